From an optimization exercise on the open Yosys and OpenROAD flow, aimed at small area; shortcuts taken in it are not production practice. Where RTL was checked, it was by simulation tests only, not by an equivalence proof against the original. Order is by start time. A run may have started before the one above it ended, and the first run may already hold edits. Not every run is shown, and edits may drop behaviour that the tests do not exercise. Only the layout flow was run in runs 2 to 4; the RTL was not checked for function there. Power and IR drop assume default switching activity.

==> flow/design.v <==
`timescale 1ns/10ps
package core_pkg;
    localparam int WORD_W    = 32;
    localparam int REG_IDX_W = 5;
    typedef logic [WORD_W-1:0]    word_t;
    typedef logic [REG_IDX_W-1:0] reg_idx_t;
    typedef logic [4:0]           opcode_t;
    typedef logic [4:0]           alu_op_t;
    localparam opcode_t OP_RTYPE = 5'd0;
    localparam opcode_t OP_J     = 5'd1;
    localparam opcode_t OP_BNE   = 5'd2;
    localparam opcode_t OP_ADDI  = 5'd5;
    localparam alu_op_t ALU_ADD = 5'd0;
    localparam alu_op_t ALU_SUB = 5'd1;
    localparam alu_op_t ALU_AND = 5'd2;
    localparam alu_op_t ALU_OR  = 5'd3;
    localparam int OPCODE_MSB = 31;
    localparam int OPCODE_LSB = 27;
    localparam int RD_MSB     = 26;
    localparam int RD_LSB     = 22;
    localparam int RS_MSB     = 21;
    localparam int RS_LSB     = 17;
    localparam int RT_MSB     = 16;
    localparam int RT_LSB     = 12;
    localparam int FUNC_MSB   = 6;
    localparam int FUNC_LSB   = 2;
    localparam int IMM_MSB    = 16;
    localparam int IMM_W      = 17;
    localparam int TARGET_MSB = 26;
    localparam word_t NOP_WORD = '0;
endpackage
`timescale 1ns/10ps
module pipe_core
#(
    parameter logic [31:0] RESET_PC = '0,
    parameter int    NUM_REGS = 32
) (
    input  logic        clock,
    input  logic        rst_n,
    output logic [31:0] imem_addr,
    input  logic [31:0] imem_data,
    output logic        wb_en,
    output logic [4:0]  wb_reg,
    output logic [31:0] wb_data
);
    localparam int NSLOT = 31;
    localparam logic [1:0] S_CLR = 2'd0;
    localparam logic [1:0] S_C0  = 2'd1;
    localparam logic [1:0] S_C1  = 2'd2;
    localparam logic [1:0] S_W   = 2'd3;
    logic [1:0]  state;
    logic [4:0]  rot;           
    logic [31:0] pc;
    logic [31:0] a;
    logic [31:0] slot [NSLOT];
    logic [4:0]  op, rd, rs, rt, func;
    logic [31:0] imm, target;
    assign op     = imem_data[31:27];
    assign rd     = imem_data[26:22];
    assign rs     = imem_data[21:17];
    assign rt     = imem_data[16:12];
    assign func   = imem_data[6:2];
    assign imm    = {{15{imem_data[16]}}, imem_data[16:0]};
    assign target = {5'b0, imem_data[26:0]};
    logic is_r, is_addi, is_bne, is_j;
    assign is_r    = (op == 5'd0);
    assign is_addi = (op == 5'd5);
    assign is_bne  = (op == 5'd2);
    assign is_j    = (op == 5'd1);
    logic [4:0] raddr;
    always_comb begin
        case (state)
            S_C0:    raddr = rs;
            S_C1:    raddr = is_bne ? rd : rt;
            default: raddr = rd;
        endcase
    end
    logic [5:0] psum;
    logic [4:0] pos;
    assign psum = {1'b0, raddr} + {1'b0, rot};
    assign pos  = (psum >= 6'd31) ? 5'(psum - 6'd31) : psum[4:0];
    logic [31:0] port;
    always_comb begin
        port = '0;
        for (int s = 0; s < NSLOT; s++) begin
            if (pos == 5'(s)) port = port | slot[s];
        end
        if (raddr == 5'd0) port = '0;
    end
    logic at_head;
    assign at_head = (pos == 5'd30) || (pos == 5'd5) || (pos == 5'd10) ||
                     (pos == 5'd15) || (pos == 5'd20) || (pos == 5'd25);
    logic wr, done;
    assign wr   = (is_r || is_addi) && (rd != 5'd0);
    assign done = !wr || at_head;
    logic        in_w, sub, use_imm, taken;
    logic [31:0] x, y, sum, res;
    assign in_w    = (state == S_W);
    assign taken   = is_bne && (a != 32'd0);
    assign sub     = !in_w && (is_bne || (is_r && func == 5'd1));
    assign use_imm = in_w ? taken : is_addi;
    assign x   = in_w ? pc : a;
    assign y   = use_imm ? imm : (in_w ? 32'd0 : port);
    assign sum = x + (y ^ {32{sub}}) + {31'd0, (in_w || sub)};
    always_comb begin
        if (is_r) begin
            case (func)
                5'd0, 5'd1: res = sum;
                5'd2:       res = a & port;
                5'd3:       res = a | port;
                default:    res = '0;
            endcase
        end else begin
            res = sum;
        end
    end
    always_ff @(posedge clock or negedge rst_n) begin
        if (!rst_n) begin
            state <= S_CLR;
            rot   <= '0;
            pc    <= RESET_PC;
        end else begin
            rot <= (rot == 5'd30) ? 5'd0 : rot + 5'd1;
            case (state)
                S_CLR: if (rot == 5'd6) state <= S_C0;
                S_C0:  state <= S_C1;
                S_C1:  state <= S_W;
                default: if (done) begin
                    state <= S_C0;
                    pc    <= is_j ? target : sum;
                end
            endcase
        end
    end
    always_ff @(posedge clock) begin
        case (state)
            S_CLR:   a <= '0;
            S_C0:    a <= port;
            S_C1:    a <= res;
            default: ;
        endcase
    end
    logic wr_now;
    assign wr_now = in_w && wr;
    logic clr;
    assign clr = (state == S_CLR);
    always_ff @(posedge clock) begin
        for (int s = 0; s < NSLOT; s++) begin
            if ((s == 0 || s == 6 || s == 11 || s == 16 || s == 21 || s == 26) &&
                (clr || (wr_now && pos == 5'((s + NSLOT - 1) % NSLOT)))) begin
                slot[s] <= a;
            end else begin
                slot[s] <= slot[(s + NSLOT - 1) % NSLOT];
            end
        end
    end
    assign imem_addr = pc;
    assign wb_en     = wr_now && at_head;
    assign wb_reg    = rd;
    assign wb_data   = a;
endmodule
==> flow/run.sh <==
#!/bin/bash
# synth_recipe.tcl (not shown) runs the flow's synth.tcl, then flattens the netlist and writes it again
# the make line also repeats each setting of config.mk as NAME=value (left out here)
make -C /OpenROAD-flow-scripts/flow DESIGN_CONFIG=/design/flow/config.mk WORK_HOME=/design/flow/orfs CLKGATE_MAP_FILE= SYNTH_SCRIPT=/design/flow/synth_recipe.tcl finish
==> flow/config.mk <==
export PLATFORM = sky130hd
export DESIGN_NAME = pipe_core
export DESIGN_NICKNAME = pipe_core
export VERILOG_FILES = /design/flow/design.v
export SDC_FILE = /design/flow/constraint.sdc
export NUM_CORES = 4
export LEC_CHECK = 0
export CAP_MARGIN = 20
export CELL_PAD_IN_SITES_DETAIL_PLACEMENT = 2
export CORE_MARGIN = 2
export CORE_UTILIZATION = 22
export PLACE_DENSITY = 0.35
export SLEW_MARGIN = 20
==> flow/constraint.sdc <==
create_clock -name core_clock -period 10.0 [get_ports {clock}]
set_input_delay 2.0000 -clock core_clock [delete_from_list [all_inputs] [get_ports {clock}]]
set_output_delay 2.0000 -clock core_clock [all_outputs]
set_load 0.01 [all_outputs]
==> results.toml, run 1 <==
[run_status]
outcome = "finished clean"

[layout]
instances_no_fill = 6210
area_growth_pct = 37.7
nets = 3994
fin_util = 0.304
fill_cells = 17700
layout_common_cells = "dfxtp_1 (992), buf_4 (603), a22oi_1 (240)"
final_common_cell = "dfxtp_1"
layout-drive-gt1-share = 0.322

[placement]
io_buffers = 103
hpwl_um = 141000
numPlacedInstances = 5934
gp_congestion = 0.867

[setup_path]
rr_worst_depth = 44
cp_slowest_cell = "fa_2"
startpoint = "imem_data[28]"
start_kind = "primary input"
reg2reg_slack_ps = 1100
path_buf_inv = 11
reg2reg_to = "pc[31]"
reg2reg_from = "state[0]"
crit_required_ps = 10650
crit_fanout = 6
path_delay_family = "compound AO/OA/AOI/OAI gates"
arrival_ps = 10220
critPathMaxStageDelay_ps = 560
end_kind = "register"
cpMostUsedCell = "buf_4"
path_class = "primary input to register"

[sta]
timing.fmax_ghz = 0.104
finalSetupViolations = 0
rsz0062_at_grt = "false"
worst_clock_skew_ps = 30.5
hold_slack_ps = 334
finalSetupTns_ps = 0
period_needed_ps = 9570
tightestPinTransition_ps = 1140
finalHoldViolations = 0
final.period_utilization = 0.957
relSlewSlack = 0.236
slew_violations = 0

[worst_hold_path]
hp-class = "register to register"
hold_end = "slot[1][13]"
min_path_cells = 0
hp-start = "slot[0][13]"

[synth]
syn_area_per_cell_um2 = 11.4
ys_types = 94
yosys_register_bits = 1063
seq_area_frac_synth = 0.591
synth-edff-count = 32
synth_cells = 3237
synth_nets = 3319
synthFlopType = "dfxtp_1"
syn-cell-area_um2 = 36900
async_flop_share = 0.0367
ys_warn_count = 2

[clocking]
clkLatencyLatePin_ps = 740
h-tree-depth = 3
clk_pin_slew_ps = 70
hold_buffers = 0
cts-root-buf = "clkbuf_16"
cts_buffers = 113
clockBufferDepth = 3
clkSinkCount = 1063
tritoncts = "built"

[floorplanning]
dieWidth_um = 413
die_h_um = 413
row_count = 150
core_region_area_um2 = 167000
io_pins = 104
dieArea_um2 = 171000
start_util = 0.221

[global_routing]
grt_pass1_wl_um = 266000
antenna_found_initial = 10
grt_start_max_net_pins = 65
grt_pass1_vias = 33200
grt-ovfl-total = 0
grtUsageTotal = 0.221

[drt]
drt_first_pass_iters = 6
wl_um = 192000
drt-initial-drc-count = 2540
vias_per_cell = 4.95
top_layer = "met4"
vias = 30800
remaining_drc_errors = 0
dr_wl_met2_um = 92300
wl_met1_um = 86600
wl_met3_um = 7650
wire_per_inst_um = 30.9
drtAntennaViolNets = 0

[job]
cap_viol_max_count = 0
==> synthesized netlist by cell type, drive strengths merged (29+ instances only) <==
library cell,n,area share
a21o,30,0.0061
a21oi,131,0.018
a222oi,44,0.012
a22o,59,0.014
a22oi,245,0.050
buf,96,0.012
clkbuf,129,0.013
dfrtp,39,0.026
dfxtp,992,0.54
edfxtp,32,0.026
ha,45,0.015
mux2,218,0.067
mux2i,37,0.010
nand2,201,0.021
nand3,52,0.0076
nor2,96,0.0099
nor3,35,0.0048
nor4,29,0.0053
o21ai,181,0.025
o22ai,66,0.011
xnor2,53,0.013
==> logic make-up (layout without fill, tap and decap cells) <==
group | count (synthesis) | in the layout | synth area share
AO/OA/AOI/OAI | 1019 | 1019 | 0.199
multiplexers | 255 | 255 | 0.0766
adder cells (fa/ha/maj) | 49 | 49 | 0.0172
other | 0 | 3 | 0
flip-flops | 1063 | 1063 | 0.591
XOR/XNOR | 73 | 73 | 0.0177
buffers and inverters | 249 | 1015 | 0.0276
AND/OR/NAND/NOR | 529 | 529 | 0.0705
==> stage by stage <==
stage	worst slack [ps]	instance area (µm²)
2_1_floorplan	111	36900
6_report	428	50700
5_1_grt	119	50700
3_5_place_dp	-2180	45200
3_3_place_gp	-2210	45200
4_1_cts	3.90	50100
==> metal layers <==
metal | track usage | vias up
met5 | 0 | -
met2 | 0.377 | 834
met4 | 0.0636 | 0
li1 | - | 13600
met3 | 0.0250 | 221
met1 | 0.292 | 16200
==> area by class of cell <==
| type | count | area [µm²] | area share |
|---|---|---|---|
| diodes | 3 | 7.51 | 0.000148 |
| clock buffers | 157 | 3270 | 0.0644 |
| well taps | 2204 | 2760 | 0.0543 |
| repair buffers | 785 | 6930 | 0.137 |
| flip-flops and latches | 1063 | 21800 | 0.429 |
| multi-input cells | 1925 | 15200 | 0.300 |
| inverters | 24 | 90.1 | 0.00178 |
| clock inverters | 49 | 657 | 0.0129 |
==> how the worst max path moves through the flow <==
stage                     endpoint  slack (ps)  cells after the start
after global placement       a[31]       -2210                     40
after CTS                    a[30]           4                     43
after floorplan              a[31]         110                     33
after detailed placement     a[30]       -2180                     42
after global routing        pc[30]         120                     48
final                       pc[31]         430                     41
==> repair_timing <==
item / in CTS / in global routing
setup buffers: 30 / 37
gates resized for setup: 128 / 77
setup endpoints to repair: 48 / 24
cloned: 1 / 0
pin swaps: 47 / 70
==> worst register-to-register path: cells and delay by family (launching register included) <==
kind	cells	cell delay [ps]
AND/OR/NAND/NOR	5	910
flip-flops	1	460
AO/OA/AOI/OAI	20	3980
adder cells (fa/ha/maj)	3	940
buffers and inverters	15	2380
multiplexers	1	180
==> registers in the layout, indices dropped and copies added, names as in the netlist <==
signal  count
slot      992
pc         32
rot         5
state       2
a          32
Power of run 1 is left out: the tool's default activity adds up to more than one toggle a clock period on the data nets, which glitch-free logic cannot reach.
==> run 2: changes to the inputs <==
--- a/flow/design.v
+++ b/flow/design.v
@@ -44,12 +44,15 @@
     output logic [31:0] wb_data
 );
     localparam int NSLOT = 31;
-    localparam logic [1:0] S_CLR = 2'd0;
-    localparam logic [1:0] S_C0  = 2'd1;
-    localparam logic [1:0] S_C1  = 2'd2;
-    localparam logic [1:0] S_W   = 2'd3;
-    logic [1:0]  state;
+    localparam logic [2:0] S_CLR = 3'd0;
+    localparam logic [2:0] S_D   = 3'd1;
+    localparam logic [2:0] S_C0  = 3'd2;
+    localparam logic [2:0] S_C1  = 3'd3;
+    localparam logic [2:0] S_W   = 3'd4;
+    logic [2:0]  state;
     logic [4:0]  rot;           
+    logic [4:0]  rot_n;
+    logic [4:0]  pos;           
     logic [31:0] pc;
     logic [31:0] a;
     logic [31:0] slot [NSLOT];
@@ -67,29 +70,36 @@
     assign is_addi = (op == 5'd5);
     assign is_bne  = (op == 5'd2);
     assign is_j    = (op == 5'd1);
-    logic [4:0] raddr;
+    logic [4:0] naddr;
     always_comb begin
         case (state)
-            S_C0:    raddr = rs;
-            S_C1:    raddr = is_bne ? rd : rt;
-            default: raddr = rd;
+            S_C0:    naddr = is_bne ? rd : rt;
+            S_D:     naddr = rs;
+            default: naddr = rd;
         endcase
     end
+    assign rot_n = (rot == 5'd30) ? 5'd0 : rot + 5'd1;
     logic [5:0] psum;
-    logic [4:0] pos;
-    assign psum = {1'b0, raddr} + {1'b0, rot};
-    assign pos  = (psum >= 6'd31) ? 5'(psum - 6'd31) : psum[4:0];
+    logic [4:0] pos_n;
+    assign psum  = {1'b0, naddr} + {1'b0, rot_n};
+    assign pos_n = (naddr == 5'd0) ? 5'd31 :
+                   (psum >= 6'd31) ? 5'(psum - 6'd31) : psum[4:0];
     logic [31:0] port;
     always_comb begin
         port = '0;
         for (int s = 0; s < NSLOT; s++) begin
             if (pos == 5'(s)) port = port | slot[s];
         end
-        if (raddr == 5'd0) port = '0;
     end
+    function automatic logic is_head(int s);
+        is_head = (s == 0 || s == 5 || s == 10 || s == 15 || s == 19 || s == 23 || s == 27);
+    endfunction
     logic at_head;
-    assign at_head = (pos == 5'd30) || (pos == 5'd5) || (pos == 5'd10) ||
-                     (pos == 5'd15) || (pos == 5'd20) || (pos == 5'd25);
+    always_comb begin
+        at_head = 1'b0;
+        for (int s = 0; s < NSLOT; s++)
+            if (is_head(s) && pos == 5'((s + NSLOT - 1) % NSLOT)) at_head = 1'b1;
+    end
     logic wr, done;
     assign wr   = (is_r || is_addi) && (rd != 5'd0);
     assign done = !wr || at_head;
@@ -118,15 +128,18 @@
         if (!rst_n) begin
             state <= S_CLR;
             rot   <= '0;
+            pos   <= '0;
             pc    <= RESET_PC;
         end else begin
-            rot <= (rot == 5'd30) ? 5'd0 : rot + 5'd1;
+            rot <= rot_n;
+            pos <= pos_n;
             case (state)
-                S_CLR: if (rot == 5'd6) state <= S_C0;
+                S_CLR: if (rot == 5'd6) state <= S_D;
+                S_D:   state <= S_C0;
                 S_C0:  state <= S_C1;
                 S_C1:  state <= S_W;
                 default: if (done) begin
-                    state <= S_C0;
+                    state <= S_D;
                     pc    <= is_j ? target : sum;
                 end
             endcase
@@ -146,7 +159,7 @@
     assign clr = (state == S_CLR);
     always_ff @(posedge clock) begin
         for (int s = 0; s < NSLOT; s++) begin
-            if ((s == 0 || s == 6 || s == 11 || s == 16 || s == 21 || s == 26) &&
+            if (is_head(s) &&
                 (clr || (wr_now && pos == 5'((s + NSLOT - 1) % NSLOT)))) begin
                 slot[s] <= a;
             end else begin
--- a/flow/config.mk
+++ b/flow/config.mk
@@ -6,8 +6,8 @@
 export NUM_CORES = 4
 export LEC_CHECK = 0
 export CAP_MARGIN = 20
-export CELL_PAD_IN_SITES_DETAIL_PLACEMENT = 2
+export CELL_PAD_IN_SITES_DETAIL_PLACEMENT = 1
 export CORE_MARGIN = 2
-export CORE_UTILIZATION = 22
-export PLACE_DENSITY = 0.35
+export CORE_UTILIZATION = 55
+export PLACE_DENSITY = 0.65
 export SLEW_MARGIN = 20
==> run 2 against run 1 <==
Effect of this change:
- sequential share of layout area increased by 10 points
- first-iteration DRC count up 26%
- clock-buffer cell count shrank 10
- worst setup slack improved by 1900 ps
- critical endpoint is now wb_en
==> results.toml, run 2 <==
[clocking]
cts_setup_buffers = 0
hold_buffers = 0
clkSinkCount = 1069
h-tree-depth = 3
clkLatencyLatePin_ps = 700
cts_buffers = 104
tritoncts = "built"
cts_resized = 0
clockBufferDepth = 3
cts-root-buf = "clkbuf_16"
clk_pin_slew_ps = 70

[synth]
synth_common_cells = "dfxtp_1 (992), a22oi_1 (351), mux2_2 (239)"
synth_cells = 3062
synthFlopType = "dfxtp_1"
ys_warn_count = 2
seq_area_frac_synth = 0.611
syn-cell-area_um2 = 35900
synth.most_common_cell = "dfxtp_1"
syn_area_per_cell_um2 = 11.7
synth_area_leaders = "dfxtp_1 (55%), mux2_2 (7.5%), a22oi_1 (7.3%), dfrtp_1 (3.1%), edfxtp_1 (2.7%)"
synth_top_area_cell = "dfxtp_1"
async_flop_share = 0.0421
synth_nets = 3137
ys_types = 85
yosys_register_bits = 1069
yosys.area.top_type_share = 0.553
synth-edff-count = 32

[placement]
hpwl_um = 88000
gp_congestion = 0.996
io_buffers = 103

[floorplanning]
dieWidth_um = 259
core_region_area_um2 = 64500
dieArea_um2 = 67300
io_pins = 104
die_h_um = 259
row_count = 93
start_util = 0.557

[layout]
area_growth_pct = 15.5
fill_cells = 6296
regMostFlops = "slot"
final_common_cell = "dfxtp_1"
reg_top3 = "slot: 992 flops, a: 32 flops, pc: 32 flops"
largest_register_ff_count = 992
layout_common_cells = "dfxtp_1 (992), a22oi_1 (351), mux2_2 (239)"
diodes = 0
layout-drive-gt1-share = 0.171
nets = 3208

[global_routing]
antenna_found_initial = 1
grtUsageTotal = 0.419
grt-ovfl-total = 0
grt_pass1_vias = 29900
grt_start_max_net_pins = 46
grt_pass1_wl_um = 206000

[setup_path]
arrival_ps = 5620
path_class = "primary input to primary output"
start_kind = "primary input"
crit_required_ps = 8000
end_kind = "primary output"
crit_fanout = 11

[sta]
finalHoldViolations = 0
final.period_utilization = 0.762
tightestPinTransition_ps = 1300
period_needed_ps = 7620
relSlewSlack = 0.130
worst_clock_skew_ps = 45.5
rsz0062_at_grt = "false"
timing.fmax_ghz = 0.131
finalSetupTns_ps = 0
finalSetupViolations = 0
slew_violations = 0

[job]
cap_viol_max_count = 0

[drt]
drt-initial-drc-count = 3204
vias = 28300
vias_per_cell = 6.94
drtAntennaViolNets = 0
wl_met3_um = 13600
wl_met1_um = 55200
dr_wl_met2_um = 65400
wl_um = 143000
remaining_drc_errors = 0
top_layer = "met5"
wire_per_inst_um = 35.1
drt_first_pass_iters = 6

[worst_hold_path]
hp-class = "register to register"

[run_status]
outcome = "finished clean"
-- run 2: kinds of logic (layout without fill, tap and decap cells) --
logic type / Yosys count / after routing / synth area share
AOI/OAI and AO/OA: 752 / 752 / 0.154
xor gates and xnor gates: 63 / 63 / 0.0154
adders and majority gates: 53 / 53 / 0.0184
buffers and inverters: 235 / 393 / 0.0291
DFF: 1069 / 1069 / 0.611
muxes: 263 / 263 / 0.0822
and+or+nand+nor: 627 / 627 / 0.0900
-- run 2: layout make-up --
| type | count | area (µm²) | share of cell area |
|---|---|---|---|
| sequential | 1069 | 21900 | 0.529 |
| inverter | 24 | 90.1 | 0.00217 |
| timing repair buffer | 176 | 1590 | 0.0384 |
| clock buffer | 147 | 3080 | 0.0743 |
| tap | 855 | 1070 | 0.0258 |
| clock inverter | 46 | 417 | 0.0100 |
| multi-input combinational | 1758 | 13300 | 0.320 |
-- run 2: final timing paths --
path / start / endpoint / slack (ps) / cells past startpoint
max: imem_data[30] / wb_en / 2380 / 7
min: slot[17][10] / slot[18][10] / 320 / 0
max reg2reg: pos[1] / a[21] / 2930 / 16
min reg2reg: slot[17][10] / slot[18][10] / 320 / 0
max in group asynchronous: rst_n / pc[1] / 8070 / 2
min in group asynchronous: rst_n / state[1] / 1420 / 2
-- run 2: worst max-delay path, cell delays in order --
cell and delay [ps]:
clkdlybuf4s50_1 490, nor4_1 610, nand2b_1 570, a21oi_1 410
nand2_1 510, nor2_1 410, clkdlybuf4s50_1 610
-- run 2: metrics by stage --
step	worst slack (ps)	instances	utilization	cell area [µm²]	hold slack (ps)
finish	2380	4075	0.643	41500	323
global route	2340	4075	0.643	41500	324
CTS	2520	4074	0.643	41400	318
detailed placement	2250	3881	0.588	37900	330
global placement	2430	3881	0.588	37900	326
floorplan	3840	3062	-	35900	323
-- run 2: metal layers --
layer,track usage,vias to the layer above
met3,0.0937,520
met1,0.526,14400
met2,0.666,1761
met5,0,-
met4,0.241,2
li1,-,11600
Power of run 2 is not shown: the default activity estimate is doubtful for this run.
==> run 3: changes to the inputs <==
--- a/flow/config.mk
+++ b/flow/config.mk
@@ -9,5 +9,6 @@
 export CELL_PAD_IN_SITES_DETAIL_PLACEMENT = 1
 export CORE_MARGIN = 2
 export CORE_UTILIZATION = 55
+export GPL_TIMING_DRIVEN = 0
 export PLACE_DENSITY = 0.65
 export SLEW_MARGIN = 20
==> run 3 against run 2 <==
Effect of this change:
- still clean on timing, DRC and antenna
- sequential share of layout area down 0.64 points
- worst hold slack worse by 6.1 ps
- design area up 1.2%
- routed wire length up 14%
- synthesized cell count unchanged
- final cell count up 3.7%
- worst setup slack worse by 810 ps
- utilization up 0.79 points
==> results.toml, run 3 <==
[run_status]
outcome = "finished clean"

[clocking]
cts_setup_buffers = 0
clkSinkCount = 1069
tritoncts = "built"
cts_resized = 0
h-tree-depth = 3
cts_buffers = 104
hold_buffers = 0
clkLatencyLatePin_ps = 700
clk_pin_slew_ps = 70
clockBufferDepth = 3
cts-root-buf = "clkbuf_16"

[setup_path]
path_class = "register to register"
critPathMaxStageDelay_ps = 940
start_kind = "register"
cp_slowest_cell = "buf_1"
crit_required_ps = 10410
path_cells = "buf_6, nand3b_1, nor2_1, buf_2, buf_2, buf_1, a22oi_1, nand3_1, nor3_1, nand2_1, xnor2_1, a311o_1, fa_1, fa_1, nor2b_1, o2111ai_1, nand3_1, a21boi_0, or3_1, and2_1, a311oi_1, a31oi_1"
path_buf_inv = 4
crit_fanout = 10
path_delay_family = "simple AND/OR/NAND/NOR gates"
end_kind = "register"
arrival_ps = 8840

[synth]
synthFlopType = "dfxtp_1"
synth_common_cells = "dfxtp_1 (992), a22oi_1 (351), mux2_2 (239)"
seq_area_frac_synth = 0.611
async_flop_share = 0.0421
syn-cell-area_um2 = 35900
synth.most_common_cell = "dfxtp_1"
yosys.area.top_type_share = 0.553
synth_cells = 3062
yosys_register_bits = 1069
syn_area_per_cell_um2 = 11.7
synth_area_leaders = "dfxtp_1 (55%), mux2_2 (7.5%), a22oi_1 (7.3%), dfrtp_1 (3.1%), edfxtp_1 (2.7%)"
ys_warn_count = 2
synth_nets = 3137
synth_top_area_cell = "dfxtp_1"
synth-edff-count = 32
ys_types = 85

[layout]
layout_common_cells = "dfxtp_1 (992), a22oi_1 (351), mux2_2 (239)"
reg_top3 = "slot: 992 flops, a: 32 flops, pc: 32 flops"
area_growth_pct = 16.9
fill_cells = 6393
nets = 3353
regMostFlops = "slot"
final_common_cell = "dfxtp_1"
largest_register_ff_count = 992
design_area_um2 = 42000
layout-drive-gt1-share = 0.171

[sta]
relSlewSlack = 0.104
rsz0062_at_grt = "false"
finalSetupTns_ps = 0
finalHoldViolations = 0
tightestPinTransition_ps = 1340
slew_violations = 0
finalSetupViolations = 0
final.period_utilization = 0.844
worst_clock_skew_ps = 55.1
timing.fmax_ghz = 0.119
period_needed_ps = 8440

[placement]
place_area_um2 = 38100
gp_congestion = 0.980
io_buffers = 102
hpwl_um = 106000

[global_routing]
grt_pass1_vias = 31400
antenna_found_initial = 0
grt_pass1_wl_um = 228000
grt_start_max_net_pins = 46
grtUsageTotal = 0.475
grt-ovfl-total = 0

[drt]
wl_um = 164000
wire_per_inst_um = 38.7
drt-initial-drc-count = 4014
vias = 30200
vias_per_cell = 7.15
drtAntennaViolNets = 0
remaining_drc_errors = 0
drt_first_pass_iters = 7

[worst_hold_path]
hp-class = "register to register"

[floorplanning]
io_pins = 104
core_region_area_um2 = 64500
start_util = 0.557
row_count = 93
die_h_um = 259
dieWidth_um = 259
dieArea_um2 = 67300

[job]
cap_viol_max_count = 0
-- run 3: cell types whose count changed in the layout (fill, tap and decap cells not counted), moves of 7 or more --
| cell | previous run | this run |
|---|---|---|
| clkbuf_1 | 17 | 98 |
| buf_2 | 1 | 77 |
| buf_4 | 72 | 16 |
| nor2_4 | 32 | 1 |
| nor2_1 | 83 | 105 |
| buf_1 | 0 | 21 |
| clkbuf_2 | 0 | 12 |
| bufinv_16 | 3 | 12 |
| nor2_2 | 1 | 10 |
| clkinv_2 | 29 | 22 |
| o31ai_4 | 7 | 0 |
-- run 3: layer usage --
layer | wire [µm] | GRT usage
met1 | 60700 | 0.589
met2 | 70200 | 0.712
met3 | 19000 | 0.137
met4 | 13600 | 0.340
met5 | 0 | 0
-- run 3: kinds of logic after synthesis --
group / share of synthesized area
DFF: 0.611
AOI/OAI and AO/OA: 0.154
and+or+nand+nor: 0.0900
muxes: 0.0822
buffers and inverters: 0.0291
xor gates and xnor gates: 0.0154
adders and majority gates: 0.0184
-- run 3: worst paths after layout --
check | start | cells after the start | to | slack, ps
worst max register to register | pos[3] | 22 | a[28] | 1560
worst min-delay path | slot[0][30] | 0 | slot[1][30] | 320
worst min register to register | slot[0][30] | 0 | slot[1][30] | 320
max in group asynchronous | rst_n | 1 | pc[21] | 8150
worst max-delay path | pos[3] | 22 | a[28] | 1560
min in group asynchronous | rst_n | 1 | state[2] | 1340
-- run 3: final cells by class --
cell class	instances	area (µm²)	share of cell area
Sequential cell	1069	21900	0.523
Multi-Input combinational cell	1758	13000	0.309
Clock buffer	145	3100	0.0739
Timing Repair Buffer	110	1120	0.0266
Tap cell	855	1070	0.0255
Buffer	211	971	0.0231
Clock inverter	52	684	0.0163
Inverter	24	90.1	0.00215
Antenna cell	1	2.50	0.0000596
-- run 3: metrics by stage --
stage          setup WS (ps)  hold slack (ps)   util  std cells
2_1_floorplan           3840              323      -       3062
3_3_place_gp            1700              327  0.589       4019
3_5_place_dp            1590              331  0.591       4024
4_1_cts                 1970              306  0.650       4221
5_1_grt                 1710              312  0.651       4224
6_report                1560              317  0.651       4225
Power of run 3 is not shown: the default activity estimate is doubtful for this run.
==> run 4: changes to the inputs <==
==> flow/flow/run.sh (new file) <==
#!/bin/bash
# Own flow: the standard layout, except that the combinational logic is
# mapped by abc with an area-oriented script (flow/area.abc) instead of the
# delay-oriented one. Registers come from the same dfflibmap step as the
# standard synthesis, so their names and cell types are unchanged.
set -euo pipefail
W=$(pwd)
# synthesis script: synth_recipe.tcl with abc's -script argument redirected
{
  cat <<EOT
proc abc {args} {
  set i [lsearch -exact \$args -script]
  if {\$i >= 0} { lset args [expr {\$i + 1}] $W/flow/area.abc }
  yosys abc {*}\$args
}
EOT
  cat "$W/synth_recipe.tcl"
} > "$W/own_synth.tcl"
sed "s#SYNTH_SCRIPT=[^ ]*#SYNTH_SCRIPT=$W/own_synth.tcl#" "$W/standard.sh" > "$W/own_standard.sh"
bash "$W/own_standard.sh" synth > "$W/synth.log" 2>&1
bash "$W/standard.sh" > "$W/layout.log" 2>&1
==> flow/flow/area.abc (new file) <==
&get -n
&st
&dch
&nf -a
&st
&dch
&nf -a
&put
topo
stime -c
==> flow/standard.sh (new file) <==
#!/bin/bash
# synth_recipe.tcl (not shown) runs the flow's synth.tcl, then flattens the netlist and writes it again
# the make line also repeats each setting of config.mk as NAME=value (left out here)
make -C /OpenROAD-flow-scripts/flow DESIGN_CONFIG=/design/flow/config.mk WORK_HOME=/design/flow/orfs CLKGATE_MAP_FILE= SYNTH_SCRIPT=/design/flow/synth_recipe.tcl "${@:-finish}"
--- a/flow/config.mk
+++ b/flow/config.mk
@@ -9,6 +9,5 @@
 export CELL_PAD_IN_SITES_DETAIL_PLACEMENT = 1
 export CORE_MARGIN = 2
 export CORE_UTILIZATION = 55
-export GPL_TIMING_DRIVEN = 0
 export PLACE_DENSITY = 0.65
 export SLEW_MARGIN = 20
removed: flow/run.sh
==> run 4 against run 3 <==
Effect of this change:
- first-iteration DRC count increased by 1.1%
- critical path depth up 2
- highest routed layer is now met5
- non-clock buffer count down 139
- register-to-register slack improved by 100 ps
- clock skew shrank 31 ps
- still clean
- worst hold slack gained 26 ps
- sequential cell count is the same
==> results.toml, run 4 <==
[setup_path]
crit_required_ps = 10360
path_class = "register to register"
crit_fanout = 14
end_kind = "register"
arrival_ps = 8690
start_kind = "register"

[placement]
gp_congestion = 0.983
hpwl_um = 82900
io_buffers = 103
numPlacedInstances = 3704

[drt]
vias_per_cell = 7.13
remaining_drc_errors = 0
drt_first_pass_iters = 9
vias = 27700
drtAntennaViolNets = 0
wire_per_inst_um = 35.5
drt-initial-drc-count = 4057
wl_um = 138000

[sta]
worst_clock_skew_ps = 24.1
finalSetupTns_ps = 0
finalSetupViolations = 0
tightestPinTransition_ps = 1110
slew_violations = 0
timing.fmax_ghz = 0.120
final.period_utilization = 0.833
relSlewSlack = 0.256
hold_slack_ps = 343
rsz0062_at_grt = "false"
finalHoldViolations = 0
period_needed_ps = 8330

[synth]
synth_common_cells = "dfxtp_1 (992), mux2_1 (224), nand2_1 (202)"
syn-cell-area_um2 = 33800
async_flop_share = 0.0421
synth_area_leaders = "dfxtp_1 (59%), mux2_1 (7.5%), a222oi_1 (4.6%), a22oi_1 (4.2%), dfrtp_1 (3.3%)"
seq_area_frac_synth = 0.649
synth_cells = 2745
synth_top_area_cell = "dfxtp_1"
synth.most_common_cell = "dfxtp_1"
yosys_register_bits = 1069
syn_area_per_cell_um2 = 12.3
ys_warn_count = 2
synthFlopType = "dfxtp_1"
synth-edff-count = 32
ys_types = 50
yosys.area.top_type_share = 0.587
synth_nets = 2820

[clocking]
cts-root-buf = "clkbuf_16"
hold_buffers = 0
clockBufferDepth = 3
clkSinkCount = 1069
cts_setup_buffers = 0
cts_resized = 0
clk_pin_slew_ps = 60
h-tree-depth = 3
tritoncts = "built"
clkLatencyLatePin_ps = 670
cts_buffers = 99

[job]
cap_viol_max_count = 0

[floorplanning]
io_pins = 104
dieWidth_um = 252
start_util = 0.558
core_region_area_um2 = 60600
dieArea_um2 = 63500
row_count = 90
die_h_um = 252

[layout]
layout-drive-gt1-share = 0.0981
regMostFlops = "slot"
nets = 3098
area_growth_pct = 18.9
largest_register_ff_count = 992
seq_area_um2 = 21900
multi_input_area_um2 = 12100
layout_common_cells = "dfxtp_1 (992), mux2_1 (224), nand2_1 (202)"
diodes = 0
final_common_cell = "dfxtp_1"
instances_no_fill = 3890
fill_cells = 5798
reg_top3 = "slot: 992 flops, a: 32 flops, pc: 32 flops"

[global_routing]
grt_start_max_net_pins = 59
grtUsageTotal = 0.430
antenna_found_initial = 4
grt_pass1_vias = 29100
grt-ovfl-total = 0
grt_pass1_wl_um = 199000

[worst_hold_path]
hp-class = "register to register"

[run_status]
outcome = "finished clean"
[run 4: cell types whose count changed after synthesis, moves of 39 or more]
cell,delta
mux2_2,-239
mux2_1,+210
a22oi_1,-161
a222oi_1,+137
clkbuf_1,-96
buf_2,-76
and3_1,-64
nand2_1,+52
a21oi_1,+50
nor2_1,+45
nand3_1,-43
o21ai_0,+39
[run 4: metal layers]
metal	wire length [µm]	vias to the layer above	GRT usage	part of all wire
li1	-	11100	-	-
met1	53000	14000	0.570	0.38
met5	54	-	0	0.00039
met3	16900	533	0.109	0.12
met4	8560	8	0.234	0.062
met2	59800	2031	0.645	0.43
[run 4: cell families after synthesis]
family                     synth area share
DFF                                   0.649
xor gates and xnor gates             0.0166
muxes                                0.0755
buffers and inverters               0.00278
AOI/OAI and AO/OA                     0.158
adders and majority gates            0.0161
and+or+nand+nor                      0.0823
[run 4: worst max-delay path: stages (launching register included)]
cell	delay (ps)
dfrtp_1	770
clkinv_1	670
nand3_1	530
nor2_4	240
a22o_1	320
a221oi_1	250
and4_1	270
nand4_1	310
a22oi_1	320
xor2_1	130
fa_1	460
fa_1	470
nand2b_1	180
a211oi_1	310
o211ai_1	180
a21oi_1	280
o211a_1	240
o21ai_0	190
o31a_1	390
o31a_1	360
o31a_1	390
o31ai_1	340
xor2_1	140
a22oi_1	200
o21ai_0	100
[run 4: final timing paths]
check | from | end | slack, ps | depth (start not counted)
max | pos[4] | a[30] | 1670 | 24
min | slot[1][10] | slot[2][10] | 340 | 0
max reg2reg | pos[4] | a[30] | 1670 | 24
min reg2reg | slot[1][10] | slot[2][10] | 340 | 0
max in group asynchronous | rst_n | pc[30] | 7990 | 2
min in group asynchronous | rst_n | rot[1] | 1460 | 2
[run 4: through the flow]
stage	worst slack, ps	instance area (µm²)	utilization
2_1_floorplan	815	33800	-
3_5_place_dp	1410	36700	0.605
5_1_grt	1430	40200	0.663
3_3_place_gp	1520	36700	0.605
4_1_cts	1850	40200	0.663
6_report	1670	40200	0.663
[run 4: layout make-up]
class,instances,area share
clock inverter,38,0.0106
inverter,15,0.00140
timing repair buffer,182,0.0402
clock buffer,148,0.0769
tap,782,0.0243
multi-input combinational,1656,0.301
sequential,1069,0.546
Power of run 4 is not shown: the default activity estimate is doubtful for this run.
==> run 5: changes to the inputs <==
--- a/flow/design.v
+++ b/flow/design.v
@@ -103,36 +103,40 @@
     logic wr, done;
     assign wr   = (is_r || is_addi) && (rd != 5'd0);
     assign done = !wr || at_head;
-    logic        in_w, sub, use_imm, taken;
+    logic        in_w, in_c1, taken, sub, cin;
+    logic        x_pc, x_a, y_imm, y_tgt, y_port;
     logic [31:0] x, y, sum, res;
-    assign in_w    = (state == S_W);
-    assign taken   = is_bne && (a != 32'd0);
-    assign sub     = !in_w && (is_bne || (is_r && func == 5'd1));
-    assign use_imm = in_w ? taken : is_addi;
-    assign x   = in_w ? pc : a;
-    assign y   = use_imm ? imm : (in_w ? 32'd0 : port);
-    assign sum = x + (y ^ {32{sub}}) + {31'd0, (in_w || sub)};
+    assign in_w   = (state == S_W);
+    assign in_c1  = (state == S_C1);
+    assign taken  = is_bne && (a != 32'd0);
+    assign x_pc   = in_w && !is_j;
+    assign x_a    = in_c1;
+    assign y_imm  = in_w ? taken : (in_c1 && is_addi);
+    assign y_tgt  = in_w && is_j;
+    assign y_port = (state == S_C0) || (in_c1 && !is_addi);
+    assign sub    = in_c1 && (is_bne || (is_r && func == 5'd1));
+    assign cin    = x_pc || sub;
+    assign x   = ({32{x_pc}} & pc) | ({32{x_a}} & a);
+    assign y   = ({32{y_imm}} & imm) | ({32{y_tgt}} & target) | ({32{y_port}} & port);
+    assign sum = x + (y ^ {32{sub}}) + {31'd0, cin};
     always_comb begin
-        if (is_r) begin
+        res = sum;
+        if (in_c1 && is_r) begin
             case (func)
                 5'd0, 5'd1: res = sum;
-                5'd2:       res = a & port;
-                5'd3:       res = a | port;
+                5'd2:       res = x & y;
+                5'd3:       res = x | y;
                 default:    res = '0;
             endcase
-        end else begin
-            res = sum;
         end
     end
     always_ff @(posedge clock or negedge rst_n) begin
         if (!rst_n) begin
             state <= S_CLR;
             rot   <= '0;
-            pos   <= '0;
             pc    <= RESET_PC;
         end else begin
             rot <= rot_n;
-            pos <= pos_n;
             case (state)
                 S_CLR: if (rot == 5'd6) state <= S_D;
                 S_D:   state <= S_C0;
@@ -140,18 +144,14 @@
                 S_C1:  state <= S_W;
                 default: if (done) begin
                     state <= S_D;
-                    pc    <= is_j ? target : sum;
+                    pc    <= sum;
                 end
             endcase
         end
     end
     always_ff @(posedge clock) begin
-        case (state)
-            S_CLR:   a <= '0;
-            S_C0:    a <= port;
-            S_C1:    a <= res;
-            default: ;
-        endcase
+        pos <= pos_n;
+        if (state != S_D && state != S_W) a <= res;
     end
     logic wr_now;
     assign wr_now = in_w && wr;
==> flow/run.sh (new file) <==
#!/bin/bash
# synth_recipe.tcl (not shown) runs the flow's synth.tcl, then flattens the netlist and writes it again
# the make line also repeats each setting of config.mk as NAME=value (left out here)
make -C /OpenROAD-flow-scripts/flow DESIGN_CONFIG=/design/flow/config.mk WORK_HOME=/design/flow/orfs CLKGATE_MAP_FILE= SYNTH_SCRIPT=/design/flow/synth_recipe.tcl finish
--- a/flow/config.mk
+++ b/flow/config.mk
@@ -9,5 +9,8 @@
 export CELL_PAD_IN_SITES_DETAIL_PLACEMENT = 1
 export CORE_MARGIN = 2
 export CORE_UTILIZATION = 55
+export CTS_BUF_LIST = sky130_fd_sc_hd__clkbuf_16
+export CTS_CLUSTER_DIAMETER = 60
+export CTS_CLUSTER_SIZE = 30
 export PLACE_DENSITY = 0.65
 export SLEW_MARGIN = 20
removed: flow/flow/run.sh
removed: flow/flow/area.abc
removed: flow/standard.sh
==> run 5 against run 4 <==
Effect of this change:
- critical endpoint unchanged
- critical path type unchanged
- via count decreased by 3.8%
- synthesized cell count grew 7.8%
- worst setup slack better by 1300 ps
- clock skew grew 11 ps
- critical path depth is 7 lower
- still clean
==> results.toml, run 5 <==
[floorplanning]
start_util = 0.553
core_region_area_um2 = 64000
die_h_um = 258
row_count = 93
dieArea_um2 = 66400
io_pins = 104
dieWidth_um = 258

[synth]
syn_area_per_cell_um2 = 12.0
synth_nets = 3033
synth_area_leaders = "dfxtp_1 (56%), a22oi_1 (8.4%), mux2_2 (7.4%), dfrtp_1 (2.8%), edfxtp_1 (2.7%)"
ys_types = 75
yosys_register_bits = 1069
async_flop_share = 0.0374
synth_common_cells = "dfxtp_1 (997), a22oi_1 (394), mux2_2 (234)"
yosys.area.top_type_share = 0.564
synth-edff-count = 32
ys_warn_count = 2
synth.most_common_cell = "dfxtp_1"
syn-cell-area_um2 = 35400
synth_top_area_cell = "dfxtp_1"
synthFlopType = "dfxtp_1"
seq_area_frac_synth = 0.619
synth_cells = 2958

[placement]
gp_congestion = 0.920
hpwl_um = 82400
io_buffers = 103

[sta]
tightestPinTransition_ps = 1250
finalSetupTns_ps = 0
final.period_utilization = 0.702
finalHoldViolations = 0
slew_violations = 0
worst_clock_skew_ps = 35.5
finalSetupViolations = 0
timing.fmax_ghz = 0.142
period_needed_ps = 7020
rsz0062_at_grt = "false"
relSlewSlack = 0.164

[layout]
layout_common_cells = "dfxtp_1 (997), a22oi_1 (394), mux2_2 (234)"
largest_register_ff_count = 992
layout-drive-gt1-share = 0.157
regMostFlops = "slot"
fin_util = 0.619
nets = 3089
final_common_cell = "dfxtp_1"
area_growth_pct = 11.9
reg_top3 = "slot: 992 flops, a: 32 flops, pc: 32 flops"
fill_cells = 6375

[power_and_ir_drop]
finalPower_mw = 14.6
power.density_nw_per_um2 = 367
p_leak_nw = 16.1
irDropWorstVdd_mv = 0.242

[drt]
wire_per_inst_um = 33.9
vias_per_cell = 6.83
drtAntennaViolNets = 0
wl_um = 133000
vias = 26700
drt-initial-drc-count = 3095
drt_first_pass_iters = 8
remaining_drc_errors = 0

[run_status]
outcome = "finished clean"

[clocking]
cts_buffers = 54
cts-root-buf = "clkbuf_16"
hold_buffers = 0
clk_pin_slew_ps = 110
cts_resized = 0
cts_setup_buffers = 0
clkSinkCount = 1069
tritoncts = "built"
h-tree-depth = 2
clkLatencyLatePin_ps = 670
clockBufferDepth = 3

[setup_path]
path_class = "register to register"
crit_required_ps = 10400
crit_fanout = 20
end_kind = "register"
start_kind = "register"
arrival_ps = 7420

[global_routing]
grt-ovfl-total = 0
antenna_found_initial = 6
grt_pass1_vias = 27800
grt_start_max_net_pins = 41
grt_pass1_wl_um = 191000
grtUsageTotal = 0.391

[worst_hold_path]
hp-class = "register to register"

[job]
cap_viol_max_count = 0
## run 5: critical path, cell delays in order, from the launching register on
cell and delay (ps):
dfxtp_1 610, nand2b_1 820, nor2_4 410, a22oi_1 340, nand3_1 160, nor4_2 1060
a2bb2oi_1 350, xor2_1 140, fa_1 460, fa_1 480, nand2b_1 190, a21oi_1 230
o31ai_1 170, a21oi_1 260, o211ai_1 230, a211oi_1 510, mux2i_1 240, o21ai_0 90
## run 5: metal layers
layer,track usage,up-vias,part of all wire
met5,0,-,0.00031
met4,0.186,6,0.054
met3,0.0872,419,0.10
met2,0.616,1553,0.45
met1,0.512,13600,0.40
li1,-,11100,-
## run 5: final cells by class
class,count,area [µm²],share of cell area
Antenna cell,1,2.50,0.0000632
Timing Repair Buffer,179,1620,0.0408
Tap cell,855,1070,0.0270
Clock inverter,39,568,0.0143
Inverter,41,154,0.00388
Sequential cell,1069,21900,0.553
Clock buffer,57,1430,0.0360
Multi-Input combinational cell,1669,12900,0.325
## run 5: final timing paths
path | start | to | slack (ps) | cells after the start
worst max register to register | pos[1] | a[30] | 2980 | 17
worst max-delay path | pos[1] | a[30] | 2980 | 17
min in group asynchronous | rst_n | pc[4] | 1430 | 2
worst min register to register | slot[2][16] | slot[3][16] | 330 | 0
worst min-delay path | slot[2][16] | slot[3][16] | 330 | 0
max in group asynchronous | rst_n | state[0] | 8090 | 2
## run 5: stage by stage
stage,std cells,cell area (µm²),hold slack [ps],setup WS [ps]
after CTS,3908,39600,341,3100
after global placement,3812,37600,325,3050
after floorplan,2958,35400,323,3940
final,3910,39600,331,2980
after global routing,3909,39600,344,2800
after detailed placement,3812,37600,330,2810
## run 5: cell families (layout without fill, tap and decap cells)
family / after synthesis / count (layout) / synth area share
and+or+nand+nor: 600 / 600 / 0.0920
xor gates and xnor gates: 67 / 67 / 0.0166
buffers and inverters: 220 / 316 / 0.0278
AOI/OAI and AO/OA: 702 / 702 / 0.148
adders and majority gates: 64 / 64 / 0.0216
other: 0 / 1 / 0
DFF: 1069 / 1069 / 0.619
muxes: 236 / 236 / 0.0750
## run 5: power by group
group	switching (mW)	internal, mW	total, mW	leakage, nW
Clock	1.58	1.18	2.76	0.968
Combinational	2.90	1.62	4.53	5.99
Sequential	1.25	6.01	7.27	9.19
==> run 6: changes to the inputs <==
--- a/flow/config.mk
+++ b/flow/config.mk
@@ -9,8 +9,8 @@
 export CELL_PAD_IN_SITES_DETAIL_PLACEMENT = 1
 export CORE_MARGIN = 2
 export CORE_UTILIZATION = 55
-export CTS_BUF_LIST = sky130_fd_sc_hd__clkbuf_16
-export CTS_CLUSTER_DIAMETER = 60
-export CTS_CLUSTER_SIZE = 30
+export CTS_BUF_LIST = sky130_fd_sc_hd__clkbuf_8
+export CTS_CLUSTER_DIAMETER = 50
+export CTS_CLUSTER_SIZE = 16
 export PLACE_DENSITY = 0.65
 export SLEW_MARGIN = 20
==> run 6 against run 5 <==
Effect of this change:
- still clean on timing, DRC and antenna
- critical path depth shrank 10
- worst hold slack better by 9.6 ps
- power decreased by 0.74%
- critical path type is now primary input to primary output
- critical endpoint is now wb_en
==> results.toml, run 6 <==
[layout]
fill_cells = 6480
layout-drive-gt1-share = 0.171
area_growth_pct = 11.7
regMostFlops = "slot"
reg_top3 = "slot: 992 flops, a: 32 flops, pc: 32 flops"
nets = 3129
final_common_cell = "dfxtp_1"
largest_register_ff_count = 992
layout_common_cells = "dfxtp_1 (997), a22oi_1 (394), mux2_2 (234)"

[run_status]
outcome = "finished clean"

[floorplanning]
io_pins = 104
dieWidth_um = 258
dieArea_um2 = 66400
row_count = 93
start_util = 0.553
die_h_um = 258
core_region_area_um2 = 64000

[clocking]
clk_pin_slew_ps = 100
tritoncts = "built"
clkSinkCount = 1069
cts_buffers = 93
clockBufferDepth = 3
clkLatencyLatePin_ps = 770
cts_setup_buffers = 0
h-tree-depth = 3
cts-root-buf = "clkbuf_8"
cts_resized = 0
hold_buffers = 0

[synth]
synth_area_leaders = "dfxtp_1 (56%), a22oi_1 (8.4%), mux2_2 (7.4%), dfrtp_1 (2.8%), edfxtp_1 (2.7%)"
yosys_register_bits = 1069
seq_area_frac_synth = 0.619
syn_area_per_cell_um2 = 12.0
synth_common_cells = "dfxtp_1 (997), a22oi_1 (394), mux2_2 (234)"
async_flop_share = 0.0374
synth-edff-count = 32
yosys.area.top_type_share = 0.564
synth_top_area_cell = "dfxtp_1"
ys_warn_count = 2
synth_nets = 3033
synth_cells = 2958
syn-cell-area_um2 = 35400
synthFlopType = "dfxtp_1"
synth.most_common_cell = "dfxtp_1"
ys_types = 75

[sta]
timing.fmax_ghz = 0.144
worst_clock_skew_ps = 48.8
finalSetupTns_ps = 0
final.period_utilization = 0.696
relSlewSlack = 0.132
hold_slack_ps = 341
period_needed_ps = 6960
finalSetupViolations = 0
finalHoldViolations = 0
rsz0062_at_grt = "false"
slew_violations = 0
tightestPinTransition_ps = 1290

[drt]
vias = 26900
wire_per_inst_um = 33.4
remaining_drc_errors = 0
drtAntennaViolNets = 0
vias_per_cell = 6.77
wl_um = 133000
drt-initial-drc-count = 3081
drt_first_pass_iters = 8

[setup_path]
path_cells = "clkdlybuf4s50_1, nor3_1, o21ai_0, a21oi_1, nand2_1, nor2_1, clkdlybuf4s50_1"
start_kind = "primary input"
reg2reg_to = "a[30]"
cp.depth = 7
path_class = "primary input to primary output"
cpMostUsedCell = "clkdlybuf4s50_1"
arrival_ps = 4960
reg2reg_slack_ps = 3050
rr_worst_depth = 17
reg2reg_from = "pos[1]"
startpoint = "imem_data[28]"
crit_required_ps = 8000
path_buf_inv = 2
end_kind = "primary output"
path_delay_family = "simple AND/OR/NAND/NOR gates"
critPathCapture = "wb_en"
crit_fanout = 8
critPathMaxStageDelay_ps = 610
cp_slowest_cell = "clkdlybuf4s50_1"

[global_routing]
grtUsageTotal = 0.391
grt_pass1_vias = 27900
antenna_found_initial = 4
grt_pass1_wl_um = 191000
grt-ovfl-total = 0
grt_start_max_net_pins = 41

[power_and_ir_drop]
power.density_nw_per_um2 = 365
p_leak_nw = 16.2
irDropWorstVdd_mv = 0.216

[placement]
gp_congestion = 0.920
io_buffers = 103
hpwl_um = 82400

[job]
cap_viol_max_count = 0

[worst_hold_path]
hp-class = "register to register"
[run 6: how the worst min path moves through the flow]
stage / from / end / slack [ps] / cells past startpoint
2_1_floorplan: slot[10][11] / slot[11][11] / 320 / 0
3_3_place_gp: slot[11][25] / slot[12][25] / 320 / 0
3_5_place_dp: slot[24][23] / slot[25][23] / 330 / 0
4_1_cts: slot[20][25] / slot[21][25] / 340 / 0
5_1_grt: slot[19][19] / slot[20][19] / 340 / 0
6_report: slot[5][7] / slot[6][7] / 340 / 0
[run 6: cell families after synthesis]
group,after synthesis,share of synthesized area
DFF,1069,0.619
AOI/OAI and AO/OA,702,0.148
and+or+nand+nor,600,0.0920
muxes,236,0.0750
buffers and inverters,220,0.0278
xor gates and xnor gates,67,0.0166
adders and majority gates,64,0.0216
[run 6: area by class of cell]
type | count | area [µm²] | area share
clock inverters | 60 | 581 | 0.0147
inverters | 41 | 154 | 0.00389
well taps | 855 | 1070 | 0.0270
repair buffers | 180 | 1630 | 0.0412
flip-flops and latches | 1069 | 21900 | 0.554
diodes | 2 | 5.00 | 0.000126
multi-input cells | 1669 | 12900 | 0.325
clock buffers | 98 | 1350 | 0.0341
[run 6: where the power goes]
group	switching (mW)	internal (mW)
registers	1.24	6.01
logic	2.90	1.63
clock network	1.59	1.08
[run 6: metal layers]
metal  global-route usage  vias up  wire [µm]
met4                0.188        0       7060
met1                0.519    13700      53100
met5                    0        -          0
li1                     -    11200          -
met3               0.0831      412      13300
met2                0.612     1554      59200
[run 6: stage by stage]
stage                      util  area (µm²)  power [mW]  setup slack (ps)  std cells
final                     0.618       39600        14.4              3040       3974
after global routing      0.618       39600        14.8              2870       3974
after CTS                 0.618       39500        14.2              3110       3970
after detailed placement  0.587       37600        11.5              2810       3812
after global placement    0.587       37600        11.4              3050       3812
after floorplan               -       35400        9.16              3940       2958
==> run 7: changes to the inputs <==
==> flow/flow/run.sh (new file) <==
#!/bin/bash
# Own flow: the standard layout (standard.sh) with two changes:
#  - synthesis maps the combinational logic with abc's area-oriented script
#    flow/area.abc instead of the delay-oriented one; registers come from the
#    same dfflibmap step as the standard synthesis, so their names and cell
#    types are unchanged
#  - port buffers are buf_1 instead of clkdlybuf4s50_1
# Each step's output goes to its own log file here.
set -euo pipefail
W=$(pwd)
{
  cat <<EOT
proc abc {args} {
  set i [lsearch -exact \$args -script]
  if {\$i >= 0} { lset args [expr {\$i + 1}] $W/flow/area.abc }
  yosys abc {*}\$args
}
EOT
  cat "$W/synth_recipe.tcl"
} > "$W/own_synth.tcl"
sed -e "s#SYNTH_SCRIPT=[^ ]*#SYNTH_SCRIPT=$W/own_synth.tcl 'BUFFER_PORTS_ARGS=-buffer_cell sky130_fd_sc_hd__buf_1'#" \
    "$W/standard.sh" > "$W/own_standard.sh"
bash "$W/own_standard.sh" synth > "$W/synth.log" 2>&1
bash "$W/own_standard.sh" > "$W/layout.log" 2>&1
==> flow/flow/area.abc (new file) <==
&get -n
&st
&dch
&nf -a
&st
&dch
&nf -a
&put
topo
stime -c
==> flow/standard.sh (new file) <==
#!/bin/bash
# synth_recipe.tcl (not shown) runs the flow's synth.tcl, then flattens the netlist and writes it again
# the make line also repeats each setting of config.mk as NAME=value (left out here)
make -C /OpenROAD-flow-scripts/flow DESIGN_CONFIG=/design/flow/config.mk WORK_HOME=/design/flow/orfs CLKGATE_MAP_FILE= SYNTH_SCRIPT=/design/flow/synth_recipe.tcl "${@:-finish}"
removed: flow/run.sh
==> run 7 against run 6 <==
Effect of this change:
- fmax is 17% lower
- non-clock buffer count shrank 13
- sequential share of layout area increased by 3.5 points
- first-iteration DRC count is 17% higher
- largest power group unchanged
- die area is 6.3% lower
- register-to-register slack lost 1200 ps
- clock skew decreased by 0.88 ps
- synthesized cell count down 13%
- highest routed layer unchanged
- critical endpoint is now a[28]
- clock power is essentially flat
- sequential cell count unchanged
==> results.toml, run 7 <==
[run_status]
outcome = "finished clean"

[job]
cap_viol_max_count = 0

[drt]
vias_per_cell = 7.04
remaining_drc_errors = 0
drt-initial-drc-count = 3609
wire_per_inst_um = 34.8
drtAntennaViolNets = 0
drt_first_pass_iters = 8
wl_um = 127000
vias = 25700

[clocking]
clkSinkCount = 1069
cts_resized = 0
clk_pin_slew_ps = 100
cts_setup_buffers = 0
clkLatencyLatePin_ps = 740
cts_buffers = 90
h-tree-depth = 3
tritoncts = "built"
cts-root-buf = "clkbuf_8"
hold_buffers = 0
clockBufferDepth = 3

[setup_path]
crit_fanout = 12
crit_required_ps = 10460
path_cells = "buf_1, or3_1, nor3_1, and2_0, a22o_2, xor2_1, fa_1, fa_1, nand2b_1, a211oi_1, o211ai_1, a21oi_1, o21ai_0, o21ai_0, a21oi_1, o31ai_1, a21oi_1, o21ai_0, xnor2_1, o32ai_1"
reg2reg_slack_ps = 1860
cp_slowest_cell = "nor3_1"
critPathMaxStageDelay_ps = 810
path_class = "primary input to register"
arrival_ps = 8800
end_kind = "register"
start_kind = "primary input"

[power_and_ir_drop]
power.density_nw_per_um2 = 380
irDropWorstVdd_mv = 0.185
p_leak_nw = 14.5

[placement]
hpwl_um = 77600
io_buffers = 103
gp_congestion = 0.927

[synth]
synth_nets = 2635
syn-cell-area_um2 = 33200
ys_types = 51
yosys.area.top_type_share = 0.602
synthFlopType = "dfxtp_1"
synth_cells = 2560
syn_area_per_cell_um2 = 13.0
async_flop_share = 0.0374
synth-edff-count = 32
synth_common_cells = "dfxtp_1 (997), mux2_1 (224), a22oi_1 (180)"
seq_area_frac_synth = 0.661
synth_top_area_cell = "dfxtp_1"
ys_warn_count = 2
yosys_register_bits = 1069
synth_area_leaders = "dfxtp_1 (60%), mux2_1 (7.6%), a222oi_1 (4.9%), a22oi_1 (4.1%), dfrtp_1 (3.0%)"
synth.most_common_cell = "dfxtp_1"

[sta]
relSlewSlack = 0.210
finalSetupTns_ps = 0
worst_clock_skew_ps = 48.0
final.period_utilization = 0.834
rsz0062_at_grt = "false"
period_needed_ps = 8340
tightestPinTransition_ps = 1180
finalSetupViolations = 0
slew_violations = 0
timing.fmax_ghz = 0.120
finalHoldViolations = 0
hold_slack_ps = 335

[floorplanning]
io_pins = 104
row_count = 90
core_region_area_um2 = 60000
die_h_um = 250
dieArea_um2 = 62300
dieWidth_um = 250
start_util = 0.553

[worst_hold_path]
hp-class = "register to register"

[layout]
nets = 2889
final_common_cell = "dfxtp_1"
fin_util = 0.620
regMostFlops = "slot"
reg_top3 = "slot: 992 flops, a: 32 flops, pc: 32 flops"
layout_common_cells = "dfxtp_1 (997), mux2_1 (224), a22oi_1 (180)"
layout-drive-gt1-share = 0.0862
largest_register_ff_count = 992
area_growth_pct = 12.2

[global_routing]
grt-ovfl-total = 0
antenna_found_initial = 4
grt_pass1_vias = 26800
grtUsageTotal = 0.402
grt_start_max_net_pins = 65
grt_pass1_wl_um = 183000
-- run 7: path summary, 6_finish.rpt --
check,startpoint,depth (start not counted),end
setup / recovery,imem_data[31],20,a[28]
hold / removal,slot[23][6],0,slot[24][6]
setup reg to reg,pos[4],23,a[28]
hold reg to reg,slot[23][6],0,slot[24][6]
max in group asynchronous,rst_n,2,pc[3]
min in group asynchronous,rst_n,2,pc[13]
-- run 7: layout make-up --
class / instances / area [µm²]
diodes: 2 / 5.00
clock buffers: 96 / 1320
clock inverters: 49 / 584
fillers: 5864 / 22800
inverters: 18 / 67.6
multi-input cells: 1468 / 11400
flip-flops and latches: 1069 / 21900
well taps: 782 / 978
repair buffers: 167 / 910
-- run 7: metal layers --
metal	global-route usage	up-vias	wire length (µm)
met2	0.610	1805	55500
met1	0.527	13000	48900
li1	-	10500	-
met5	0	-	0
met3	0.0997	446	15300
met4	0.228	0	7520
-- run 7: power breakdown --
group | total (mW) | internal, mW | switching [mW] | leakage (nW)
clock network | 2.68 | 1.18 | 1.50 | 0.992
logic | 3.99 | 1.35 | 2.65 | 4.36
registers | 7.47 | 6.14 | 1.33 | 9.19
total | 14.1 | 8.67 | 5.48 | 14.5
-- run 7: metrics by stage --
step | power (mW) | std cells | setup slack, ps | cell area [µm²]
floorplan | 9.12 | 2560 | 2050 | 33200
global placement | 11.0 | 3502 | 1440 | 35200
detailed placement | 11.3 | 3504 | 1180 | 35300
CTS | 13.9 | 3649 | 1910 | 37200
global route | 14.6 | 3650 | 1370 | 37200
finish | 14.1 | 3651 | 1660 | 37200
-- run 7: worst max-delay path: cells and delay by family --
| family | cells | cell delay [ps] |
|---|---|---|
| buffers and inverters | 1 | 80 |
| and+or+nand+nor | 4 | 2200 |
| adders and majority gates | 2 | 930 |
| xor gates and xnor gates | 2 | 320 |
| AOI/OAI and AO/OA | 11 | 3280 |
-- run 7: cell families (layout without fill, tap and decap cells) --
kind of cell,count (synthesis),in the layout,share of synthesized area
XOR/XNOR,69,69,0.0182
other,0,2,0
buffers and inverters,23,330,0.00317
flip-flops,1069,1069,0.661
multiplexers,224,224,0.0761
AO/OA/AOI/OAI,684,684,0.160
adder cells (fa/ha/maj),41,41,0.0161
AND/OR/NAND/NOR,450,450,0.0656
==> run 8: changes to the inputs <==
==> flow/flow/area.abc (replaced) <==
strash
ifraig
scorr
dc2
strash
&get -n
&st
&dch -f
&nf -a -R 1000
&st
&dch -f
&nf -a -R 1000
&put
topo
stime -c
==> run 8 against run 7 <==
Effect of this change:
- design area about the same
- utilization rose by 0.96 points
- critical endpoint is now a[30]
- critical path type is now register to register
- via count fell by 1.1%
==> results.toml, run 8 <==
[run_status]
outcome = "finished clean"

[sta]
finalSetupViolations = 0
worst_clock_skew_ps = 40.6
tightestPinTransition_ps = 1170
timing.fmax_ghz = 0.108
slew_violations = 0
finalHoldViolations = 0
relSlewSlack = 0.221
final.period_utilization = 0.922
period_needed_ps = 9220

[setup_path]
rr_worst_depth = 37
critPathMaxStageDelay_ps = 660
start_kind = "register"
cp_slowest_cell = "nor4_1"
crit_required_ps = 10440
end_kind = "register"
reg2reg_slack_ps = 780
crit_fanout = 11
cpMostUsedCell = "o21ai_0"
path_class = "register to register"
arrival_ps = 9660

[synth]
synthFlopType = "dfxtp_1"
synth.most_common_cell = "dfxtp_1"
ys_types = 45
synth_nets = 2604
yosys_register_bits = 1069
async_flop_share = 0.0374
synth_area_leaders = "dfxtp_1 (61%), mux2_1 (7.7%), a222oi_1 (4.6%), a22oi_1 (3.9%), dfrtp_1 (3.0%)"
syn_area_per_cell_um2 = 13.0
synth_top_area_cell = "dfxtp_1"
seq_area_frac_synth = 0.666
synth_common_cells = "dfxtp_1 (997), mux2_1 (224), a22oi_1 (170)"
yosys.area.top_type_share = 0.606
ys_warn_count = 2
synth_cells = 2529
synth-edff-count = 32
syn-cell-area_um2 = 32900

[layout]
layout-drive-gt1-share = 0.0981
fill_cells = 5811
seq_area_um2 = 21900
fin_util = 0.629
nets = 2882
area_growth_pct = 13.0
largest_register_ff_count = 992
final_common_cell = "dfxtp_1"
regMostFlops = "slot"
multi_input_area_um2 = 11200
design_area_um2 = 37200
layout_common_cells = "dfxtp_1 (997), mux2_1 (224), a22oi_1 (170)"
reg_top3 = "slot: 992 flops, a: 32 flops, pc: 32 flops"

[clocking]
tritoncts = "built"
clkLatencyLatePin_ps = 740
cts_buffers = 92
clkSinkCount = 1069
cts-root-buf = "clkbuf_8"
hold_buffers = 0
h-tree-depth = 3
clockBufferDepth = 3
clk_pin_slew_ps = 100

[power_and_ir_drop]
power.density_nw_per_um2 = 376
irDropWorstVdd_mv = 0.234
p_leak_nw = 14.8

[drt]
drt-initial-drc-count = 3859
vias_per_cell = 6.99
drt_first_pass_iters = 24
wl_um = 126000
vias = 25400
wire_per_inst_um = 34.6
drtAntennaViolNets = 0
remaining_drc_errors = 0

[global_routing]
grt-ovfl-total = 0
grt_start_max_net_pins = 65
grtUsageTotal = 0.398
antenna_found_initial = 6
grt_pass1_wl_um = 180000
grt_pass1_vias = 25900

[placement]
io_buffers = 103
gp_congestion = 0.953
place_area_um2 = 35200
hpwl_um = 80600

[floorplanning]
io_pins = 104
row_count = 89
die_h_um = 249
dieArea_um2 = 61900
core_region_area_um2 = 59100
start_util = 0.557
dieWidth_um = 249

[job]
cap_viol_max_count = 0

[worst_hold_path]
min_path_cells = 0
hp-class = "register to register"
[run 8: per-layer routing]
metal,track usage,share of wire,vias to the layer above
met5,0,0.00010,-
met4,0.187,0.050,2
met3,0.0825,0.11,399
met2,0.612,0.44,1752
met1,0.541,0.40,12900
li1,-,-,10400
[run 8: final cells by class]
cell class,instances,area share
Clock inverter,47,0.0149
Tap cell,773,0.0260
Sequential cell,1069,0.589
Antenna cell,3,0.000202
Multi-Input combinational cell,1433,0.302
Inverter,22,0.00222
Clock buffer,103,0.0381
Timing Repair Buffer,189,0.0278
[run 8: path summary, 6_finish.rpt]
path / from / end
min in group asynchronous: rst_n / pc[14]
worst max-delay path: a[19] / a[30]
worst min-delay path: slot[3][5] / slot[4][5]
worst min register to register: slot[3][5] / slot[4][5]
max in group asynchronous: rst_n / pc[1]
worst max register to register: a[19] / a[30]
[run 8: where the power goes]
group | switching (mW) | total (mW) | internal, mW
clock | 1.53 | 2.70 | 1.17
combinational | 2.49 | 3.78 | 1.29
sequential | 1.36 | 7.52 | 6.16
[run 8: metrics by stage]
stage	cells	power [mW]	TNS, ps	worst slack (ps)	hold slack (ps)
floorplan	2529	9.02	0	746	326
finish	3639	14.0	0	778	339
detailed placement	3486	11.1	0	135	336
global route	3639	14.4	-16.9	-16.9	344
global placement	3486	10.9	0	228	332
CTS	3636	13.8	0	650	338
[run 8: what timing repair did]
item | CTS | global route
resized for setup | 0 | 7
endpoints found under the setup margin | 0 | 2
setup buffers | 0 | 0
[run 8: logic make-up (layout without fill, tap and decap cells)]
| kind of cell | Yosys count | count (layout) | synth area share |
|---|---|---|---|
| DFF | 1069 | 1069 | 0.666 |
| AOI/OAI and AO/OA | 672 | 672 | 0.158 |
| and+or+nand+nor | 431 | 431 | 0.0629 |
| muxes | 224 | 224 | 0.0766 |
| xor gates and xnor gates | 64 | 64 | 0.0170 |
| adders and majority gates | 42 | 42 | 0.0166 |
| buffers and inverters | 27 | 361 | 0.00365 |
| other | 0 | 3 | 0 |
[run 8: worst max-delay path: cells and delay by family (launching register included)]
kind / cells / cell delay, ps
DFF: 1 / 650
xor gates and xnor gates: 2 / 330
adders and majority gates: 1 / 340
and+or+nand+nor: 10 / 2430
AOI/OAI and AO/OA: 23 / 4940
buffers and inverters: 1 / 230
==> run 9: changes to the inputs <==
--- a/flow/design.v
+++ b/flow/design.v
@@ -137,16 +137,8 @@
             pc    <= RESET_PC;
         end else begin
             rot <= rot_n;
-            case (state)
-                S_CLR: if (rot == 5'd6) state <= S_D;
-                S_D:   state <= S_C0;
-                S_C0:  state <= S_C1;
-                S_C1:  state <= S_W;
-                default: if (done) begin
-                    state <= S_D;
-                    pc    <= sum;
-                end
-            endcase
+            state <= state_n;
+            if (in_w && done) pc <= sum;
         end
     end
     always_ff @(posedge clock) begin
@@ -157,14 +149,36 @@
     assign wr_now = in_w && wr;
     logic clr;
     assign clr = (state == S_CLR);
+    logic [2:0] state_n;
+    always_comb begin
+        case (state)
+            S_CLR:   state_n = (rot == 5'd6) ? S_D : S_CLR;
+            S_D:     state_n = S_C0;
+            S_C0:    state_n = S_C1;
+            S_C1:    state_n = S_W;
+            default: state_n = done ? S_D : S_W;
+        endcase
+    end
+    logic [NSLOT-1:0] hw_d, hw, hw_n;
+    always_comb begin
+        for (int s = 0; s < NSLOT; s++)
+            hw_d[s] = is_head(s) && ((state_n == S_CLR) ||
+                      ((state_n == S_W) && wr && pos_n == 5'((s + NSLOT - 1) % NSLOT)));
+    end
     always_ff @(posedge clock) begin
         for (int s = 0; s < NSLOT; s++) begin
-            if (is_head(s) &&
-                (clr || (wr_now && pos == 5'((s + NSLOT - 1) % NSLOT)))) begin
-                slot[s] <= a;
-            end else begin
+            if (is_head(s)) begin
+                hw[s]   <= hw_d[s];
+                hw_n[s] <= !hw_d[s];
+            end
+        end
+    end
+    always_ff @(posedge clock) begin
+        for (int s = 0; s < NSLOT; s++) begin
+            if (is_head(s))
+                slot[s] <= (a & {32{hw[s]}}) | (slot[(s + NSLOT - 1) % NSLOT] & {32{hw_n[s]}});
+            else
                 slot[s] <= slot[(s + NSLOT - 1) % NSLOT];
-            end
         end
     end
     assign imem_addr = pc;
--- a/flow/config.mk
+++ b/flow/config.mk
@@ -8,9 +8,9 @@
 export CAP_MARGIN = 20
 export CELL_PAD_IN_SITES_DETAIL_PLACEMENT = 1
 export CORE_MARGIN = 2
-export CORE_UTILIZATION = 55
+export CORE_UTILIZATION = 45
 export CTS_BUF_LIST = sky130_fd_sc_hd__clkbuf_8
 export CTS_CLUSTER_DIAMETER = 50
 export CTS_CLUSTER_SIZE = 16
-export PLACE_DENSITY = 0.65
+export PLACE_DENSITY = 0.55
 export SLEW_MARGIN = 20
==> run 9 against run 8 <==
Effect of this change:
- power up 2.5%
- clock-buffer cell count up 6
- register-to-register slack better by 520 ps
- global-route usage down 3.7 points
- routed wire length up 9.3%
- worst hold slack worse by 9.7 ps
- sequential share of layout area up 0.31 points
- largest cell class unchanged
- largest power group unchanged
- highest routed layer unchanged
==> results.toml, run 9 <==
[power_and_ir_drop]
seq_power_share = 0.545
pwr-share-comb = 0.241
power.density_nw_per_um2 = 382
clockPowerShare = 0.214
irDropWorstVdd_mv = 0.230
p_switching_mw = 5.64
p_leak_nw = 14.6
netSwitchingFraction = 0.393
power.internal_mw = 8.70

[clocking]
clockBufferDepth = 3
cts_resized = 0
cts-root-buf = "clkbuf_8"
cts_setup_buffers = 0
hold_buffers = 0
h-tree-depth = 3
clkLatencyLatePin_ps = 770
clkSinkCount = 1083
clk_pin_slew_ps = 100
cts_buffers = 101
tritoncts = "built"

[layout]
seq_area_um2 = 22200
instances_no_fill = 3863
fill_cells = 7321
final_common_cell = "dfxtp_1"
design_area_um2 = 37500
layout_common_cells = "dfxtp_1 (997), a22o_1 (300), a22oi_1 (175)"
regMostFlops = "slot"
layout-drive-gt1-share = 0.105
multi_input_area_um2 = 10700
area_growth_pct = 14.7
largest_register_ff_count = 992
reg_top3 = "slot: 992 flops, a: 32 flops, pc: 32 flops"
nets = 2911
fin_util = 0.523

[placement]
numPlacedInstances = 3683
io_buffers = 103
hpwl_um = 84100
dp_slack_ps = 650
gp_congestion = 0.986
place_area_um2 = 35200

[synth]
async_flop_share = 0.0369
synth-edff-count = 32
synthFlopType = "dfxtp_1"
synth_top_area_cell = "dfxtp_1"
ys_types = 45
synth.most_common_cell = "dfxtp_1"
synth_area_leaders = "dfxtp_1 (62%), a22o_1 (8.0%), a222oi_1 (4.3%), a22oi_1 (4.0%), dfrtp_1 (3.1%)"
syn-cell-area_um2 = 32700
synth_cells = 2555
syn_area_per_cell_um2 = 12.8
synth_common_cells = "dfxtp_1 (1011), a22o_1 (300), a22oi_1 (175)"
seq_area_frac_synth = 0.679
synth_nets = 2630
yosys.area.top_type_share = 0.619
yosys_register_bits = 1083
ys_warn_count = 2

[sta]
period_needed_ps = 8760
finalHoldViolations = 0
worst_clock_skew_ps = 43.1
setup_ws_ps = 1240
relSlewSlack = 0.275
timing.fmax_ghz = 0.114
finalSetupViolations = 0
tightestPinTransition_ps = 1080
rsz0062_at_grt = "false"
slew_violations = 0
finalSetupTns_ps = 0
final.period_utilization = 0.876

[setup_path]
critPathCapture = "a[30]"
crit_fanout = 4
startpoint = "imem_data[28]"
reg2reg_slack_ps = 1300
start_kind = "primary input"
path_delay_family = "compound AO/OA/AOI/OAI gates"
cp_slowest_cell = "nor3_1"
rr_worst_depth = 38
crit_required_ps = 10480
path_class = "primary input to register"
reg2reg_from = "pos[3]"
reg2reg_to = "a[30]"
critPathMaxStageDelay_ps = 590
arrival_ps = 9240
cpMostUsedCell = "a21oi_1"
end_kind = "register"
path_buf_inv = 2
cp.depth = 38

[floorplanning]
io_pins = 104
dieWidth_um = 274
start_util = 0.456
core_region_area_um2 = 71700
die_h_um = 274
row_count = 98
dieArea_um2 = 74900

[global_routing]
antenna_found_initial = 5
grt-ovfl-total = 0
grt_start_max_net_pins = 65
grtUsageTotal = 0.361
grt_pass1_wl_um = 194000
grt_pass1_vias = 26300

[drt]
wire_per_inst_um = 35.7
drt_first_pass_iters = 7
wl_um = 138000
drt-initial-drc-count = 4486
vias = 26200
drtAntennaViolNets = 0
vias_per_cell = 6.79
remaining_drc_errors = 0

[worst_hold_path]
hp-start = "slot[25][24]"
hp-class = "register to register"

[job]
cap_viol_max_count = 0

[run_status]
outcome = "finished clean"
## run 9: layout make-up
cell class,count,share of cell area
Sequential cell,1083,0.592
Multi-Input combinational cell,1439,0.284
Clock buffer,109,0.0400
Tap cell,950,0.0317
Timing Repair Buffer,183,0.0264
Clock inverter,70,0.0231
Inverter,28,0.00280
Antenna cell,1,0.0000667
## run 9: cells by family (layout without fill, tap and decap cells)
logic type | after synthesis | count (layout) | synth area share
multiplexers | 1 | 1 | 0.000306
XOR/XNOR | 69 | 69 | 0.0185
flip-flops | 1083 | 1083 | 0.679
other | 0 | 1 | 0
AND/OR/NAND/NOR | 426 | 426 | 0.0618
adder cells (fa/ha/maj) | 42 | 42 | 0.0167
buffers and inverters | 33 | 390 | 0.00436
AO/OA/AOI/OAI | 901 | 901 | 0.220
## run 9: metrics by stage
stage	total power [mW]	hold slack, ps
6_report	14.3	330
5_1_grt	14.8	340
4_1_cts	14.2	334
3_5_place_dp	11.1	336
3_3_place_gp	11.0	332
2_1_floorplan	8.86	326
## run 9: worst register-to-register path: cells and delay by family (launching register included)
kind	cells	cell delay, ps
DFF	1	400
adders and majority gates	2	720
AOI/OAI and AO/OA	23	4370
and+or+nand+nor	10	2370
buffers and inverters	1	140
xor gates and xnor gates	2	450
## run 9: worst min-delay path by stage
| stage | depth (start not counted) | to | slack (ps) |
|---|---|---|---|
| after global routing | 0 | slot[16][29] | 340 |
| after floorplan | 0 | slot[1][23] | 330 |
| final | 0 | slot[26][24] | 330 |
| after global placement | 0 | slot[24][31] | 330 |
| after CTS | 0 | slot[12][27] | 330 |
| after detailed placement | 0 | slot[17][12] | 340 |
## run 9: routing by layer
layer,up-vias,track usage,share of wire,routed length (µm)
li1,10600,-,-,-
met1,13400,0.517,0.42,57300
met2,1815,0.533,0.43,58800
met3,355,0.0788,0.12,16300
met4,6,0.135,0.039,5310
met5,-,0,0.00032,44
## run 9: power groups by stage
stage	sequential (mW)	combinational, mW	clock (mW)
5_1_grt	7.91	3.60	3.25
2_1_floorplan	7.10	1.75	0
3_3_place_gp	7.72	3.29	0
4_1_cts	7.71	3.37	3.07
3_5_place_dp	7.77	3.35	0
6_report	7.82	3.46	3.06
==> run 10: changes to the inputs <==
--- a/flow/config.mk
+++ b/flow/config.mk
@@ -8,9 +8,9 @@
 export CAP_MARGIN = 20
 export CELL_PAD_IN_SITES_DETAIL_PLACEMENT = 1
 export CORE_MARGIN = 2
-export CORE_UTILIZATION = 45
+export CORE_UTILIZATION = 55
 export CTS_BUF_LIST = sky130_fd_sc_hd__clkbuf_8
 export CTS_CLUSTER_DIAMETER = 50
 export CTS_CLUSTER_SIZE = 16
-export PLACE_DENSITY = 0.55
+export PLACE_DENSITY = 0.65
 export SLEW_MARGIN = 20
==> run 10 against run 9 <==
Effect of this change:
- fmax down 0.77%
- utilization grew 9.7 points
- die area shrank 18%
- worst setup slack worse by 68 ps
- largest cell class unchanged
- global-route usage grew 6.0 points
- highest routed layer unchanged
- still clean
==> results.toml, run 10 <==
[placement]
dp_slack_ps = 628
numPlacedInstances = 3497
hpwl_um = 79800
gp_congestion = 0.999
io_buffers = 103

[worst_hold_path]
hp-class = "register to register"
hp-start = "slot[23][24]"
min_path_cells = 0
hold_end = "slot[24][24]"

[synth]
seq_area_frac_synth = 0.679
ys_types = 45
ys_warn_count = 2
yosys_register_bits = 1083
yosys.area.top_type_share = 0.619
synth-edff-count = 32
synth.most_common_cell = "dfxtp_1"
synth_area_leaders = "dfxtp_1 (62%), a22o_1 (8.0%), a222oi_1 (4.3%), a22oi_1 (4.0%), dfrtp_1 (3.1%)"
async_flop_share = 0.0369
syn-cell-area_um2 = 32700
synthFlopType = "dfxtp_1"
synth_nets = 2630
syn_area_per_cell_um2 = 12.8
synth_common_cells = "dfxtp_1 (1011), a22o_1 (300), a22oi_1 (175)"
synth_top_area_cell = "dfxtp_1"
synth_cells = 2555

[drt]
drt_first_pass_iters = 9
vias = 26600
drtAntennaViolNets = 0
wire_per_inst_um = 36.2
vias_per_cell = 7.32
remaining_drc_errors = 0
wl_um = 131000
drt-initial-drc-count = 4486

[sta]
slew_violations = 0
rsz0062_at_grt = "false"
finalHoldViolations = 0
setup_ws_ps = 1170
finalSetupViolations = 0
finalSetupTns_ps = 0
period_needed_ps = 8830
timing.fmax_ghz = 0.113
relSlewSlack = 0.290
tightestPinTransition_ps = 1060
worst_clock_skew_ps = 40.7
final.period_utilization = 0.883

[global_routing]
grt_use_met1 = 0.573
grt_pass1_vias = 26700
grt_pass1_wl_um = 186000
use_met3 = 0.0987
grtUsageTotal = 0.421
grt.busiest_layer = "met2"
grt-ovfl-total = 0
grt_util_met2 = 0.634
antenna_found_initial = 7
grt_start_max_net_pins = 65

[clocking]
tritoncts = "built"
cts_buffers = 86
cts_setup_buffers = 0
clk_pin_slew_ps = 100
cts_resized = 0
clockBufferDepth = 3
clkSinkCount = 1083
clkLatencyLatePin_ps = 760
hold_buffers = 0
h-tree-depth = 3
cts-root-buf = "clkbuf_8"

[setup_path]
reg2reg_from = "pos[3]"
rr_worst_depth = 33
cp.depth = 38
arrival_ps = 9270
path_delay_family = "compound AO/OA/AOI/OAI gates"
reg2reg_slack_ps = 1670
end_kind = "register"
path_buf_inv = 2
crit_fanout = 28
cp_slowest_cell = "fa_1"
critPathMaxStageDelay_ps = 470
cpMostUsedCell = "a21oi_1"
reg2reg_to = "a[31]"
path_class = "primary input to register"
crit_required_ps = 10450
start_kind = "primary input"

[layout]
largest_register_ff_count = 992
reg_top3 = "slot: 992 flops, a: 32 flops, pc: 32 flops"
instances_no_fill = 3632
layout_common_cells = "dfxtp_1 (997), a22o_1 (300), a22oi_1 (175)"
nets = 2887
area_growth_pct = 11.7
seq_area_um2 = 22200
multi_input_area_um2 = 10700
fill_cells = 5841
final_common_cell = "dfxtp_1"
layout-drive-gt1-share = 0.0872
regMostFlops = "slot"

[power_and_ir_drop]
power.density_nw_per_um2 = 377
p_switching_mw = 5.49
p_leak_nw = 14.2
pwr-share-comb = 0.263
power.internal_mw = 8.30
netSwitchingFraction = 0.398
seq_power_share = 0.558
clockPowerShare = 0.178
irDropWorstVdd_mv = 0.316

[floorplanning]
dieArea_um2 = 61500
die_h_um = 248
core_region_area_um2 = 58900
dieWidth_um = 248
io_pins = 104
start_util = 0.555
row_count = 89

[run_status]
outcome = "finished clean"

[job]
cap_viol_max_count = 0
==> run 10: cell counts after synthesis <==
Identical to the previous run, type by type.
==> run 10: worst max-delay path by stage <==
stage | slack (ps) | startpoint | to
6_report | 1170 | imem_data[28] | a[30]
5_1_grt | 620 | imem_data[28] | a[28]
4_1_cts | 1380 | imem_data[28] | a[30]
3_5_place_dp | 630 | imem_data[28] | a[30]
3_3_place_gp | 950 | imem_data[28] | a[30]
2_1_floorplan | 210 | imem_data[27] | a[30]
==> run 10: area by class of cell <==
cell class,instances,share of cell area
diodes,4,0.000274
clock buffers,93,0.0350
clock inverters,38,0.0102
inverters,28,0.00288
multi-input cells,1439,0.292
flip-flops and latches,1083,0.608
well taps,773,0.0265
repair buffers,174,0.0252
==> run 10: power groups by stage <==
stage / clock network, mW / logic (mW) / registers, mW
after detailed placement: 0 / 3.46 / 7.63
after floorplan: 0 / 1.75 / 7.10
after global placement: 0 / 3.36 / 7.54
final: 2.46 / 3.63 / 7.70
after CTS: 2.45 / 3.49 / 7.58
after global routing: 2.62 / 3.73 / 7.77
==> run 10: logic make-up (layout without fill, tap and decap cells) <==
| group | Yosys count | in the layout | share of synthesized area |
|---|---|---|---|
| compound gates | 901 | 901 | 0.220 |
| xor+xnor | 69 | 69 | 0.0185 |
| fa+ha+maj | 42 | 42 | 0.0167 |
| buf+inv | 33 | 333 | 0.00436 |
| flops | 1083 | 1083 | 0.679 |
| mux | 1 | 1 | 0.000306 |
| other cells | 0 | 4 | 0 |
| simple gates | 426 | 426 | 0.0618 |
==> run 10: worst reg2reg max path: cells and delay by family (launching register included) <==
family | cells | cell delay (ps)
adders and majority gates | 1 | 350
AOI/OAI and AO/OA | 21 | 4500
DFF | 1 | 390
and+or+nand+nor | 8 | 2120
buffers and inverters | 1 | 380
xor gates and xnor gates | 2 | 320
==> run 10: per-stage QoR <==
stage	hold WS [ps]	total power [mW]	cell area, µm²	utilization
finish	333	13.8	36500	0.620
global route	334	14.1	36500	0.620
CTS	320	13.5	36500	0.620
detailed placement	337	11.1	34900	0.592
global placement	333	10.9	34900	0.592
floorplan	326	8.86	32700	-
==> run 10: layer usage <==
layer	share of wire	wire, µm
met5	0.00030	40
met4	0.050	6600
met3	0.13	16700
met2	0.43	57100
met1	0.39	51000
==> run 11: changes to the inputs <==
==> flow/config.mk (replaced) <==
export PLATFORM = sky130hd
export DESIGN_NAME = pipe_core
export DESIGN_NICKNAME = pipe_core
export VERILOG_FILES = /design/flow/design.v
export SDC_FILE = /design/flow/constraint.sdc
export NUM_CORES = 4
export LEC_CHECK = 0
export CAP_MARGIN = 0
export CELL_PAD_IN_SITES_DETAIL_PLACEMENT = 1
export CORE_MARGIN = 2
export CORE_UTILIZATION = 50
export CTS_BUF_LIST = sky130_fd_sc_hd__clkbuf_8
export CTS_CLUSTER_DIAMETER = 50
export CTS_CLUSTER_SIZE = 16
export PLACE_DENSITY = 0.6
export SLEW_MARGIN = 0
==> run 11 against run 10 <==
Effect of this change:
- combinational power about the same
- routed wire length up 3.4%
- largest power group unchanged
- via count down 0.58%
- largest cell class unchanged
- synthesized cell count unchanged
- non-clock buffer count down 1
- power up 0.67%
- first-iteration DRC count down 1.0%
- sequential share of layout area down 0.49 points
==> results.toml, run 11 <==
[worst_hold_path]
hp-start = "slot[29][29]"
hp-class = "register to register"
min_path_cells = 0

[layout]
layout-drive-gt1-share = 0.0920
area_growth_pct = 12.6
instances_no_fill = 3738
fin_util = 0.570
design_area_um2 = 36800
fill_cells = 6538
layout_common_cells = "dfxtp_1 (997), a22o_1 (300), a22oi_1 (175)"
regMostFlops = "slot"
reg_top3 = "slot: 992 flops, a: 32 flops, pc: 32 flops"
largest_register_ff_count = 992
final_common_cell = "dfxtp_1"
nets = 2891

[placement]
gp_congestion = 0.960
io_buffers = 103
dp_slack_ps = 607
place_area_um2 = 35000
hpwl_um = 81900
numPlacedInstances = 3578

[synth]
seq_area_frac_synth = 0.679
synthFlopType = "dfxtp_1"
yosys.area.top_type_share = 0.619
synth_cells = 2555
synth_area_leaders = "dfxtp_1 (62%), a22o_1 (8.0%), a222oi_1 (4.3%), a22oi_1 (4.0%), dfrtp_1 (3.1%)"
synth_nets = 2630
async_flop_share = 0.0369
syn_area_per_cell_um2 = 12.8
synth.most_common_cell = "dfxtp_1"
yosys_register_bits = 1083
synth_common_cells = "dfxtp_1 (1011), a22o_1 (300), a22oi_1 (175)"
syn-cell-area_um2 = 32700
ys_warn_count = 2
synth_top_area_cell = "dfxtp_1"
synth-edff-count = 32
ys_types = 45

[setup_path]
reg2reg_from = "pos[2]"
reg2reg_to = "a[30]"
crit_required_ps = 10450
reg2reg_slack_ps = 1590
end_kind = "register"
rr_worst_depth = 38
cp_slowest_cell = "nor3_1"
critPathCapture = "a[30]"
start_kind = "primary input"
path_class = "primary input to register"
arrival_ps = 9340
startpoint = "imem_data[28]"
cpMostUsedCell = "a21oi_1"
critPathMaxStageDelay_ps = 510
crit_fanout = 28

[clocking]
clk_pin_slew_ps = 100
h-tree-depth = 3
clkSinkCount = 1083
clkLatencyLatePin_ps = 730
cts_buffers = 91
cts-root-buf = "clkbuf_8"
cts_setup_buffers = 0
clockBufferDepth = 3
hold_buffers = 0
tritoncts = "built"
cts_resized = 0

[drt]
wire_per_inst_um = 36.4
drtAntennaViolNets = 0
remaining_drc_errors = 0
drt_first_pass_iters = 7
vias = 26400
vias_per_cell = 7.07
drt-initial-drc-count = 4441
wl_um = 136000

[job]
cap_viol_max_count = 0

[floorplanning]
io_pins = 104
core_region_area_um2 = 64600
start_util = 0.507
dieWidth_um = 260
row_count = 93
dieArea_um2 = 67500
die_h_um = 260

[global_routing]
grt_pass1_vias = 26700
grt-ovfl-total = 0
grt_pass1_wl_um = 192000
grtUsageTotal = 0.396
antenna_found_initial = 3
grt_start_max_net_pins = 65

[sta]
final.period_utilization = 0.889
tightestPinTransition_ps = 1050
finalHoldViolations = 0
relSlewSlack = 0.296
hold_slack_ps = 329
slew_violations = 0
timing.fmax_ghz = 0.112
rsz0062_at_grt = "false"
setup_ws_ps = 1110
finalSetupViolations = 0
finalSetupTns_ps = 0
period_needed_ps = 8890
worst_clock_skew_ps = 29.9

[run_status]
outcome = "finished clean"

[power_and_ir_drop]
irDropWorstVdd_mv = 0.515
power.density_nw_per_um2 = 377
finalPower_mw = 13.9
p_leak_nw = 14.3
run 11: cell count changes in the layout (fill, tap and decap cells not counted), moves of 3 or more:
cell | before | now
clkbuf_8 | 93 | 103
clkinv_2 | 6 | 10
clkinv_4 | 2 | 8
inv_8 | 1 | 4
inv_1 | 8 | 16
clkinvlp_4 | 8 | 5
run 11: power by group:
group          internal [mW]  switching (mW)  leakage, nW  total, mW
Sequential              6.14            1.48         9.23       7.61
Combinational           1.17            2.50         4.07       3.66
Clock                   1.08            1.52         1.01       2.61
run 11: worst min path at each step:
stage,end
floorplan,slot[1][23]
global placement,slot[3][18]
detailed placement,slot[22][11]
CTS,slot[11][10]
global route,slot[14][1]
finish,slot[30][29]
run 11: cells by family after synthesis:
family,count (synthesis),synth area share
fa+ha+maj,42,0.0167
simple gates,426,0.0618
xor+xnor,69,0.0185
flops,1083,0.679
mux,1,0.000306
compound gates,901,0.220
buf+inv,33,0.00436
run 11: area by class of cell:
| cell class | count | area [µm²] | area share |
|---|---|---|---|
| timing repair buffer | 173 | 915 | 0.0248 |
| multi-input combinational | 1439 | 10700 | 0.289 |
| tap | 855 | 1070 | 0.0290 |
| inverter | 28 | 105 | 0.00285 |
| sequential | 1083 | 22200 | 0.603 |
| antenna | 3 | 7.51 | 0.000204 |
| clock inverter | 54 | 442 | 0.0120 |
| clock buffer | 103 | 1420 | 0.0385 |
run 11: critical path: cells and delay by family:
family,cells,cell delay (ps)
fa+ha+maj,2,670
simple gates,10,2100
buf+inv,2,240
xor+xnor,2,420
compound gates,22,3870
run 11: metal layers:
layer / vias to the layer above / global-route usage / routed length, µm
met5: - / 0 / 27
met1: 13400 / 0.534 / 53300
met3: 469 / 0.0903 / 16100
met2: 1953 / 0.595 / 58300
met4: 4 / 0.206 / 8200
li1: 10600 / - / -
==> run 12: changes to the inputs <==
--- a/flow/config.mk
+++ b/flow/config.mk
@@ -9,7 +9,7 @@
 export CELL_PAD_IN_SITES_DETAIL_PLACEMENT = 1
 export CORE_MARGIN = 2
 export CORE_UTILIZATION = 50
-export CTS_BUF_LIST = sky130_fd_sc_hd__clkbuf_8
+export CTS_BUF_LIST = sky130_fd_sc_hd__clkbuf_4 sky130_fd_sc_hd__clkbuf_8
 export CTS_CLUSTER_DIAMETER = 50
 export CTS_CLUSTER_SIZE = 16
 export PLACE_DENSITY = 0.6
==> run 12 against run 11 <==
Effect of this change:
- critical path depth is the same
- sequential power is essentially flat
- worst hold slack lost 2.3 ps
- clock power grew 2%
- fmax grew 1.1%
- synthesized cell count is the same
- register-to-register slack is essentially flat
- routed wire length is essentially flat
- power grew 0.43%
- design area grew 0.15%
==> results.toml, run 12 <==
[synth]
synth_cells = 2555
yosys.area.top_type_share = 0.619
async_flop_share = 0.0369
synth.most_common_cell = "dfxtp_1"
synthAdderAreaFrac = 0.0167
synthSimpleGateAreaFrac = 0.0618
synth_xor_area_frac = 0.0185
syn_area_per_cell_um2 = 12.8
yosys_register_bits = 1083
synth-edff-count = 32
ys_types = 45
syn-cell-area_um2 = 32700
synth_compound_area_frac = 0.220
synth_common_cells = "dfxtp_1 (1011), a22o_1 (300), a22oi_1 (175)"
ys_warn_count = 2
synthMuxAreaShare = 0.000306
synth_top_area_cell = "dfxtp_1"
synth_nets = 2630
synth_comb_area_leader = "compound AO/OA/AOI/OAI gates"
synthFlopType = "dfxtp_1"
synth_area_leaders = "dfxtp_1 (62%), a22o_1 (8.0%), a222oi_1 (4.3%), a22oi_1 (4.0%), dfrtp_1 (3.1%)"
seq_area_frac_synth = 0.679

[drt]
vias = 26400
wl_um = 136000
drtAntennaViolNets = 0
drt_first_pass_iters = 9
drt-initial-drc-count = 4200
vias_per_cell = 7.06
wire_per_inst_um = 36.4
remaining_drc_errors = 0

[setup_path]
critPathMaxStageDelay_ps = 470
path_buf_inv = 2
crit_fanout = 28
path_class = "primary input to register"
end_kind = "register"
crit_required_ps = 10450
cp_slowest_cell = "fa_1"
start_kind = "primary input"
arrival_ps = 9240
cpMostUsedCell = "a21oi_1"
path_delay_family = "compound AO/OA/AOI/OAI gates"

[placement]
gp_congestion = 0.960
hpwl_um = 81900
numPlacedInstances = 3578
io_buffers = 103

[layout]
layout-drive-gt1-share = 0.0976
nets = 2891
reg_top3 = "slot: 992 flops, a: 32 flops, pc: 32 flops"
final_common_cell = "dfxtp_1"
regMostFlops = "slot"
largest_register_ff_count = 992
instances_no_fill = 3736
layout_common_cells = "dfxtp_1 (997), a22o_1 (300), a22oi_1 (175)"
area_growth_pct = 12.8
fin_util = 0.571

[global_routing]
grt_util_met2 = 0.594
grt_start_max_net_pins = 65
grt_pass1_vias = 26700
grt_use_met1 = 0.532
grt-ovfl-total = 0
use_met3 = 0.0923
grt.busiest_layer = "met2"
grt_pass1_wl_um = 192000
antenna_found_initial = 2
grtUsageTotal = 0.396

[clocking]
h-tree-depth = 3
cts-root-buf = "clkbuf_8"
clk_pin_slew_ps = 100
cts_buffers = 91
clockBufferDepth = 3
tritoncts = "built"
cts_setup_buffers = 0
hold_buffers = 0
clkSinkCount = 1083
cts_resized = 0
clkLatencyLatePin_ps = 740

[floorplanning]
row_count = 93
core_region_area_um2 = 64600
start_util = 0.507
io_pins = 104
die_h_um = 260
dieWidth_um = 260
dieArea_um2 = 67500

[sta]
finalSetupViolations = 0
relSlewSlack = 0.280
tightestPinTransition_ps = 1080
rsz0062_at_grt = "false"
final.period_utilization = 0.879
hold_slack_ps = 327
worst_clock_skew_ps = 34.3
finalHoldViolations = 0
period_needed_ps = 8790
finalSetupTns_ps = 0
slew_violations = 0
timing.fmax_ghz = 0.114

[job]
cap_viol_max_count = 0

[worst_hold_path]
hp-class = "register to register"

[power_and_ir_drop]
power.density_nw_per_um2 = 378
irDropWorstVdd_mv = 0.519
p_leak_nw = 14.3
finalPower_mw = 13.9

[run_status]
outcome = "finished clean"
-- run 12: cell counts after synthesis --
No cell type changed its count.
-- run 12: path summary, 6_finish.rpt --
check,startpoint,depth (start not counted),endpoint,slack [ps]
setup / recovery,imem_data[28],38,a[30],1210
setup reg to reg,pos[2],38,a[30],1590
hold reg to reg,slot[29][29],0,slot[30][29],330
hold / removal,slot[29][29],0,slot[30][29],330
min in group asynchronous,rst_n,2,pc[19],1380
max in group asynchronous,rst_n,2,pc[8],8160
-- run 12: power breakdown --
group	total, mW	switching (mW)	internal [mW]	leakage (nW)
Combinational	3.67	2.50	1.17	4.07
Sequential	7.61	1.48	6.14	9.23
Clock	2.66	1.52	1.14	0.999
-- run 12: stage by stage --
| step | worst slack (ps) | instance area, µm² |
|---|---|---|
| after floorplan | 206 | 32700 |
| after global placement | 778 | 35000 |
| after detailed placement | 607 | 35000 |
| after CTS | 1370 | 36900 |
| after global routing | 538 | 36900 |
| final | 1210 | 36900 |
-- run 12: layout make-up --
type / count / area (µm²)
multi-input cells: 1439 / 10700
flip-flops and latches: 1083 / 22200
clock buffers: 119 / 1540
clock inverters: 38 / 382
diodes: 1 / 2.50
inverters: 28 / 105
repair buffers: 173 / 915
fillers: 6532 / 27700
well taps: 855 / 1070
-- run 12: logic make-up (layout without fill, tap and decap cells) --
group | Yosys count | in the layout
simple gates | 426 | 426
xor+xnor | 69 | 69
mux | 1 | 1
buf+inv | 33 | 358
flops | 1083 | 1083
compound gates | 901 | 901
fa+ha+maj | 42 | 42
other cells | 0 | 1
-- run 12: routing by layer --
| layer | routed length, µm | up-vias |
|---|---|---|
| met5 | 13 | - |
| met4 | 8310 | 2 |
| met3 | 16400 | 444 |
| met2 | 58400 | 2006 |
| li1 | - | 10600 |
| met1 | 52900 | 13300 |
-- run 12: worst reg2reg max path, delay by kind of cell (launching register included) --
kind	cells	cell delay, ps
AO/OA/AOI/OAI	23	4330
adder cells (fa/ha/maj)	2	670
flip-flops	1	390
buffers and inverters	1	110
AND/OR/NAND/NOR	10	2210
XOR/XNOR	2	420
==> run 13: changes to the inputs <==
--- a/flow/config.mk
+++ b/flow/config.mk
@@ -8,9 +8,9 @@
 export CAP_MARGIN = 0
 export CELL_PAD_IN_SITES_DETAIL_PLACEMENT = 1
 export CORE_MARGIN = 2
-export CORE_UTILIZATION = 50
-export CTS_BUF_LIST = sky130_fd_sc_hd__clkbuf_4 sky130_fd_sc_hd__clkbuf_8
+export CORE_UTILIZATION = 60
+export CTS_BUF_LIST = sky130_fd_sc_hd__clkbuf_8
 export CTS_CLUSTER_DIAMETER = 50
 export CTS_CLUSTER_SIZE = 16
-export PLACE_DENSITY = 0.6
+export PLACE_DENSITY = 0.7
 export SLEW_MARGIN = 0
==> run 13 against run 12 <==
Effect of this change:
- combinational power about the same
- sequential cell count stayed put
- first-iteration DRC count up 18%
- via count up 4.3%
- routed wire length grew 0.29%
- critical endpoint is now a[31]
- largest power group unchanged
- highest routed layer is now met4
==> results.toml, run 13 <==
[floorplanning]
dieWidth_um = 238
io_pins = 104
die_h_um = 238
row_count = 85
core_region_area_um2 = 53800
start_util = 0.608
dieArea_um2 = 56400

[global_routing]
grtUsageTotal = 0.475
grt-ovfl-total = 0
grt_start_max_net_pins = 65
grt_pass1_vias = 28100
grt_pass1_wl_um = 193000
antenna_found_initial = 7

[power_and_ir_drop]
finalPower_mw = 13.8
p_switching_mw = 5.59
seq_power_share = 0.560
power.density_nw_per_um2 = 381
irDropWorstVdd_mv = 0.448
power.internal_mw = 8.26
pwr-share-comb = 0.264
p_leak_nw = 14.1
clockPowerShare = 0.175
netSwitchingFraction = 0.404

[setup_path]
cpMostUsedCell = "a21oi_1"
cp_slowest_cell = "nor2b_1"
critPathMaxStageDelay_ps = 650
crit_fanout = 28
arrival_ps = 9430
start_kind = "primary input"
end_kind = "register"
crit_required_ps = 10440
path_class = "primary input to register"
rr_worst_depth = 36

[layout]
reg_top3 = "slot: 992 flops, a: 32 flops, pc: 32 flops"
final_common_cell = "dfxtp_1"
area_growth_pct = 11.2
layout_common_cells = "dfxtp_1 (997), a22o_1 (300), a22oi_1 (175)"
regMostFlops = "slot"
design_area_um2 = 36400
layout-drive-gt1-share = 0.0845
largest_register_ff_count = 992
fill_cells = 5273
nets = 2882

[drt]
wire_per_inst_um = 38.4
vias_per_cell = 7.73
drt-initial-drc-count = 4948
drt_first_pass_iters = 9
vias = 27500
drtAntennaViolNets = 0
remaining_drc_errors = 0
wl_um = 136000

[sta]
finalSetupTns_ps = 0
timing.fmax_ghz = 0.111
final.period_utilization = 0.899
finalSetupViolations = 0
slew_violations = 0
rsz0062_at_grt = "false"
hold_slack_ps = 336
period_needed_ps = 8990
relSlewSlack = 0.194
tightestPinTransition_ps = 1210
worst_clock_skew_ps = 46.1
finalHoldViolations = 0

[synth]
synth_common_cells = "dfxtp_1 (1011), a22o_1 (300), a22oi_1 (175)"
synth.most_common_cell = "dfxtp_1"
async_flop_share = 0.0369
yosys.area.top_type_share = 0.619
syn-cell-area_um2 = 32700
ys_warn_count = 2
synth_nets = 2630
synthFlopType = "dfxtp_1"
synth_top_area_cell = "dfxtp_1"
synth_cells = 2555
syn_area_per_cell_um2 = 12.8
synth_area_leaders = "dfxtp_1 (62%), a22o_1 (8.0%), a222oi_1 (4.3%), a22oi_1 (4.0%), dfrtp_1 (3.1%)"
synth-edff-count = 32
yosys_register_bits = 1083
ys_types = 45
seq_area_frac_synth = 0.679

[clocking]
h-tree-depth = 3
cts_buffers = 86
clkLatencyLatePin_ps = 750
clkSinkCount = 1083
cts-root-buf = "clkbuf_8"
tritoncts = "built"
clk_pin_slew_ps = 110
cts_setup_buffers = 0
clockBufferDepth = 3
hold_buffers = 0
cts_resized = 0

[worst_hold_path]
min_path_cells = 0
hp-class = "register to register"

[placement]
io_buffers = 103
place_area_um2 = 34700
hpwl_um = 81600
gp_congestion = 0.977

[job]
cap_viol_max_count = 0

[run_status]
outcome = "finished clean"
## run 13: path summary, 6_finish.rpt
path | from | endpoint | slack [ps]
min in group asynchronous | rst_n | pc[14] | 1400
min | slot[5][15] | slot[6][15] | 340
max in group asynchronous | rst_n | pc[27] | 8100
max reg2reg | pos[2] | a[31] | 1170
min reg2reg | slot[5][15] | slot[6][15] | 340
max | imem_data[30] | a[31] | 1010
## run 13: routing by layer
layer / global-route usage / part of all wire / wire length, µm
met5: 0 / 0 / 0
met4: 0.305 / 0.071 / 9690
met3: 0.140 / 0.15 / 20100
met2: 0.699 / 0.42 / 58000
met1: 0.614 / 0.36 / 48700
## run 13: stage by stage
| stage | setup slack, ps | utilization | cells |
|---|---|---|---|
| after floorplan | 206 | - | 2555 |
| after CTS | 1290 | 0.676 | 3547 |
| after global placement | 1080 | 0.646 | 3415 |
| final | 1010 | 0.676 | 3556 |
| after global routing | 596 | 0.676 | 3553 |
| after detailed placement | 709 | 0.646 | 3415 |
## run 13: cell type report
cell class              count  area (µm²)  share of cell area
diodes                      9        22.5            0.000619
clock buffers              99        1360              0.0374
clock inverters            33         262             0.00719
inverters                  28         105             0.00289
multi-input cells        1439       10700               0.293
flip-flops and latches   1083       22200               0.611
well taps                 696         871              0.0239
repair buffers            169         885              0.0243
## run 13: critical path, delay by kind of cell
family          cells  cell delay, ps
simple gates        7            1910
buf+inv             2             640
compound gates     22            4170
xor+xnor            2             380
fa+ha+maj           1             350
## run 13: logic make-up after synthesis
| kind of cell | after synthesis | synth area share |
|---|---|---|
| flops | 1083 | 0.679 |
| buf+inv | 33 | 0.00436 |
| xor+xnor | 69 | 0.0185 |
| mux | 1 | 0.000306 |
| fa+ha+maj | 42 | 0.0167 |
| compound gates | 901 | 0.220 |
| simple gates | 426 | 0.0618 |
## run 13: power by group through the flow
stage	clock network [mW]	logic [mW]	registers (mW)
2_1_floorplan	0	1.75	7.10
3_3_place_gp	0	3.27	7.52
3_5_place_dp	0	3.42	7.66
4_1_cts	2.41	3.48	7.61
5_1_grt	2.58	3.72	7.80
6_report	2.43	3.66	7.75
==> run 14: changes to the inputs <==
--- a/flow/config.mk
+++ b/flow/config.mk
@@ -8,9 +8,9 @@
 export CAP_MARGIN = 0
 export CELL_PAD_IN_SITES_DETAIL_PLACEMENT = 1
 export CORE_MARGIN = 2
-export CORE_UTILIZATION = 60
+export CORE_UTILIZATION = 55
 export CTS_BUF_LIST = sky130_fd_sc_hd__clkbuf_8
 export CTS_CLUSTER_DIAMETER = 50
 export CTS_CLUSTER_SIZE = 16
-export PLACE_DENSITY = 0.7
+export PLACE_DENSITY = 0.65
 export SLEW_MARGIN = 0
==> run 14 against run 13 <==
Effect of this change:
- highest routed layer is now met5
- register-to-register slack improved by 560 ps
- still clean
- combinational power is essentially flat
- fmax grew 2.3%
- utilization shrank 5.6 points
- area after synthesis is the same
- clock power increased by 2%
- power down 0.41%
- design area is 0.41% higher
- via count decreased by 4.0%
==> results.toml, run 14 <==
[run_status]
outcome = "finished clean"

[layout]
area_growth_pct = 11.7
nets = 2887
regMostFlops = "slot"
layout_common_cells = "dfxtp_1 (997), a22o_1 (300), a22oi_1 (175)"
reg_top3 = "slot: 992 flops, a: 32 flops, pc: 32 flops"
layout-drive-gt1-share = 0.0869
final_common_cell = "dfxtp_1"
largest_register_ff_count = 992

[synth]
synth_common_cells = "dfxtp_1 (1011), a22o_1 (300), a22oi_1 (175)"
synthFlopType = "dfxtp_1"
syn-cell-area_um2 = 32700
synth_top_area_cell = "dfxtp_1"
async_flop_share = 0.0369
synth_area_leaders = "dfxtp_1 (62%), a22o_1 (8.0%), a222oi_1 (4.3%), a22oi_1 (4.0%), dfrtp_1 (3.1%)"
yosys.area.top_type_share = 0.619
ys_types = 45
yosys_register_bits = 1083
synth.most_common_cell = "dfxtp_1"
synth_cells = 2555
synth-edff-count = 32
ys_warn_count = 2
seq_area_frac_synth = 0.679
syn_area_per_cell_um2 = 12.8
synth_nets = 2630

[clocking]
cts_resized = 0
clkLatencyLatePin_ps = 770
tritoncts = "built"
clkSinkCount = 1083
cts-root-buf = "clkbuf_8"
clk_pin_slew_ps = 100
clockBufferDepth = 3
cts_buffers = 86
h-tree-depth = 3
cts_setup_buffers = 0
hold_buffers = 0

[drt]
drtAntennaViolNets = 0
remaining_drc_errors = 0
drt-initial-drc-count = 4572
vias_per_cell = 7.27
drt_first_pass_iters = 6
wire_per_inst_um = 36.2
vias = 26400
wl_um = 131000

[floorplanning]
core_region_area_um2 = 58900
start_util = 0.555
dieArea_um2 = 61500
row_count = 89
dieWidth_um = 248
io_pins = 104
die_h_um = 248

[sta]
period_needed_ps = 8790
tightestPinTransition_ps = 1190
finalSetupViolations = 0
worst_clock_skew_ps = 40.4
setup_ws_ps = 1210
relSlewSlack = 0.202
rsz0062_at_grt = "false"
timing.fmax_ghz = 0.114
finalSetupTns_ps = 0
final.period_utilization = 0.879
slew_violations = 0
finalHoldViolations = 0

[global_routing]
grtUsageTotal = 0.421
grt_pass1_wl_um = 186000
antenna_found_initial = 7
grt-ovfl-total = 0
grt_start_max_net_pins = 65
grt_pass1_vias = 26700

[setup_path]
cp.depth = 38
arrival_ps = 9240
reg2reg_slack_ps = 1730
start_kind = "primary input"
cpMostUsedCell = "a21oi_1"
critPathCapture = "a[30]"
crit_fanout = 28
reg2reg_to = "a[31]"
path_class = "primary input to register"
cp_slowest_cell = "fa_1"
rr_worst_depth = 33
critPathMaxStageDelay_ps = 470
reg2reg_from = "pos[3]"
path_delay_family = "compound AO/OA/AOI/OAI gates"
crit_required_ps = 10450
end_kind = "register"
startpoint = "imem_data[28]"
path_buf_inv = 2

[placement]
dp_slack_ps = 628
io_buffers = 103
gp_congestion = 0.999
hpwl_um = 79800

[power_and_ir_drop]
p_switching_mw = 5.48
power.density_nw_per_um2 = 377
power.internal_mw = 8.30
irDropWorstVdd_mv = 0.319
netSwitchingFraction = 0.398
seq_power_share = 0.558
clockPowerShare = 0.179
pwr-share-comb = 0.263
p_leak_nw = 14.2

[job]
cap_viol_max_count = 0

[worst_hold_path]
min_path_cells = 0
hp-start = "slot[16][29]"
hp-class = "register to register"
==> run 14: changes by cell type in the layout (fill, tap and decap cells not counted), moves of 2 or more <==
cell        delta
buf_4          +5
bufinv_16      +4
clkbuf_8       -6
clkinv_2       +2
clkinv_4       -3
clkinvlp_4     +3
diode_2        -6
inv_1          -2
inv_6          +2
==> run 14: logic make-up after synthesis <==
family | share of synthesized area
muxes | 0.000306
buffers and inverters | 0.00436
adders and majority gates | 0.0167
AOI/OAI and AO/OA | 0.220
xor gates and xnor gates | 0.0185
DFF | 0.679
and+or+nand+nor | 0.0618
==> run 14: layer usage <==
layer	vias up	part of all wire	routed length, µm	track usage
met5	-	0.00030	40	0
met4	6	0.052	6770	0.200
met3	446	0.13	16900	0.0987
met2	2133	0.43	56800	0.634
met1	13200	0.39	50800	0.573
li1	10600	-	-	-
==> run 14: stage by stage <==
step                power [mW]  hold WS [ps]  utilization  instance area (µm²)  instances
floorplan                 8.86           326            -                32700       2555
global placement          10.9           333        0.592                34900       3497
detailed placement        11.1           337        0.592                34900       3497
CTS                       13.5           320        0.620                36500       3628
global route              14.1           334        0.620                36500       3630
finish                    13.8           327        0.620                36500       3631
==> run 14: worst min path at each step <==
stage	endpoint
floorplan	slot[1][23]
global placement	slot[18][21]
detailed placement	slot[24][6]
CTS	slot[17][29]
global route	slot[24][24]
finish	slot[17][29]
==> run 14: layout make-up <==
cell class                      instances  area [µm²]
Antenna cell                            3        7.51
Clock buffer                           93        1280
Clock inverter                         38         372
Fill cell                            5842       22400
Inverter                               28         105
Multi-Input combinational cell       1439       10700
Sequential cell                      1083       22200
Tap cell                              773         967
Timing Repair Buffer                  174         922
==> run 14: power groups by stage <==
stage	registers [mW]	clock network, mW	logic, mW
finish	7.69	2.47	3.63
global route	7.76	2.62	3.73
CTS	7.58	2.45	3.49
detailed placement	7.63	0	3.46
global placement	7.54	0	3.36
floorplan	7.10	0	1.75
==> run 15: changes to the inputs <==
--- a/flow/config.mk
+++ b/flow/config.mk
@@ -10,7 +10,7 @@
 export CORE_MARGIN = 2
 export CORE_UTILIZATION = 55
 export CTS_BUF_LIST = sky130_fd_sc_hd__clkbuf_8
-export CTS_CLUSTER_DIAMETER = 50
-export CTS_CLUSTER_SIZE = 16
+export CTS_CLUSTER_DIAMETER = 35
+export CTS_CLUSTER_SIZE = 20
 export PLACE_DENSITY = 0.65
 export SLEW_MARGIN = 0
==> run 15 against run 14 <==
Effect of this change:
- still clean on timing, DRC and antenna
- sequential power grew 0.7%
- combinational power is essentially flat
- via count grew 3.5%
==> results.toml, run 15 <==
[synth]
synthFlopType = "dfxtp_1"
yosys.area.top_type_share = 0.619
ys_warn_count = 2
synthMuxAreaShare = 0.000306
seq_area_frac_synth = 0.679
syn_area_per_cell_um2 = 12.8
synthSimpleGateAreaFrac = 0.0618
synth_compound_area_frac = 0.220
synth_comb_area_leader = "compound AO/OA/AOI/OAI gates"
ys_types = 45
synth_area_leaders = "dfxtp_1 (62%), a22o_1 (8.0%), a222oi_1 (4.3%), a22oi_1 (4.0%), dfrtp_1 (3.1%)"
synth.most_common_cell = "dfxtp_1"
synth_nets = 2630
synth_cells = 2555
async_flop_share = 0.0369
synth-edff-count = 32
synth_top_area_cell = "dfxtp_1"
syn-cell-area_um2 = 32700
synthAdderAreaFrac = 0.0167
yosys_register_bits = 1083
synth_common_cells = "dfxtp_1 (1011), a22o_1 (300), a22oi_1 (175)"
synth_xor_area_frac = 0.0185

[sta]
finalHoldViolations = 0
rsz0062_at_grt = "false"
period_needed_ps = 8710
final.period_utilization = 0.871
finalSetupViolations = 0
tightestPinTransition_ps = 1210
relSlewSlack = 0.193
finalSetupTns_ps = 0
worst_clock_skew_ps = 40.6
slew_violations = 0
timing.fmax_ghz = 0.115

[layout]
fill_cells = 5767
design_area_um2 = 38000
layout_common_cells = "dfxtp_1 (997), a22o_1 (300), a22oi_1 (175)"
nets = 2934
layout-drive-gt1-share = 0.119
instances_no_fill = 3742
fin_util = 0.645
final_common_cell = "dfxtp_1"
largest_register_ff_count = 992
regMostFlops = "slot"
area_growth_pct = 16.1
reg_top3 = "slot: 992 flops, a: 32 flops, pc: 32 flops"

[setup_path]
path_class = "primary input to register"
cp_slowest_cell = "fa_1"
cp.depth = 38
critPathMaxStageDelay_ps = 470
reg2reg_slack_ps = 1620
reg2reg_to = "a[31]"
arrival_ps = 9250
path_delay_family = "compound AO/OA/AOI/OAI gates"
cpMostUsedCell = "a21oi_1"
crit_required_ps = 10540
rr_worst_depth = 38
path_buf_inv = 2
reg2reg_from = "pos[2]"
crit_fanout = 28
start_kind = "primary input"
end_kind = "register"

[worst_hold_path]
hp-class = "register to register"
hold_end = "slot[21][19]"
min_path_cells = 0
hp-start = "slot[20][19]"

[global_routing]
grt-ovfl-total = 0
antenna_found_initial = 5
grt_pass1_vias = 27900
grt_pass1_wl_um = 192000
grt_start_max_net_pins = 65
grtUsageTotal = 0.437

[clocking]
h-tree-depth = 4
clkLatencyLatePin_ps = 840
clk_pin_slew_ps = 100
tritoncts = "built"
cts_buffers = 133
clockBufferDepth = 3
cts_resized = 0
cts-root-buf = "clkbuf_8"
clkSinkCount = 1083
cts_setup_buffers = 0
hold_buffers = 0

[floorplanning]
io_pins = 104
dieArea_um2 = 61500
core_region_area_um2 = 58900
row_count = 89
start_util = 0.555
die_h_um = 248
dieWidth_um = 248

[power_and_ir_drop]
power.density_nw_per_um2 = 397
irDropWorstVdd_mv = 0.286
p_leak_nw = 14.9

[drt]
drt-initial-drc-count = 4642
remaining_drc_errors = 0
wire_per_inst_um = 36.3
drtAntennaViolNets = 0
vias = 27300
vias_per_cell = 7.30
drt_first_pass_iters = 9
wl_um = 136000

[placement]
io_buffers = 103
place_area_um2 = 34900
gp_congestion = 0.999
hpwl_um = 79800
numPlacedInstances = 3497

[job]
cap_viol_max_count = 0

[run_status]
outcome = "finished clean"
run 15: stage by stage:
step           setup slack (ps)  power [mW]  hold slack [ps]
2_1_floorplan               206        8.86              326
3_3_place_gp                952        10.9              333
3_5_place_dp                628        11.1              337
4_1_cts                    1500        14.8              331
5_1_grt                     750        15.4              330
6_report                   1290        15.1              337
run 15: report_power, final:
group	internal (mW)	switching, mW
combinational	1.17	2.50
clock	1.83	1.83
sequential	6.14	1.60
total	9.14	5.93
run 15: layer usage:
metal  vias to the layer above  GRT usage  wire [µm]  share of wire
li1                      10700          -          -              -
met1                     13700      0.575      51000           0.38
met2                      2328      0.648      58500           0.43
met3                       564      0.121      18100           0.13
met4                         6      0.253       8200          0.060
met5                         -          0         37        0.00027
run 15: final cells by class:
type                            count  area (µm²)  share of cell area
Inverter                           28         105             0.00277
Sequential cell                  1083       22200               0.585
Antenna cell                        1        2.50           0.0000659
Tap cell                          773         967              0.0255
Clock inverter                    101        1140              0.0301
Timing Repair Buffer              174         922              0.0243
Clock buffer                      143        1970              0.0518
Multi-Input combinational cell   1439       10700               0.281
run 15: worst max path at each step:
stage	to	start
global route	a[28]	imem_data[28]
global placement	a[30]	imem_data[28]
finish	a[30]	imem_data[28]
CTS	a[30]	imem_data[28]
detailed placement	a[30]	imem_data[28]
floorplan	a[30]	imem_data[27]
run 15: kinds of logic after synthesis:
family	count (synthesis)
compound gates	901
flops	1083
mux	1
xor+xnor	69
buf+inv	33
simple gates	426
fa+ha+maj	42
==> run 16: changes to the inputs <==
--- a/flow/config.mk
+++ b/flow/config.mk
@@ -10,7 +10,7 @@
 export CORE_MARGIN = 2
 export CORE_UTILIZATION = 55
 export CTS_BUF_LIST = sky130_fd_sc_hd__clkbuf_8
-export CTS_CLUSTER_DIAMETER = 35
-export CTS_CLUSTER_SIZE = 20
+export CTS_CLUSTER_DIAMETER = 70
+export CTS_CLUSTER_SIZE = 16
 export PLACE_DENSITY = 0.65
 export SLEW_MARGIN = 0
==> run 16 against run 15 <==
Effect of this change:
- clock skew is 21 ps higher
- global-route usage is 1.9 points lower
- sequential cell count stayed put
- sequential share of layout area is 3.1 points higher
- power is 11% lower
- critical path depth stayed put
- clock power is 42% lower
- largest cell class unchanged
- highest routed layer unchanged
- combinational power is 1% lower
- critical endpoint unchanged
- die area stayed put
==> results.toml, run 16 <==
[floorplanning]
start_util = 0.555
die_h_um = 248
core_region_area_um2 = 58900
dieWidth_um = 248
io_pins = 104
row_count = 89
dieArea_um2 = 61500

[layout]
design_area_um2 = 36100
nets = 2879
final_common_cell = "dfxtp_1"
regMostFlops = "slot"
largest_register_ff_count = 992
layout_common_cells = "dfxtp_1 (997), a22o_1 (300), a22oi_1 (175)"
layout-drive-gt1-share = 0.0754
area_growth_pct = 10.3
reg_top3 = "slot: 992 flops, a: 32 flops, pc: 32 flops"
fill_cells = 5858

[synth]
syn_area_per_cell_um2 = 12.8
synthFlopType = "dfxtp_1"
synth_common_cells = "dfxtp_1 (1011), a22o_1 (300), a22oi_1 (175)"
seq_area_frac_synth = 0.679
ys_warn_count = 2
yosys_register_bits = 1083
synth-edff-count = 32
synth_cells = 2555
async_flop_share = 0.0369
yosys.area.top_type_share = 0.619
synth_area_leaders = "dfxtp_1 (62%), a22o_1 (8.0%), a222oi_1 (4.3%), a22oi_1 (4.0%), dfrtp_1 (3.1%)"
synth.most_common_cell = "dfxtp_1"
synth_nets = 2630
syn-cell-area_um2 = 32700
ys_types = 45
synth_top_area_cell = "dfxtp_1"

[power_and_ir_drop]
power.density_nw_per_um2 = 372
p_leak_nw = 14.0
irDropWorstVdd_mv = 0.302
finalPower_mw = 13.4

[sta]
worst_clock_skew_ps = 61.4
finalSetupViolations = 0
slew_violations = 0
finalHoldViolations = 0
finalSetupTns_ps = 0
period_needed_ps = 8810
timing.fmax_ghz = 0.114
setup_ws_ps = 1190
tightestPinTransition_ps = 1170
rsz0062_at_grt = "false"
final.period_utilization = 0.881
hold_slack_ps = 317
relSlewSlack = 0.220

[drt]
drt_first_pass_iters = 8
drt-initial-drc-count = 4264
remaining_drc_errors = 0
drtAntennaViolNets = 0
vias_per_cell = 7.33
wl_um = 131000
vias = 26400
wire_per_inst_um = 36.3

[setup_path]
rr_worst_depth = 33
start_kind = "primary input"
cpMostUsedCell = "a21oi_1"
path_class = "primary input to register"
crit_fanout = 28
arrival_ps = 9290
cp_slowest_cell = "fa_1"
end_kind = "register"
critPathMaxStageDelay_ps = 470
crit_required_ps = 10480

[global_routing]
grt_pass1_vias = 26600
grt-ovfl-total = 0
grt_pass1_wl_um = 185000
antenna_found_initial = 6
grtUsageTotal = 0.418
grt_start_max_net_pins = 65

[placement]
place_area_um2 = 34900
gp_congestion = 0.999
dp_slack_ps = 628
hpwl_um = 79800
io_buffers = 103

[clocking]
hold_buffers = 0
cts_buffers = 78
clk_pin_slew_ps = 110
clockBufferDepth = 3
tritoncts = "built"
cts-root-buf = "clkbuf_8"
h-tree-depth = 3
cts_resized = 0
cts_setup_buffers = 0
clkSinkCount = 1083
clkLatencyLatePin_ps = 750

[worst_hold_path]
hp-class = "register to register"
min_path_cells = 0

[run_status]
outcome = "finished clean"

[job]
cap_viol_max_count = 0
[run 16: power breakdown]
part | internal, mW | switching (mW)
combinational | 1.17 | 2.45
sequential | 6.13 | 1.55
clock | 0.736 | 1.38
total | 8.04 | 5.38
[run 16: final timing paths]
| check | start | endpoint | slack, ps |
|---|---|---|---|
| worst max-delay path | imem_data[28] | a[30] | 1190 |
| worst min-delay path | slot[25][29] | slot[26][29] | 320 |
| worst max register to register | pos[3] | a[31] | 1730 |
| worst min register to register | slot[25][29] | slot[26][29] | 320 |
| max in group asynchronous | rst_n | pc[2] | 8150 |
| min in group asynchronous | rst_n | pc[28] | 1370 |
[run 16: cells by family (layout without fill, tap and decap cells)]
group / Yosys count / after routing / synth area share
AOI/OAI and AO/OA: 901 / 901 / 0.220
xor gates and xnor gates: 69 / 69 / 0.0185
adders and majority gates: 42 / 42 / 0.0167
buffers and inverters: 33 / 304 / 0.00436
DFF: 1083 / 1083 / 0.679
muxes: 1 / 1 / 0.000306
other: 0 / 3 / 0
and+or+nand+nor: 426 / 426 / 0.0618
[run 16: layout make-up]
type	instances	area (µm²)	share of cell area
Antenna cell	3	7.51	0.000208
Clock buffer	79	1090	0.0301
Clock inverter	23	131	0.00364
Inverter	28	105	0.00291
Multi-Input combinational cell	1439	10700	0.295
Sequential cell	1083	22200	0.616
Tap cell	773	967	0.0268
Timing Repair Buffer	174	922	0.0255
[run 16: critical path, delay by kind of cell]
family | cells | cell delay [ps]
AOI/OAI and AO/OA | 22 | 3900
buffers and inverters | 2 | 220
xor gates and xnor gates | 2 | 430
adders and majority gates | 2 | 670
and+or+nand+nor | 10 | 2050
[run 16: layer usage]
metal  GRT usage  vias to the layer above  wire (µm)  share of wire
li1            -                    10500          -              -
met1       0.568                    13300      50000           0.38
met2       0.628                     2138      56400           0.43
met3      0.0990                      457      17000           0.13
met4       0.206                        6       7230          0.055
met5           0                        -         37        0.00028
[run 16: through the flow]
stage	util	instances
after floorplan	-	2555
after global placement	0.592	3497
after detailed placement	0.592	3497
after CTS	0.613	3599
after global routing	0.613	3600
final	0.613	3602
==> run 17: changes to the inputs <==
--- a/flow/config.mk
+++ b/flow/config.mk
@@ -10,7 +10,7 @@
 export CORE_MARGIN = 2
 export CORE_UTILIZATION = 55
 export CTS_BUF_LIST = sky130_fd_sc_hd__clkbuf_8
-export CTS_CLUSTER_DIAMETER = 70
+export CTS_CLUSTER_DIAMETER = 85
 export CTS_CLUSTER_SIZE = 16
 export PLACE_DENSITY = 0.65
 export SLEW_MARGIN = 0
==> run 17 against run 16 <==
Effect of this change:
- highest routed layer unchanged
- first-iteration DRC count about the same
- sequential power barely moved
- largest power group unchanged
- via count barely moved
- non-clock buffer count unchanged
- still clean
- largest cell class unchanged
- critical path type unchanged
- routed wire length about the same
- clock power hardly changed
- final cell count unchanged
- critical path depth unchanged
==> results.toml, run 17 <==
[run_status]
outcome = "finished clean"

[clocking]
h-tree-depth = 3
clkSinkCount = 1083
cts_setup_buffers = 0
tritoncts = "built"
cts_resized = 0
clockBufferDepth = 3
clk_pin_slew_ps = 110
cts-root-buf = "clkbuf_8"
clkLatencyLatePin_ps = 740
cts_buffers = 77
hold_buffers = 0

[synth]
syn_area_per_cell_um2 = 12.8
synth_top_area_cell = "dfxtp_1"
ys_warn_count = 2
synth.most_common_cell = "dfxtp_1"
synthFlopType = "dfxtp_1"
syn-cell-area_um2 = 32700
async_flop_share = 0.0369
synth_common_cells = "dfxtp_1 (1011), a22o_1 (300), a22oi_1 (175)"
seq_area_frac_synth = 0.679
synth-edff-count = 32
yosys.area.top_type_share = 0.619
synth_area_leaders = "dfxtp_1 (62%), a22o_1 (8.0%), a222oi_1 (4.3%), a22oi_1 (4.0%), dfrtp_1 (3.1%)"
synth_nets = 2630
yosys_register_bits = 1083
ys_types = 45
synth_cells = 2555

[sta]
hold_slack_ps = 336
finalHoldViolations = 0
worst_clock_skew_ps = 37.0
tightestPinTransition_ps = 1130
slew_violations = 0
final.period_utilization = 0.878
timing.fmax_ghz = 0.114
relSlewSlack = 0.245
finalSetupTns_ps = 0
finalSetupViolations = 0
rsz0062_at_grt = "false"
setup_ws_ps = 1220
period_needed_ps = 8780

[power_and_ir_drop]
power.internal_mw = 8.03
irDropWorstVdd_mv = 0.309
p_switching_mw = 5.37
seq_power_share = 0.573
clockPowerShare = 0.156
pwr-share-comb = 0.271
netSwitchingFraction = 0.401
power.density_nw_per_um2 = 372
p_leak_nw = 14.0

[drt]
drtAntennaViolNets = 0
drt_first_pass_iters = 6
wl_um = 131000
vias = 26400
drt-initial-drc-count = 4267
vias_per_cell = 7.33
wire_per_inst_um = 36.3
remaining_drc_errors = 0

[placement]
io_buffers = 103
gp_congestion = 0.999
hpwl_um = 79800
dp_slack_ps = 628

[setup_path]
end_kind = "register"
crit_fanout = 28
path_class = "primary input to register"
startpoint = "imem_data[28]"
cpMostUsedCell = "a21oi_1"
start_kind = "primary input"
crit_required_ps = 10460
arrival_ps = 9250
reg2reg_from = "pos[2]"
cp_slowest_cell = "fa_1"
critPathMaxStageDelay_ps = 470

[layout]
layout_common_cells = "dfxtp_1 (997), a22o_1 (300), a22oi_1 (175)"
largest_register_ff_count = 992
layout-drive-gt1-share = 0.0744
area_growth_pct = 10.3
reg_top3 = "slot: 992 flops, a: 32 flops, pc: 32 flops"
nets = 2878
fill_cells = 5857
final_common_cell = "dfxtp_1"
regMostFlops = "slot"

[floorplanning]
die_h_um = 248
row_count = 89
start_util = 0.555
core_region_area_um2 = 58900
dieWidth_um = 248
dieArea_um2 = 61500
io_pins = 104

[global_routing]
grt_pass1_vias = 26600
grt.busiest_layer = "met2"
grtUsageTotal = 0.419
use_met3 = 0.105
antenna_found_initial = 7
grt-ovfl-total = 0
grt_pass1_wl_um = 185000
grt_start_max_net_pins = 65
grt_use_met1 = 0.566
grt_util_met2 = 0.628

[job]
cap_viol_max_count = 0

[worst_hold_path]
hp-class = "register to register"
hp-start = "slot[5][26]"
## run 17: cell counts after synthesis
No cell type changed its count.
## run 17: per-stage QoR
stage	utilization	cells	total power, mW	area, µm²
after floorplan	-	2555	8.86	32700
after global placement	0.592	3497	10.9	34900
after detailed placement	0.592	3497	11.1	34900
after CTS	0.612	3596	13.1	36100
after global routing	0.612	3598	13.7	36100
final	0.612	3602	13.4	36100
## run 17: cells by family (layout without fill, tap and decap cells)
logic type / count (synthesis) / count (layout) / synth area share
other: 0 / 6 / 0
adders and majority gates: 42 / 42 / 0.0167
and+or+nand+nor: 426 / 426 / 0.0618
xor gates and xnor gates: 69 / 69 / 0.0185
muxes: 1 / 1 / 0.000306
DFF: 1083 / 1083 / 0.679
AOI/OAI and AO/OA: 901 / 901 / 0.220
buffers and inverters: 33 / 301 / 0.00436
## run 17: final cells by class
cell class | count | area, µm² | area share
antenna | 6 | 15.0 | 0.000416
clock buffer | 80 | 1100 | 0.0305
clock inverter | 19 | 91.3 | 0.00253
inverter | 28 | 105 | 0.00291
multi-input combinational | 1439 | 10700 | 0.295
sequential | 1083 | 22200 | 0.616
tap | 773 | 967 | 0.0268
timing repair buffer | 174 | 922 | 0.0256
## run 17: critical path, delay by kind of cell
family                     cells  cell delay [ps]
adders and majority gates      2              670
and+or+nand+nor               10             2060
buffers and inverters          2              220
xor gates and xnor gates       2              430
AOI/OAI and AO/OA             22             3870
## run 17: power groups by stage
stage	logic, mW	clock network [mW]	registers, mW
2_1_floorplan	1.75	0	7.10
3_3_place_gp	3.36	0	7.54
3_5_place_dp	3.46	0	7.63
4_1_cts	3.49	2.08	7.57
5_1_grt	3.73	2.24	7.76
6_report	3.63	2.09	7.68
## run 17: per-layer routing
metal / routed length (µm) / up-vias
met3: 17200 / 478
met4: 7050 / 8
met1: 49800 / 13300
met2: 56500 / 2101
met5: 51 / -
li1: - / 10500
## run 17: worst paths after layout
kind                       slack, ps  cells after the start     endpoint
min in group asynchronous       1370                      2       rot[1]
max                             1220                     38        a[30]
min                              340                      0  slot[6][26]
max reg2reg                     1640                     38        a[31]
max in group asynchronous       8180                      2       pc[29]
min reg2reg                      340                      0  slot[6][26]

[static timing again, ports no longer ideal]
How much do the figures lean on ideal ports? The routed layouts below were timed once more, with nothing changed but the port constraints.
Step 1: set_driving_cell puts a clkbuf_16 on clock and a buf_2 on each other input, an assumption about the parent block.
Step 2, shift: input delay + t, output delay - t, t = (earliest + latest rising clock arrival at the registers) / 2. This alone moves slack from input paths to output paths.
Slacks: no drivers / after step 1 / after step 2; pairs: no drivers / after step 1.
run	t (ns)	setup WS [ns]	clock arrival spread, ns
run 1	0.815	0.428 / 0.493 / -0.322	0.033 / 0.033
run 2	0.741	2.377 / 2.343 / 2.118	0.047 / 0.046
run 3	0.738	1.565 / 1.565 / 1.297	0.057 / 0.057
run 4	0.725	1.669 / 1.669 / 1.112	0.024 / 0.024
run 5	0.720	2.978 / 2.978 / 2.660	0.035 / 0.035
run 6	0.807	3.036 / 3.015 / 2.663	0.057 / 0.057
run 7	0.778	1.657 / 1.694 / 0.916	0.048 / 0.048
run 8	0.780	0.778 / 0.778 / 0.038	0.041 / 0.041
run 9	0.810	1.243 / 1.284 / 0.474	0.050 / 0.049
run 10	0.806	1.175 / 1.221 / 0.415	0.041 / 0.041
run 11	0.778	1.108 / 1.147 / 0.369	0.031 / 0.031
run 12	0.780	1.207 / 1.245 / 0.465	0.039 / 0.039
run 13	0.789	1.014 / 1.054 / 0.265	0.046 / 0.046
run 14	0.814	1.212 / 1.258 / 0.444	0.040 / 0.040
run 15	0.887	1.292 / 1.334 / 0.447	0.048 / 0.048
run 16	0.785	1.190 / 1.237 / 0.452	0.062 / 0.062
run 17	0.784	1.217 / 1.262 / 0.479	0.037 / 0.037
Met with ideal ports but missed after step 2: setup timing in run 1. The setup slack of run 15, which loses most, moves by +0.042 ns with the drivers and by -0.845 ns with both steps.
